Background: an optimization exercise with open tools, aiming at a short achievable clock period and few clock cycles. Do not read the settings as production practice. At most, simulation tests tie the RTL to the original design; equivalence was not proved. Order is by start time. A run may have started before the one above it ended, and the first run may already hold edits. Not every run is shown, and edits may drop behaviour that the tests do not exercise. Only the layout flow was run in runs 1 and 2; the RTL was not checked for function there. Power figures rest on the tool's default switching activity, not on a simulated workload.

==> flow/design.v <==
`timescale 1ns/1ns
package rv_pkg;
    localparam int XLEN        = 32;
    localparam int REG_ADDR_W  = 5;
    localparam int DMEM_WORDS  = 64;
    localparam int DMEM_ADDR_W = $clog2(DMEM_WORDS);
    typedef logic [XLEN-1:0]       word_t;
    typedef logic [REG_ADDR_W-1:0] reg_addr_t;
    typedef enum logic [6:0] {
        OP_REG    = 7'b0110011,
        OP_IMM    = 7'b0010011,
        OP_LOAD   = 7'b0000011,
        OP_STORE  = 7'b0100011,
        OP_BRANCH = 7'b1100011
    } opcode_e;
    typedef enum logic [3:0] {
        ALU_ADD = 4'd0,
        ALU_SUB = 4'd1,
        ALU_AND = 4'd2,
        ALU_OR  = 4'd3,
        ALU_XOR = 4'd4,
        ALU_SLT = 4'd5,
        ALU_SLL = 4'd6,
        ALU_SRL = 4'd7
    } alu_op_e;
    localparam word_t NOP_INSTR = 32'h0000_0013;
endpackage
`timescale 1ns/1ns
`timescale 1ns/1ns
`timescale 1ns/1ns
`timescale 1ns/1ns
`timescale 1ns/1ns
module rv_core (
    input  logic              clk,
    input  logic              reset,
    output rv_pkg::word_t     instr_addr,
    input  rv_pkg::word_t     instr_data,
    output logic              wb_valid,
    output rv_pkg::reg_addr_t wb_rd,
    output rv_pkg::word_t     wb_data
);
    logic [9:0] pc;
    logic        res_valid;
    logic [4:0]  res_rd;
    logic [31:0] res_data;
    logic [31:0] regs [1:31];
    logic [31:0] dmem [64];
    logic        ex_we;
    logic        ex_store;
    logic        ex_branch;
    logic        ex_load;
    logic [4:0]  ex_rd;
    logic [31:0] ex_a;
    logic [31:0] ex_b;
    logic        ex_fa;
    logic        ex_fb;
    logic [5:0]  ex_idx;
    logic        ex_add;
    logic        ex_sub;
    logic        ex_neg;
    logic        ex_slt;
    logic        ex_sll;
    logic        ex_srl;
    logic        ex_xor;
    logic        ex_or;
    logic        ex_and;
    logic        ex_bne;
    logic        ex_pred;
    logic [9:0]  ex_alt_pc;
    assign instr_addr = {20'd0, pc, 2'b00};
    assign wb_valid   = res_valid;
    assign wb_rd      = res_rd;
    assign wb_data    = res_data;
    logic [6:0]  opcode;
    logic [4:0]  rd;
    logic [4:0]  rs1;
    logic [4:0]  rs2;
    logic [2:0]  f3;
    logic        is_reg;
    logic        is_imm;
    logic        is_load;
    logic        is_store;
    logic        is_branch;
    logic [31:0] imm_i;
    logic [31:0] imm_s;
    logic [9:0]  br_off;
    logic [31:0] rv1;
    logic [31:0] rv2;
    logic        fwd1;
    logic        fwd2;
    logic        stall;
    logic        pred;
    logic [9:0]  pc_seq;
    logic [9:0]  pc_tgt;
    logic [7:0]  mem_addr;
    logic        sub_op;
    assign opcode    = instr_data[6:0];
    assign rd        = instr_data[11:7];
    assign f3        = instr_data[14:12];
    assign rs1       = instr_data[19:15];
    assign rs2       = instr_data[24:20];
    assign is_reg    = opcode == 7'b0110011;
    assign is_imm    = opcode == 7'b0010011;
    assign is_load   = opcode == 7'b0000011;
    assign is_store  = opcode == 7'b0100011;
    assign is_branch = opcode == 7'b1100011;
    assign imm_i     = {{20{instr_data[31]}}, instr_data[31:20]};
    assign imm_s     = {{20{instr_data[31]}}, instr_data[31:25], instr_data[11:7]};
    assign br_off    = {instr_data[7], instr_data[30:25], instr_data[11:9]};
    assign rv1 = (rs1 == 5'd0) ? 32'd0 :
                 (res_valid && res_rd == rs1) ? res_data : regs[rs1];
    assign rv2 = (rs2 == 5'd0) ? 32'd0 :
                 (res_valid && res_rd == rs2) ? res_data : regs[rs2];
    assign fwd1 = ex_we && ex_rd == rs1 && rs1 != 5'd0;
    assign fwd2 = ex_we && ex_rd == rs2 && rs2 != 5'd0;
    assign stall    = (is_load || is_store) && fwd1;
    assign mem_addr = rv1[7:0] + (is_store ? imm_s[7:0] : imm_i[7:0]);
    assign pred   = is_branch && ((rs1 == rs2) ? !f3[0] : f3[0]);
    assign pc_seq = pc + 10'd1;
    assign pc_tgt = pc + br_off;
    assign sub_op = (is_reg || is_imm) && ((is_reg && f3 == 3'b000 && instr_data[30]) || f3 == 3'b010);
    logic [31:0] op_a;
    logic [31:0] op_b;
    logic [31:0] sum;
    logic        lt;
    logic [31:0] sll_r;
    logic [31:0] srl_r;
    logic [31:0] ld_data;
    logic [31:0] result;
    logic        taken;
    logic        mispredict;
    assign op_a = ex_fa ? res_data : ex_a;
    assign op_b = ex_fb ? res_data : ex_b;
    assign sum   = op_a + (ex_neg ? ~op_b : op_b) + {31'd0, ex_neg};
    assign lt    = (op_a[31] ^ op_b[31]) ? op_a[31] : sum[31];
    assign sll_r = op_a << op_b[4:0];
    assign srl_r = op_a >> op_b[4:0];
    assign ld_data = dmem[ex_idx];
    assign result = ({32{ex_add | ex_sub}} & sum)
                  | ({32{ex_slt}} & {31'd0, lt})
                  | ({32{ex_sll}} & sll_r)
                  | ({32{ex_srl}} & srl_r)
                  | ({32{ex_xor}} & (op_a ^ op_b))
                  | ({32{ex_or}}  & (op_a | op_b))
                  | ({32{ex_and}} & (op_a & op_b))
                  | ({32{ex_load}} & ld_data);
    assign taken      = (op_a == op_b) ^ ex_bne;
    assign mispredict = ex_branch && (taken != ex_pred);
    always_ff @(posedge clk) begin
        if (reset) begin
            pc <= '0;
        end else if (mispredict) begin
            pc <= ex_alt_pc;
        end else if (!stall) begin
            pc <= pred ? pc_tgt : pc_seq;
        end
    end
    always_ff @(posedge clk) begin
        if (reset || mispredict || stall) begin
            ex_we     <= 1'b0;
            ex_store  <= 1'b0;
            ex_branch <= 1'b0;
        end else begin
            ex_we     <= (is_reg || is_imm || is_load) && rd != 5'd0;
            ex_store  <= is_store;
            ex_branch <= is_branch;
        end
    end
    always_ff @(posedge clk) begin
        ex_rd     <= rd;
        ex_a      <= rv1;
        ex_b      <= (is_imm || is_load) ? imm_i : rv2;
        ex_fa     <= fwd1;
        ex_fb     <= fwd2 && !(is_imm || is_load);
        ex_idx    <= mem_addr[7:2];
        ex_load   <= is_load;
        ex_add    <= (is_reg || is_imm) && (f3 == 3'b011 || (f3 == 3'b000 && !(is_reg && instr_data[30])));
        ex_sub    <= is_reg && f3 == 3'b000 && instr_data[30];
        ex_neg    <= sub_op;
        ex_slt    <= (is_reg || is_imm) && f3 == 3'b010;
        ex_sll    <= (is_reg || is_imm) && f3 == 3'b001;
        ex_srl    <= (is_reg || is_imm) && f3 == 3'b101;
        ex_xor    <= (is_reg || is_imm) && f3 == 3'b100;
        ex_or     <= (is_reg || is_imm) && f3 == 3'b110;
        ex_and    <= (is_reg || is_imm) && f3 == 3'b111;
        ex_bne    <= f3[0];
        ex_pred   <= pred;
        ex_alt_pc <= pred ? pc_seq : pc_tgt;
    end
    always_ff @(posedge clk) begin
        if (reset) begin
            res_valid <= 1'b0;
        end else begin
            res_valid <= ex_we;
        end
    end
    always_ff @(posedge clk) begin
        res_rd   <= ex_rd;
        res_data <= result;
    end
    always_ff @(posedge clk) begin
        if (reset) begin
            for (int i = 1; i < 32; i++) regs[i] <= '0;
        end else if (res_valid) begin
            regs[res_rd] <= res_data;
        end
    end
    always_ff @(posedge clk) begin
        if (reset) begin
            for (int i = 0; i < 64; i++) dmem[i] <= '0;
        end else if (ex_store) begin
            dmem[ex_idx] <= op_b;
        end
    end
endmodule
==> flow/run.sh <==
#!/bin/bash
# synth_recipe.tcl (not shown) runs the flow's synth.tcl, then flattens the netlist and writes it again
# the make line also repeats each setting of config.mk as NAME=value (left out here)
make -C /OpenROAD-flow-scripts/flow DESIGN_CONFIG=/design/flow/config.mk WORK_HOME=/design/flow/orfs CLKGATE_MAP_FILE= SYNTH_SCRIPT=/design/flow/synth_recipe.tcl finish
==> flow/config.mk <==
export PLATFORM = sky130hd
export DESIGN_NAME = rv_core
export DESIGN_NICKNAME = rv_core
export VERILOG_FILES = /design/flow/design.v
export SDC_FILE = /design/flow/constraint.sdc
export NUM_CORES = 4
export LEC_CHECK = 0
export ABC_CLOCK_PERIOD_IN_PS = 3000
export CAP_MARGIN = 20
export CORE_MARGIN = 2
export CORE_UTILIZATION = 40
export SETUP_SLACK_MARGIN = 3.8
export SLEW_MARGIN = 20
==> flow/constraint.sdc <==
create_clock -name core_clock -period 7.0 [get_ports {clk}]
set_input_delay 1.4000 -clock core_clock [delete_from_list [all_inputs] [get_ports {clk}]]
set_output_delay 1.4000 -clock core_clock [all_outputs]
set_load 0.01 [all_outputs]
==> impl_metrics.json, run 1 <==
{
  "status": "complete, no violations",
  "synth.distinct_cells": 79,
  "io-pin-count": 104,
  "clock_sinks": 3222,
  "drc": 0,
  "end_kind": "flop",
  "grt_usage_pct": 31.8,
  "hold_buffers": 0,
  "ys_seq_elements": 3222,
  "dr.pass1.iters": 6,
  "drt_wl_total_mm": 633,
  "seq_power_share_pct": 40.4,
  "die_w_um": 618,
  "synth_top_area_share_pct": 61.1,
  "power_per_cell_area_nw_per_um2": 299,
  "num_rows": 225,
  "ys_async_sr_fraction_pct": 0,
  "antenna_found_initial": 57,
  "fin_nets": 11723,
  "place_area_sq_um": 158000,
  "cp_max_fo": 14,
  "p_comb_share_pct": 26.2,
  "crit_required_ns": 7.78,
  "design_area_sq_um": 183000,
  "drt_iter0_drc": 18525,
  "areaGrowthSynthToFinish_pct": 21.0,
  "hp-class": "flop to flop",
  "fillers": 31891,
  "drive_above_1_share_pct": 24.5,
  "synth_enable_flop_cells": 3072,
  "path_clk_slew_ns": 0.08,
  "core_sq_um": 376000,
  "fp.dieH_um": 618,
  "grt_overflow": 0,
  "grt_pass1_vias": 104879,
  "finish.utilization_pct": 48.6,
  "worstSetupStartpointType": "flop",
  "postSynthAreaPerCell_sq_um": 13.3,
  "grt_setup_unrepaired": "true",
  "h-tree-depth": 5,
  "timing.slew.headroom_pct": 18.2,
  "maxCapViolCount": 0,
  "start_util_pct": 40.2,
  "holdPathStages": 0,
  "drv_slew": 0,
  "ant_nets": 0,
  "num_vias": 109548,
  "power_switching_uw": 18000,
  "grt_pass1_wl_mm": 852,
  "fin_crit_sh_pct": 54.6,
  "finClkSkew_ns": 0.105,
  "finalSetupTns_ns": 0,
  "clkPwrFrac_pct": 33.4,
  "insertion_delay_ns": 1.01,
  "syn_inst": 11336,
  "period_needed_ns": 3.82,
  "numCtsBuffers": 346,
  "intPower_uw": 36700,
  "synth_area_leaders": "edfxtp_1 (61%), mux4_2 (9.4%), nor2_1 (5.6%)",
  "grt_max_degree": 129,
  "hpwl_mm": 331,
  "synthesis.area_sq_um": 151000,
  "path_class": "flop to flop",
  "hold_viol_final": 0,
  "synth_ff_type": "edfxtp_1",
  "irDropWorstVdd_mv": 0.257,
  "yosys_warnings": 1,
  "synth.largest_area_cell": "edfxtp_1",
  "synth.yosys.seq_area_share_pct": 63.1,
  "final-setup-viol-count": 0,
  "wl_per_cell_um": 37.5,
  "gp_congestion": 0.949,
  "root_buffer": "clkbuf_16",
  "dieArea_sq_um": 382000,
  "port_buffers": 81,
  "p_leak_uw": 0.0646,
  "worstPathArrival_ns": 4.60,
  "swShare_pct": 32.9,
  "worst_slew_pin_slew_ns": 1.22,
  "reg2regPathDepth": 11,
  "tritoncts": "done",
  "fmax_ghz": 0.262,
  "vias_per_cell": 6.48,
  "cts_buffer_depth": 4
}
## metal layers
metal | up-vias | GRT usage [%] | part of all wire (%)
li1 | 43240 | - | -
met1 | 55639 | 39.3 | 34
met2 | 8771 | 48.2 | 44
met3 | 1866 | 8.93 | 13
met4 | 32 | 22.7 | 8.5
met5 | - | 0 | 0.041
## worst max-delay path, stage by stage (launching register included)
cell	delay, ns
dfxtp_4	0.44
buf_12	0.23
nor3b_4	0.11
buf_12	0.17
buf_16	0.17
buf_12	0.16
a22oi_2	0.15
nand4_1	0.77
a21oi_2	0.39
nand4_1	0.41
a221oi_2	0.37
o211ai_1	0.13
## cell usage after synthesis, types with 10 or more instances
master,number
a211oi_1,50
a21o_1,20
a21oi_1,198
a221oi_1,183
a22o_1,178
a22oi_1,686
a31oi_1,184
and2_1,1006
and3_1,18
buf_1,238
buf_2,68
buf_4,24
clkbuf_1,841
dfxtp_1,150
edfxtp_1,3072
ha_1,111
inv_1,78
mux2_2,28
mux2i_1,264
mux4_2,631
nand2_1,253
nand2b_1,76
nand3_1,51
nand3b_1,14
nand4_1,97
nor2_1,2264
nor2b_1,12
nor3_1,30
nor4_1,43
o2111ai_1,13
o211ai_1,41
o21ai_0,127
o22ai_1,10
or2_2,36
xnor2_1,63
xor2_1,37
## layout make-up
| cell class | instances | area, sq um | share of cell area [%] |
|---|---|---|---|
| Antenna cell | 49 | 123 | 0.0672 |
| Sequential cell | 3222 | 95400 | 52.2 |
| Tap cell | 4994 | 6250 | 3.42 |
| Inverter | 83 | 334 | 0.183 |
| Multi-Input combinational cell | 6904 | 56700 | 31.0 |
| Clock buffer | 421 | 9180 | 5.03 |
| Timing Repair Buffer | 1019 | 12800 | 7.02 |
| Clock inverter | 207 | 1800 | 0.985 |
## state kept, by name (all words and copies together), names as in the netlist, 5 cells and up
register and count:
res_data 32, pc 10, res_rd 5, dmem 2048, ex_a 32, ex_idx 6
regs 1024, ex_b 32, ex_rd 5, ex_alt_pc 10
## final timing paths
kind	start	endpoint	slack [ns]
min reg2reg	ex_rd[1]$_DFF_P_	res_rd[1]$_DFF_P_	0.38
max reg2reg	ex_idx[0]$_DFF_P_	res_data[17]$_DFF_P_	3.18
max	ex_idx[0]$_DFF_P_	res_data[17]$_DFF_P_	3.18
min	ex_rd[1]$_DFF_P_	res_rd[1]$_DFF_P_	0.38
## kinds of logic (layout without fill, tap and decap cells)
kind of cell | Yosys count | count (layout) | share of synthesized area, %
other cells | 1 | 71 | 0.00249
fa+ha+maj | 113 | 113 | 0.947
compound gates | 1785 | 1785 | 8.57
buf+inv | 1256 | 1730 | 3.25
xor+xnor | 100 | 100 | 0.580
simple gates | 3935 | 3959 | 12.1
flops | 3222 | 3222 | 63.1
mux | 924 | 925 | 11.4
## power by group through the flow
stage                     clock network [uW]  registers [uW]  logic [uW]
after floorplan                            0           22300        5250
after global placement                     0           22500        9830
after detailed placement                   0           22500        9870
after CTS                              18200           22100       12300
after global routing                   19000           22100       14200
final                                  18300           22100       14300
## timing repair
item / 4_1_cts / 5_1_grt
endpoints found under the setup margin: 2619 / 703
setup buffers: 270 / 158
gates cloned: 95 / 30
endpoints found under the hold margin: 0 / 0
pin swaps: 164 / 225
resized for setup: 978 / 449
## placed cells by master, fill, tap and decap left out, drive strengths merged, types with 14 or more instances in the layout
cell type and n:
clkinv 162, clkbuf 447, conb 22, nand3b 15, a21o 20, o21ai 128, nand2b 89, clkdlybuf4s50 21
clkdlybuf4s15 14, nor3 30, and2 1006, a22oi 686, a21oi 198, and3 20, ha 111, xor2 37
dlygate4sd2 20, mux4 631, bufbuf 58, a31oi 184, diode 49, or2 44, nor2 2264, o211ai 41
a22o 178, nand2 253, nand3 51, bufinv 24, edfxtp 3072, nor4 43, inv 96, nand4 97
a221oi 184, a211oi 50, xnor2 63, mux2 28, buf 879, dfxtp 150, mux2i 266
## per-stage QoR
stage          power (uW)  worst slack (ns)  std cells  hold slack, ns
6_report            54600              3.18      16899           0.384
5_1_grt             55300              3.25      16874           0.392
4_1_cts             52600              3.37      16660           0.393
3_5_place_dp        32400              1.55      15667           0.400
3_3_place_gp        32300              1.25      15664           0.395
2_1_floorplan       27600              2.68      11357           0.373
==> run 2, diff against run 1 <==
--- a/flow/design.v
+++ b/flow/design.v
@@ -29,4 +29,95 @@
 `timescale 1ns/1ns
 `timescale 1ns/1ns
+module ks_add32 (
+    input  logic [31:0] a,
+    input  logic [31:0] b,
+    input  logic        cin,
+    output logic [31:0] s,
+    output logic        c31
+);
+    logic [31:0] g [0:5];
+    logic [31:0] p [0:5];
+    logic [32:0] c;
+    always_comb begin
+        g[0] = a & b;
+        p[0] = a ^ b;
+        g[0][0] = (a[0] & b[0]) | ((a[0] ^ b[0]) & cin);
+        for (int l = 1; l <= 5; l++) begin
+            for (int i = 0; i < 32; i++) begin
+                if (i >= (1 << (l - 1))) begin
+                    g[l][i] = g[l-1][i] | (p[l-1][i] & g[l-1][i - (1 << (l - 1))]);
+                    p[l][i] = p[l-1][i] & p[l-1][i - (1 << (l - 1))];
+                end else begin
+                    g[l][i] = g[l-1][i];
+                    p[l][i] = p[l-1][i];
+                end
+            end
+        end
+        c[0] = cin;
+        for (int i = 1; i <= 32; i++) c[i] = g[5][i-1];
+        s   = p[0] ^ c[31:0];
+        c31 = c[31];
+    end
+endmodule
+module eq32 (
+    input  logic [31:0] a,
+    input  logic [31:0] b,
+    output logic        eq
+);
+    assign eq = ~|(a ^ b);
+endmodule
+module zero_sum32 (
+    input  logic [31:0] a,
+    input  logic [31:0] b,
+    input  logic        cin,
+    output logic        z
+);
+    logic [31:0] t;
+    logic [31:0] o;
+    assign t = a ^ b;
+    assign o = a | b;
+    assign z = (t[0] == cin) && &(t[31:1] ~^ o[30:0]);
+endmodule
+module ks_gp32 (
+    input  logic [31:0] g,
+    input  logic [31:0] p,
+    input  logic        cin,
+    output logic [31:0] s,
+    output logic        c31
+);
+    logic [31:0] gl [0:5];
+    logic [31:0] pl [0:5];
+    logic [32:0] c;
+    always_comb begin
+        gl[0] = g;
+        pl[0] = p;
+        gl[0][0] = g[0] | (p[0] & cin);
+        for (int l = 1; l <= 5; l++) begin
+            for (int i = 0; i < 32; i++) begin
+                if (i >= (1 << (l - 1))) begin
+                    gl[l][i] = gl[l-1][i] | (pl[l-1][i] & gl[l-1][i - (1 << (l - 1))]);
+                    pl[l][i] = pl[l-1][i] & pl[l-1][i - (1 << (l - 1))];
+                end else begin
+                    gl[l][i] = gl[l-1][i];
+                    pl[l][i] = pl[l-1][i];
+                end
+            end
+        end
+        c[0] = cin;
+        for (int i = 1; i <= 32; i++) c[i] = gl[5][i-1];
+        s   = p ^ c[31:0];
+        c31 = c[31];
+    end
+endmodule
+module zero_gp32 (
+    input  logic [31:0] g,
+    input  logic [31:0] p,
+    input  logic        cin,
+    output logic        z
+);
+    logic [31:0] o;
+    assign o = g | p;
+    assign z = (p[0] == cin) && &(p[31:1] ~^ o[30:0]);
+endmodule
 `timescale 1ns/1ns
 `timescale 1ns/1ns
@@ -44,5 +135,10 @@
     logic [4:0]  res_rd;
     logic [31:0] res_data;
+    logic        out_valid;
+    logic [4:0]  out_rd;
+    logic [31:0] out_data;
     logic [31:0] regs [1:31];
+    logic [31:1] zflag;
+    logic        res_kz;
     logic [31:0] dmem [64];
     logic        ex_we;
@@ -55,5 +151,5 @@
     logic        ex_fa;
     logic        ex_fb;
-    logic [5:0]  ex_idx;
+    logic [63:0] ex_sel;
     logic        ex_add;
     logic        ex_sub;
@@ -66,10 +162,17 @@
     logic        ex_and;
     logic        ex_bne;
+    logic [31:0] ex_g;
+    logic [31:0] ex_p;
+    logic        ex_zk;
+    logic        ex_kill;
+    logic        ex_wv;
     logic        ex_pred;
-    logic [9:0]  ex_alt_pc;
+    logic [9:0]  ex_seq;
+    logic [9:0]  ex_tgt;
+    logic [9:0]  alt_pc;
     assign instr_addr = {20'd0, pc, 2'b00};
-    assign wb_valid   = res_valid;
-    assign wb_rd      = res_rd;
-    assign wb_data    = res_data;
+    assign wb_valid   = out_valid;
+    assign wb_rd      = out_rd;
+    assign wb_data    = out_data;
     logic [6:0]  opcode;
     logic [4:0]  rd;
@@ -93,5 +196,12 @@
     logic [9:0]  pc_seq;
     logic [9:0]  pc_tgt;
-    logic [7:0]  mem_addr;
+    logic [7:0]  mimm;
+    logic [5:0]  ma;
+    logic [5:0]  mb;
+    logic        mcin;
+    logic [5:0]  mt;
+    logic [5:0]  mg;
+    logic [5:0]  mp;
+    logic [63:0] msel;
     logic        sub_op;
     assign opcode    = instr_data[6:0];
@@ -112,10 +222,54 @@
     assign rv2 = (rs2 == 5'd0) ? 32'd0 :
                  (res_valid && res_rd == rs2) ? res_data : regs[rs2];
-    assign fwd1 = ex_we && ex_rd == rs1 && rs1 != 5'd0;
-    assign fwd2 = ex_we && ex_rd == rs2 && rs2 != 5'd0;
-    assign stall    = (is_load || is_store) && fwd1;
-    assign mem_addr = rv1[7:0] + (is_store ? imm_s[7:0] : imm_i[7:0]);
-    assign pred   = is_branch && ((rs1 == rs2) ? !f3[0] : f3[0]);
+    assign ex_wv = ex_we && !ex_kill;
+    assign fwd1  = ex_wv && ex_rd == rs1 && rs1 != 5'd0;
+    assign fwd2  = ex_wv && ex_rd == rs2 && rs2 != 5'd0;
+    logic is_addop;
+    assign is_addop = (is_reg || is_imm) && (f3 == 3'b000 || f3 == 3'b010 || f3 == 3'b011);
+    assign stall    = ((is_load || is_store) && fwd1) || (is_addop && (fwd1 || (is_reg && fwd2)));
+    assign mimm     = is_store ? imm_s[7:0] : imm_i[7:0];
+    assign ma   = rv1[7:2];
+    assign mb   = mimm[7:2];
+    assign mcin = (rv1[1] & mimm[1]) | ((rv1[1] | mimm[1]) & rv1[0] & mimm[0]);
+    assign mt   = ma ^ mb;
+    assign mg   = ma & mb;
+    assign mp   = ma | mb;
+    always_comb begin
+        for (int w = 0; w < 64; w++) begin
+            logic [5:0] kw;
+            logic [5:0] cneed;
+            logic [5:0] cgen;
+            kw    = 6'(w);
+            cneed = mt ^ kw;
+            cgen[0] = mcin;
+            for (int i = 1; i < 6; i++) cgen[i] = kw[i-1] ? mg[i-1] : mp[i-1];
+            msel[w] = &(cneed ~^ cgen);
+        end
+    end
+    logic        res_zero;
+    logic [31:0] zk;
+    logic        ex_kz;
+    logic        z1;
+    logic        z2;
+    logic        pred_eq;
+    assign res_zero = ~|res_data;
+    assign ex_kz    = ex_zk && ex_zero;
+    always_comb begin
+        zk[0] = 1'b1;
+        for (int r = 1; r < 32; r++) begin
+            if (res_valid && res_rd == 5'(r)) begin
+                zk[r] = res_kz;
+            end else begin
+                zk[r] = zflag[r];
+            end
+        end
+    end
+    assign z1 = fwd1 ? ex_kz : zk[rs1];
+    assign z2 = fwd2 ? ex_kz : zk[rs2];
+    assign pred_eq = (rs1 == rs2) || (z1 && z2);
+    assign pred    = is_branch && (pred_eq != f3[0]);
     assign pc_seq = pc + 10'd1;
+    logic [31:0] add_b;
+    assign add_b = ((is_imm || is_load) ? imm_i : rv2) ^ {32{sub_op}};
     assign pc_tgt = pc + br_off;
     assign sub_op = (is_reg || is_imm) && ((is_reg && f3 == 3'b000 && instr_data[30]) || f3 == 3'b010);
@@ -132,12 +286,20 @@
     assign op_a = ex_fa ? res_data : ex_a;
     assign op_b = ex_fb ? res_data : ex_b;
-    assign sum   = op_a + (ex_neg ? ~op_b : op_b) + {31'd0, ex_neg};
-    assign lt    = (op_a[31] ^ op_b[31]) ? op_a[31] : sum[31];
+    logic        c31;
+    ks_gp32 i_add (.g(ex_g), .p(ex_p), .cin(ex_neg), .s(sum), .c31(c31));
+    logic        ex_zero;
+    zero_gp32 i_zero (.g(ex_g), .p(ex_p), .cin(ex_neg), .z(ex_zero));
+    assign lt    = (ex_a[31] ^ ex_b[31]) ? ex_a[31] : sum[31];
     assign sll_r = op_a << op_b[4:0];
     assign srl_r = op_a >> op_b[4:0];
-    assign ld_data = dmem[ex_idx];
-    assign result = ({32{ex_add | ex_sub}} & sum)
-                  | ({32{ex_slt}} & {31'd0, lt})
-                  | ({32{ex_sll}} & sll_r)
+    logic [31:0] dm_rd;
+    logic        equal;
+    always_comb begin
+        dm_rd = '0;
+        for (int w = 0; w < 64; w++) dm_rd = dm_rd | ({32{ex_sel[w]}} & dmem[w]);
+    end
+    assign ld_data = dm_rd;
+    logic [31:0] other;
+    assign other  = ({32{ex_sll}} & sll_r)
                   | ({32{ex_srl}} & srl_r)
                   | ({32{ex_xor}} & (op_a ^ op_b))
@@ -145,17 +307,38 @@
                   | ({32{ex_and}} & (op_a & op_b))
                   | ({32{ex_load}} & ld_data);
-    assign taken      = (op_a == op_b) ^ ex_bne;
-    assign mispredict = ex_branch && (taken != ex_pred);
+    assign result = ({32{ex_add | ex_sub}} & sum) | ({32{ex_slt}} & {31'd0, lt}) | other;
+    logic eq_ab;
+    logic eq_ar;
+    logic eq_rb;
+    eq32 i_eq_ab (.a(ex_a),     .b(ex_b),     .eq(eq_ab));
+    eq32 i_eq_ar (.a(ex_a),     .b(res_data), .eq(eq_ar));
+    eq32 i_eq_rb (.a(res_data), .b(ex_b),     .eq(eq_rb));
+    always_comb begin
+        case ({ex_fa, ex_fb})
+            2'b00:   equal = eq_ab;
+            2'b01:   equal = eq_ar;
+            2'b10:   equal = eq_rb;
+            default: equal = 1'b1;
+        endcase
+    end
+    assign taken      = equal ^ ex_bne;
+    assign alt_pc     = ex_pred ? ex_seq : ex_tgt;
+    assign mispredict = ex_branch && !ex_kill && (taken != ex_pred);
     always_ff @(posedge clk) begin
         if (reset) begin
             pc <= '0;
         end else if (mispredict) begin
-            pc <= ex_alt_pc;
+            pc <= alt_pc;
+        end else if (pred) begin
+            pc <= pc_tgt;
         end else if (!stall) begin
-            pc <= pred ? pc_tgt : pc_seq;
+            pc <= pc_seq;
         end
     end
     always_ff @(posedge clk) begin
-        if (reset || mispredict || stall) begin
+        ex_kill <= mispredict;
+    end
+    always_ff @(posedge clk) begin
+        if (reset || stall) begin
             ex_we     <= 1'b0;
             ex_store  <= 1'b0;
@@ -173,5 +356,5 @@
         ex_fa     <= fwd1;
         ex_fb     <= fwd2 && !(is_imm || is_load);
-        ex_idx    <= mem_addr[7:2];
+        ex_sel    <= msel;
         ex_load   <= is_load;
         ex_add    <= (is_reg || is_imm) && (f3 == 3'b011 || (f3 == 3'b000 && !(is_reg && instr_data[30])));
@@ -185,23 +368,39 @@
         ex_and    <= (is_reg || is_imm) && f3 == 3'b111;
         ex_bne    <= f3[0];
+        ex_zk     <= (is_reg || is_imm) && (f3 == 3'b000 || f3 == 3'b011);
+        ex_g      <= rv1 & add_b;
+        ex_p      <= rv1 ^ add_b;
         ex_pred   <= pred;
-        ex_alt_pc <= pred ? pc_seq : pc_tgt;
+        ex_seq    <= pc_seq;
+        ex_tgt    <= pc_tgt;
     end
     always_ff @(posedge clk) begin
         if (reset) begin
-            res_valid <= 1'b0;
+            out_valid <= 1'b0;
         end else begin
-            res_valid <= ex_we;
+            out_valid <= ex_wv;
+        end
+    end
+    always_ff @(posedge clk) begin
+        res_valid <= ex_wv;
+        res_kz    <= ex_kz;
+    end
+    always_ff @(posedge clk) begin
+        if (ex_wv) begin
+            res_rd   <= ex_rd;
+            res_data <= result;
         end
     end
     always_ff @(posedge clk) begin
-        res_rd   <= ex_rd;
-        res_data <= result;
+        out_rd   <= ex_rd;
+        out_data <= result;
     end
     always_ff @(posedge clk) begin
         if (reset) begin
             for (int i = 1; i < 32; i++) regs[i] <= '0;
+            zflag <= '1;
         end else if (res_valid) begin
-            regs[res_rd] <= res_data;
+            regs[res_rd]  <= res_data;
+            zflag[res_rd] <= res_zero;
         end
     end
@@ -209,6 +408,8 @@
         if (reset) begin
             for (int i = 0; i < 64; i++) dmem[i] <= '0;
-        end else if (ex_store) begin
-            dmem[ex_idx] <= op_b;
+        end else if (ex_store && !ex_kill) begin
+            for (int i = 0; i < 64; i++) begin
+                if (ex_sel[i]) dmem[i] <= op_b;
+            end
         end
     end
==> impl_metrics.json, run 2 <==
{
  "largest_reg_flops": 2048,
  "reg2regPathDepth": 9,
  "synth_ff_type": "dfxtp_1",
  "holdPathStages": 0,
  "hold_end": "out_rd[0]$_DFF_P_",
  "drive_above_1_share_pct": 21.1,
  "grt_max_degree": 190,
  "fin_cells": 19658,
  "gp_congestion": 0.979,
  "numCtsBuffers": 359,
  "antenna_found_initial": 64,
  "postSynthAreaPerCell_sq_um": 10.7,
  "synthTopCellsByCount": "dfxtp_1 (2364), nor2_1 (2326), a211oi_1 (2103)",
  "fin_crit_sh_pct": 53.0,
  "grt_usage_pct": 35.4,
  "worstPathArrival_ns": 4.55,
  "num_vias": 131458,
  "reg2reg_from": "ex_sel[60]$_DFF_P_",
  "timing.slew.headroom_pct": -10.5,
  "clock_sinks": 3425,
  "finClkSkew_ns": 0.0997,
  "fp.dieH_um": 626,
  "worst_slack_ns": 3.29,
  "areaGrowthSynthToFinish_pct": 19.3,
  "synth_most_common_cell": "dfxtp_1",
  "die_w_um": 626,
  "place_area_sq_um": 161000,
  "hp-class": "flop to flop",
  "synth.yosys.seq_area_share_pct": 51.1,
  "wl_per_cell_um": 37.4,
  "cp_max_fo": 99,
  "dieArea_sq_um": 392000,
  "synth-adder-area-share_pct": 1.07,
  "synth.largest_area_cell": "dfxtp_1",
  "dpl.cell_count": 18397,
  "drc": 0,
  "grt_setup_unrepaired": "true",
  "h-tree-depth": 5,
  "fin_nets": 14294,
  "end_kind": "flop",
  "synth_compound_area_share_pct": 18.4,
  "violations": "capacitance limit, slew limit",
  "design_area_sq_um": 185000,
  "status": "finished with violations",
  "ys_seq_elements": 3425,
  "core_sq_um": 386000,
  "synth_enable_flop_cells": 1061,
  "io-pin-count": 104,
  "crit_required_ns": 7.84,
  "power_uw": 47400,
  "ys_async_sr_fraction_pct": 0,
  "grt_pass1_vias": 118300,
  "grt_overflow": 0,
  "root_buffer": "clkbuf_16",
  "fmax_ghz": 0.270,
  "insertion_delay_ns": 1.04,
  "num_rows": 228,
  "tritoncts": "done",
  "synthXorXnorAreaFrac_pct": 1.31,
  "dr.pass1.iters": 6,
  "drt_wl_total_mm": 735,
  "drt_iter0_drc": 22891,
  "worstSetupStartpointType": "input port",
  "start_util_pct": 40.2,
  "path_class": "input port to flop",
  "yosys_warnings": 5,
  "cts_buffer_depth": 4,
  "final-setup-viol-count": 0,
  "synthesis.area_sq_um": 155000,
  "layout_commonest_cell": "dfxtp_1",
  "finalSetupTns_ns": 0,
  "hold_viol_final": 0,
  "path_clk_slew_ns": 0.06,
  "period_needed_ns": 3.71,
  "maxCapViolCount": 1,
  "rrSetupSlack_ns": 3.32,
  "port_buffers": 81,
  "mostFrequentLayoutCells": "dfxtp_1 (2266), nor2_1 (2258), a211oi_1 (2094)",
  "synth.distinct_cells": 89,
  "hpwl_mm": 392,
  "r2r-end": "res_data[7]$_DFFE_PP_",
  "irDropWorstVdd_mv": 0.207,
  "power_per_cell_area_nw_per_um2": 256,
  "vias_per_cell": 6.69,
  "synth_simple_gate_area_share_pct": 12.6,
  "worst_slew_pin_slew_ns": 1.66,
  "ant_nets": 0,
  "hold_start": "ex_rd[0]$_DFF_P_",
  "synth_comb_area_leader": "compound AO/OA/AOI/OAI gates",
  "top_register": "dmem",
  "multi_input_area_sq_um": 74300,
  "p_leak_uw": 0.0627,
  "synthMuxAreaShare_pct": 10.9,
  "pre_cts_slack_ns": 1.29,
  "grt_pass1_wl_mm": 977,
  "synth_area_leaders": "dfxtp_1 (31%), edfxtp_1 (21%), a211oi_1 (10%)",
  "syn_inst": 14420,
  "synth_top_area_share_pct": 30.6,
  "final-seq-area_sq_um": 79500,
  "drv_slew": 23,
  "top_regs": "dmem: 2048 flops, regs: 1024 flops, ex_sel: 64 flops",
  "fillers": 34710
}
## run 2: changes by cell type after synthesis, sizes merged, moves of 230 or more
| cell | delta |
|---|---|
| a211oi | +2053 |
| a221oi | +230 |
| a22oi | -461 |
| clkbuf | +439 |
| dfxtp | +2214 |
| edfxtp | -2011 |
## run 2: metal layers
layer / part of all wire [%] / global-route usage, % / wire length (um) / vias up
li1: - / - / - / 53498
met1: 35 / 43.9 / 257000 / 64469
met2: 43 / 53.0 / 315000 / 10559
met3: 13 / 9.73 / 98000 / 2906
met4: 8.8 / 25.6 / 64800 / 26
met5: 0.027 / 0 / 201 / -
## run 2: cells by family (layout without fill, tap and decap cells)
group,count (synthesis),after routing
compound gates,3780,3780
simple gates,4179,4194
xor+xnor,228,228
mux,874,875
flops,3425,3425
buf+inv,1801,1763
other cells,1,86
fa+ha+maj,132,132
## run 2: critical path: stages
cell      delay, ns
buf_16         0.19
buf_4          0.92
buf_4          0.53
buf_4          0.84
a211oi_1       0.11
## run 2: area by class of cell
class	count	area share (%)
Sequential cell	3425	43.0
Multi-Input combinational cell	9231	40.2
Timing Repair Buffer	996	6.62
Clock buffer	496	5.51
Tap cell	5175	3.50
Clock inverter	155	0.793
Inverter	115	0.263
Antenna cell	64	0.0866
Timing Repair inverter	1	0.00474
## run 2: power breakdown
group          internal, uW  leakage (uW)  switching [uW]
Sequential            20800        0.0300             618
Combinational          2180        0.0269            4320
Clock                 10900       0.00577            8560
## run 2: worst max-delay path by stage
stage | from | end | slack, ns
4_1_cts | res_rd[0]$_DFFE_PP_ | pc[8]$_SDFFE_PP0P_ | 3.47
3_3_place_gp | instr_data[18] | ex_sel[50]$_DFF_P_ | 1.36
3_5_place_dp | instr_data[18] | ex_sel[34]$_DFF_P_ | 1.29
5_1_grt | res_rd[0]$_DFFE_PP_ | pc[8]$_SDFFE_PP0P_ | 3.24
2_1_floorplan | instr_data[15] | ex_sel[3]$_DFF_P_ | 2.54
6_report | reset | dmem[42][6]$_SDFFE_PP0P_ | 3.29
## run 2: through the flow
| step | hold WS [ns] | util, % |
|---|---|---|
| 2_1_floorplan | 0.384 | - |
| 3_3_place_gp | 0.439 | 41.7 |
| 3_5_place_dp | 0.434 | 41.7 |
| 4_1_cts | 0.442 | 46.7 |
| 5_1_grt | 0.446 | 47.9 |
| 6_report | 0.439 | 47.9 |
## run 2: what timing repair did
action / in CTS / in global routing
gates cloned: 44 / 40
hold buffers: 0 / 0
setup endpoints to repair: 2307 / 905
setup buffers: 290 / 172
pin swaps: 186 / 210
gates resized for setup: 918 / 454
==> run 3, diff against run 2 <==
--- a/flow/design.v
+++ b/flow/design.v
@@ -134,4 +134,5 @@
     logic        res_valid;
     logic [4:0]  res_rd;
+    logic [31:1] res_oh;     
     logic [31:0] res_data;
     logic        out_valid;
@@ -223,6 +224,6 @@
                  (res_valid && res_rd == rs2) ? res_data : regs[rs2];
     assign ex_wv = ex_we && !ex_kill;
-    assign fwd1  = ex_wv && ex_rd == rs1 && rs1 != 5'd0;
-    assign fwd2  = ex_wv && ex_rd == rs2 && rs2 != 5'd0;
+    assign fwd1  = ex_wv && ex_rd == rs1;
+    assign fwd2  = ex_wv && ex_rd == rs2;
     logic is_addop;
     assign is_addop = (is_reg || is_imm) && (f3 == 3'b000 || f3 == 3'b010 || f3 == 3'b011);
@@ -258,5 +259,5 @@
         zk[0] = 1'b1;
         for (int r = 1; r < 32; r++) begin
-            if (res_valid && res_rd == 5'(r)) begin
+            if (res_valid && res_oh[r]) begin
                 zk[r] = res_kz;
             end else begin
@@ -390,4 +391,5 @@
             res_rd   <= ex_rd;
             res_data <= result;
+            for (int r = 1; r < 32; r++) res_oh[r] <= ex_rd == 5'(r);
         end
     end
@@ -396,15 +398,23 @@
         out_data <= result;
     end
+    logic reset_q;
     always_ff @(posedge clk) begin
-        if (reset) begin
+        reset_q <= reset;
+    end
+    always_ff @(posedge clk) begin
+        if (reset_q) begin
             for (int i = 1; i < 32; i++) regs[i] <= '0;
             zflag <= '1;
         end else if (res_valid) begin
-            regs[res_rd]  <= res_data;
-            zflag[res_rd] <= res_zero;
+            for (int r = 1; r < 32; r++) begin
+                if (res_oh[r]) begin
+                    regs[r]  <= res_data;
+                    zflag[r] <= res_zero;
+                end
+            end
         end
     end
     always_ff @(posedge clk) begin
-        if (reset) begin
+        if (reset_q) begin
             for (int i = 0; i < 64; i++) dmem[i] <= '0;
         end else if (ex_store && !ex_kill) begin
--- a/flow/config.mk
+++ b/flow/config.mk
@@ -7,7 +7,7 @@
 export LEC_CHECK = 0
 export ABC_CLOCK_PERIOD_IN_PS = 3000
-export CAP_MARGIN = 20
+export CAP_MARGIN = 40
 export CORE_MARGIN = 2
 export CORE_UTILIZATION = 40
 export SETUP_SLACK_MARGIN = 3.8
-export SLEW_MARGIN = 20
+export SLEW_MARGIN = 40
==> impl_metrics.json, run 3 <==
{
  "worstSetupStartpointType": "input port",
  "synth.distinct_cells": 102,
  "numCtsBuffers": 373,
  "hp-class": "flop to flop",
  "h-tree-depth": 5,
  "dr.pass1.iters": 13,
  "core_sq_um": 369000,
  "root_buffer": "clkbuf_16",
  "reg2reg_from": "res_rd[4]$_DFFE_PP_",
  "areaGrowthSynthToFinish_pct": 25.6,
  "fp.dieH_um": 612,
  "r2r-end": "ex_sel[50]$_DFF_P_",
  "place_area_sq_um": 155000,
  "gp_congestion": 1.05,
  "reg2regPathDepth": 13,
  "hpwl_mm": 544,
  "timing.slew.headroom_pct": 14.6,
  "die_w_um": 612,
  "design_area_sq_um": 186000,
  "cts_buffer_depth": 4,
  "vias_per_cell": 7.02,
  "top_regs": "dmem: 2048 flops, regs: 992 flops, ex_sel: 64 flops",
  "crit_required_ns": 7.87,
  "synthTopCellsByCount": "dfxtp_1 (3357), nand2_1 (2451), nor2_1 (2400)",
  "crit_end": "ex_sel[50]$_DFF_P_",
  "synthesis.area_sq_um": 148000,
  "grt_usage_pct": 48.2,
  "critPathLaunch": "instr_data[19]",
  "path_depth": 17,
  "num_rows": 223,
  "slowest_delay_ns": 0.47,
  "worst_slack_ns": 2.74,
  "yosys_warnings": 38,
  "holdWs_ns": 0.473,
  "rrSetupSlack_ns": 3.20,
  "drt_wl_total_mm": 956,
  "synth_ff_type": "dfxtp_1",
  "tritoncts": "done",
  "mostFrequentLayoutCells": "dfxtp_1 (3269), nand2_1 (2390), nor2_1 (2300)",
  "cp_max_fo": 17,
  "crit_chain": "buf_12 -> buf_8 -> buf_12 -> buf_4 -> xor2_1 -> nor4_2 -> buf_4 -> nand3_4 -> buf_4 -> o21ai_2 -> a21oi_1 -> o22ai_1 -> maj3_4 -> xnor2_4 -> buf_8 -> buf_8 -> nor4_1",
  "grt_pass1_vias": 139846,
  "worstPathArrival_ns": 5.14,
  "finClkSkew_ns": 0.132,
  "fin_crit_sh_pct": 60.9,
  "pre_cts_slack_ns": 0.540,
  "maxCapViolCount": 0,
  "path_clk_slew_ns": 0.06,
  "postSynthAreaPerCell_sq_um": 8.41,
  "grt_max_degree": 195,
  "finish.utilization_pct": 50.4,
  "ys_seq_elements": 3425,
  "fmax_ghz": 0.235,
  "grt_setup_unrepaired": "true",
  "synth_area_leaders": "dfxtp_1 (45%), a211oi_1 (11%), nand2_1 (6.2%)",
  "worst_slew_pin_slew_ns": 1.28,
  "num_vias": 161118,
  "dieArea_sq_um": 375000,
  "end_kind": "flop",
  "ant_nets": 0,
  "top_register": "dmem",
  "p_leak_uw": 0.0625,
  "synth_top_area_share_pct": 45.4,
  "drive_above_1_share_pct": 18.6,
  "start_util_pct": 40.1,
  "crit_buf_inv": 8,
  "drv_slew": 0,
  "insertion_delay_ns": 1.05,
  "synth.yosys.seq_area_share_pct": 46.8,
  "grt_pass1_wl_mm": 1250,
  "fin_nets": 17734,
  "layout_commonest_cell": "dfxtp_1",
  "finalSetupTns_ns": 0,
  "path_class": "input port to flop",
  "ys_async_sr_fraction_pct": 0,
  "final-setup-viol-count": 0,
  "grt_overflow": 0,
  "power_per_cell_area_nw_per_um2": 240,
  "drc": 0,
  "port_buffers": 81,
  "antenna_found_initial": 95,
  "period_needed_ns": 4.26,
  "irDropWorstVdd_mv": 0.215,
  "io-pin-count": 104,
  "wl_per_cell_um": 41.6,
  "synth_most_common_cell": "dfxtp_1",
  "hold_viol_final": 0,
  "clock_sinks": 3425,
  "synth_enable_flop_cells": 68,
  "status": "complete, no violations",
  "cp_slowest_cell": "maj3_4",
  "synth.largest_area_cell": "dfxtp_1",
  "syn_inst": 17582,
  "drt_iter0_drc": 31795,
  "cp_top_family": "buffers and inverters",
  "largest_reg_flops": 2048
}
[run 3: cells by family (layout without fill, tap and decap cells)]
family	after synthesis	count (layout)	share of synthesized area (%)
buffers and inverters	2133	2401	5.63
muxes	149	149	1.06
and+or+nand+nor	5759	5778	16.1
other	1	135	0.00254
xor gates and xnor gates	223	227	1.36
DFF	3425	3425	46.8
AOI/OAI and AO/OA	5772	5772	28.0
adders and majority gates	120	120	1.02
[run 3: how the worst min path moves through the flow]
stage,from,to,depth (start not counted)
floorplan,ex_rd[2]$_DFF_P_,out_rd[2]$_DFF_P_,0
global placement,zflag[18]$_SDFFE_PP1P_,zflag[18]$_SDFFE_PP1P_,2
detailed placement,zflag[9]$_SDFFE_PP1P_,zflag[9]$_SDFFE_PP1P_,2
CTS,pc[0]$_SDFFE_PP0P_,ex_seq[0]$_DFF_P_,1
global route,pc[0]$_SDFFE_PP0P_,ex_seq[0]$_DFF_P_,1
finish,zflag[16]$_SDFFE_PP1P_,zflag[16]$_SDFFE_PP1P_,2
[run 3: cell type report]
cell class                 instances  area (sq um)
clock inverter                   151          2200
timing repair buffer            1557         18400
inverter                         155           623
antenna                          113           283
timing repair inverter             1          6.26
clock buffer                     537         11000
sequential                      3425         69500
multi-input combinational      12068         77500
tap                             4950          6190
fill                           34100        183000
[run 3: stage by stage]
stage | std cells | power (uW)
3_5_place_dp | 21280 | 22300
3_3_place_gp | 21238 | 22300
2_1_floorplan | 17603 | 21300
6_report | 22957 | 44500
5_1_grt | 22873 | 45000
4_1_cts | 22606 | 43900
[run 3: repair_timing]
action                                  in CTS  in global routing
endpoints found under the setup margin     649                267
setup buffers                              597                213
gates cloned                                41                 16
hold buffers                                 0                  0
gates resized for setup                   1203                611
pin swaps                                  366                367
[run 3: layer usage]
| metal | vias to the layer above | part of all wire (%) | global-route usage [%] |
|---|---|---|---|
| met5 | - | 0.16 | 1.05 |
| met4 | 80 | 11 | 40.7 |
| met3 | 4869 | 16 | 20.0 |
| met2 | 15458 | 38 | 65.0 |
| met1 | 76734 | 35 | 58.9 |
| li1 | 63977 | - | - |
[run 3: worst register-to-register path: stages (launching register included)]
cell	delay [ns]
edfxtp_1	0.46
xor2_1	0.19
nor4_2	0.26
buf_4	0.29
nand3_4	0.20
buf_4	0.25
o21ai_2	0.19
a21oi_1	0.17
o22ai_1	0.26
maj3_4	0.47
xnor2_4	0.15
buf_8	0.18
buf_8	0.19
nor4_1	0.42
[run 3: report_power, final]
group	internal (uW)	switching [uW]	total [uW]	leakage (uW)
Clock	12600	9120	21700	0.00651
Sequential	19600	215	19800	0.0277
Combinational	841	2100	2940	0.0283
Total	33100	11400	44500	0.0625
Testbench counts for the RTL of run 3, summed over its fixed seeds: cycles 15,694.
==> run 4, diff against run 3 <==
--- a/flow/design.v
+++ b/flow/design.v
@@ -219,8 +219,11 @@
     assign imm_s     = {{20{instr_data[31]}}, instr_data[31:25], instr_data[11:7]};
     assign br_off    = {instr_data[7], instr_data[30:25], instr_data[11:9]};
-    assign rv1 = (rs1 == 5'd0) ? 32'd0 :
-                 (res_valid && res_rd == rs1) ? res_data : regs[rs1];
-    assign rv2 = (rs2 == 5'd0) ? 32'd0 :
-                 (res_valid && res_rd == rs2) ? res_data : regs[rs2];
+    logic [31:0] regs_rd [32];
+    always_comb begin
+        regs_rd[0] = '0;
+        for (int r = 1; r < 32; r++) regs_rd[r] = regs[r];
+    end
+    assign rv1 = (res_valid && res_rd == rs1) ? res_data : regs_rd[rs1];
+    assign rv2 = (res_valid && res_rd == rs2) ? res_data : regs_rd[rs2];
     assign ex_wv = ex_we && !ex_kill;
     assign fwd1  = ex_wv && ex_rd == rs1;
@@ -230,4 +233,5 @@
     assign stall    = ((is_load || is_store) && fwd1) || (is_addop && (fwd1 || (is_reg && fwd2)));
     assign mimm     = is_store ? imm_s[7:0] : imm_i[7:0];
+    logic [63:0] s0;
     assign ma   = rv1[7:2];
     assign mb   = mimm[7:2];
@@ -243,7 +247,10 @@
             kw    = 6'(w);
             cneed = mt ^ kw;
-            cgen[0] = mcin;
+            cgen[0] = 1'b0;
             for (int i = 1; i < 6; i++) cgen[i] = kw[i-1] ? mg[i-1] : mp[i-1];
-            msel[w] = &(cneed ~^ cgen);
+            s0[w] = &(cneed ~^ cgen);
+        end
+        for (int w = 0; w < 64; w++) begin
+            msel[w] = mcin ? s0[(w + 63) % 64] : s0[w];
         end
     end
==> impl_metrics.json, run 4 <==
{
  "ant_nets": 0,
  "synth_ff_type": "dfxtp_1",
  "grt_overflow": 0,
  "synthXorXnorAreaFrac_pct": 1.40,
  "largest_reg_flops": 2048,
  "grt_pass1_wl_mm": 1200,
  "synth_most_common_cell": "dfxtp_1",
  "clock_sinks": 3425,
  "p_comb_share_pct": 4.7,
  "synth_simple_gate_area_share_pct": 16.1,
  "irDropWorstVdd_mv": 0.214,
  "ys_async_sr_fraction_pct": 0,
  "fmax_ghz": 0.270,
  "worst_slew_pin_slew_ns": 1.04,
  "tritoncts": "done",
  "areaGrowthSynthToFinish_pct": 25.1,
  "path_class": "input port to flop",
  "synth_comb_area_leader": "compound AO/OA/AOI/OAI gates",
  "fp.dieH_um": 611,
  "synth_compound_area_share_pct": 27.9,
  "drt_wl_total_mm": 920,
  "end_kind": "flop",
  "synth_top_area_share_pct": 45.7,
  "start_util_pct": 40.2,
  "finClkSkew_ns": 0.0798,
  "io-pin-count": 104,
  "synthesis.area_sq_um": 147000,
  "hpwl_mm": 511,
  "timing.slew.headroom_pct": 30.4,
  "core_sq_um": 366000,
  "h-tree-depth": 5,
  "drc": 0,
  "yosys_warnings": 7,
  "grt_setup_unrepaired": "true",
  "worstPathArrival_ns": 4.65,
  "pre_cts_slack_ns": 0.903,
  "die_w_um": 611,
  "grt_pass1_vias": 138896,
  "cp_slowest_cell": "mux2i_4",
  "syn_inst": 17496,
  "dieArea_sq_um": 373000,
  "worst_slack_ns": 3.29,
  "cp_max_fo": 8,
  "p_leak_uw": 0.0617,
  "grt_usage_pct": 46.3,
  "dr.pass1.iters": 13,
  "wl_per_cell_um": 40.5,
  "worstSetupStartpointType": "input port",
  "synthTopCellsByCount": "dfxtp_1 (3357), nand2_1 (2421), nor2_1 (2410)",
  "fin_crit_sh_pct": 52.9,
  "design_area_sq_um": 184000,
  "synth_enable_flop_cells": 68,
  "hp-class": "flop to flop",
  "top_regs": "dmem: 2048 flops, regs: 992 flops, ex_sel: 64 flops",
  "layout_commonest_cell": "dfxtp_1",
  "numCtsBuffers": 372,
  "period_needed_ns": 3.71,
  "finalSetupTns_ns": 0,
  "status": "complete, no violations",
  "path_clk_slew_ns": 0.06,
  "maxCapViolCount": 0,
  "fin_nets": 17650,
  "synth-adder-area-share_pct": 1.03,
  "postSynthAreaPerCell_sq_um": 8.41,
  "num_rows": 222,
  "power_uw": 42300,
  "intPower_uw": 31800,
  "top_register": "dmem",
  "grt_max_degree": 205,
  "finish.utilization_pct": 50.3,
  "hold_viol_final": 0,
  "antenna_found_initial": 73,
  "synth_area_leaders": "dfxtp_1 (46%), a211oi_1 (11%), nand2_1 (6.2%)",
  "drive_above_1_share_pct": 18.3,
  "root_buffer": "clkbuf_16",
  "place_area_sq_um": 154000,
  "insertion_delay_ns": 1.07,
  "synth.largest_area_cell": "dfxtp_1",
  "power_per_cell_area_nw_per_um2": 230,
  "synthMuxAreaShare_pct": 1.11,
  "crit_chain": "buf_12 -> buf_12 -> nand2b_4 -> buf_12 -> buf_4 -> nor2_4 -> buf_4 -> buf_4 -> a221o_1 -> nor4_2 -> a31oi_2 -> a21oi_1 -> buf_4 -> maj3_4 -> mux2i_4 -> nand2_8 -> nor2_4",
  "synth.distinct_cells": 98,
  "swShare_pct": 24.9,
  "num_vias": 158841,
  "cp_common_cell": "buf_4",
  "mostFrequentLayoutCells": "dfxtp_1 (3245), nand2_1 (2360), nor2_1 (2273)",
  "drt_iter0_drc": 28733,
  "ys_seq_elements": 3425,
  "clkPwrFrac_pct": 48.6,
  "drv_slew": 0,
  "synth.yosys.seq_area_share_pct": 47.0,
  "crit_required_ns": 7.95,
  "seq_power_share_pct": 46.7,
  "final-setup-viol-count": 0,
  "port_buffers": 81,
  "power_switching_uw": 10500,
  "slowest_delay_ns": 0.40,
  "cts_buffer_depth": 4,
  "gp_congestion": 1.04,
  "vias_per_cell": 7.00
}
[run 4: path summary, 6_finish.rpt]
kind,depth (start not counted),startpoint,end,slack [ns]
worst max register to register,14,ex_p[0]$_DFF_P_,res_data[28]$_DFFE_PP_,3.40
worst max-delay path,17,instr_data[16],ex_sel[25]$_DFF_P_,3.29
worst min-delay path,2,regs[1][1]$_SDFFE_PP0P_,regs[1][1]$_SDFFE_PP0P_,0.47
worst min register to register,2,regs[1][1]$_SDFFE_PP0P_,regs[1][1]$_SDFFE_PP0P_,0.47
[run 4: kinds of logic (layout without fill, tap and decap cells)]
| logic type | after synthesis | after routing |
|---|---|---|
| flops | 3425 | 3425 |
| simple gates | 5740 | 5747 |
| compound gates | 5761 | 5761 |
| fa+ha+maj | 121 | 123 |
| xor+xnor | 225 | 225 |
| mux | 156 | 156 |
| buf+inv | 2067 | 2337 |
| other cells | 1 | 99 |
[run 4: power groups by stage]
stage / Clock (uW) / Sequential [uW] / Combinational (uW)
2_1_floorplan: 0 / 20100 / 783
3_3_place_gp: 0 / 20200 / 1300
3_5_place_dp: 0 / 20200 / 1310
4_1_cts: 20400 / 19700 / 1680
5_1_grt: 21200 / 19700 / 1950
6_report: 20500 / 19700 / 1980
[run 4: timing repair]
action                     in CTS  in global routing
setup endpoints to repair     562                486
setup buffers                 605                268
hold buffers                    0                  0
resized for setup            1165                619
pin swaps                     297                373
gates cloned                   38                 21
[run 4: layout make-up]
class	count	area, sq um
diodes	77	193
clock buffers	544	11000
clock inverters	129	1420
fillers	34244	182000
inverters	111	457
multi-input cells	12034	76700
flip-flops and latches	3425	69600
well taps	4816	6030
repair buffers	1553	18700
[run 4: through the flow]
stage | cells | hold slack (ns)
6_report | 22689 | 0.473
5_1_grt | 22620 | 0.492
4_1_cts | 22315 | 0.471
3_5_place_dp | 20999 | 0.461
3_3_place_gp | 20975 | 0.448
2_1_floorplan | 17517 | 0.345
[run 4: critical path: cells and delay by family]
family                     cells  cell delay, ns
and+or+nand+nor                5            0.81
muxes                          1            0.40
adders and majority gates      1            0.31
AOI/OAI and AO/OA              3            0.72
buffers and inverters          7            0.99
[run 4: metal layers]
| layer | track usage [%] | share of wire, % | vias to the layer above |
|---|---|---|---|
| met2 | 64.3 | 39 | 14671 |
| li1 | - | - | 63456 |
| met3 | 19.0 | 15 | 5566 |
| met1 | 53.2 | 33 | 75084 |
| met5 | 0.620 | 0.077 | - |
| met4 | 44.3 | 12 | 64 |
Testbench counts for the RTL of run 4, summed over its fixed seeds: cycles 15,694.
==> run 5, diff against run 4 <==
--- a/flow/config.mk
+++ b/flow/config.mk
@@ -7,7 +7,7 @@
 export LEC_CHECK = 0
 export ABC_CLOCK_PERIOD_IN_PS = 3000
-export CAP_MARGIN = 40
+export CAP_MARGIN = 25
 export CORE_MARGIN = 2
 export CORE_UTILIZATION = 40
 export SETUP_SLACK_MARGIN = 3.8
-export SLEW_MARGIN = 40
+export SLEW_MARGIN = 25
==> impl_metrics.json, run 5 <==
{
  "status": "complete, no violations",
  "crit_required_ns": 7.77,
  "synthTopCellsByCount": "dfxtp_1 (3357), nand2_1 (2421), nor2_1 (2410)",
  "synth.largest_area_cell": "dfxtp_1",
  "reg2reg_from": "ex_sel[42]$_DFF_P_",
  "holdPathStages": 2,
  "synthesis.area_sq_um": 147000,
  "ys_seq_elements": 3425,
  "r2r-end": "res_data[28]$_DFFE_PP_",
  "top_register": "dmem",
  "vias_per_cell": 7.03,
  "holdWs_ns": 0.476,
  "worstSetupStartpointType": "flop",
  "drt_iter0_drc": 28868,
  "synth_ff_type": "dfxtp_1",
  "grt_pass1_vias": 138351,
  "tritoncts": "done",
  "path_class": "flop to flop",
  "synth_top_area_share_pct": 45.7,
  "fillers": 34337,
  "p_leak_uw": 0.0613,
  "grt_setup_unrepaired": "true",
  "drive_above_1_share_pct": 18.3,
  "grt_usage_pct": 46.0,
  "cp_max_fo": 11,
  "start_util_pct": 40.2,
  "end_kind": "flop",
  "io-pin-count": 104,
  "worst_slack_ns": 3.13,
  "fin_nets": 17593,
  "synth.distinct_cells": 98,
  "crit_chain": "buf_6 -> a22o_1 -> a221oi_1 -> nand4_1 -> o41ai_4 -> o2111ai_2 -> a21oi_1 -> o211ai_1 -> buf_4",
  "gp_congestion": 1.04,
  "num_vias": 159142,
  "cp_slowest_cell": "o41ai_4",
  "synth_most_common_cell": "dfxtp_1",
  "power_uw": 42500,
  "hp-class": "flop to flop",
  "rrSetupSlack_ns": 3.13,
  "final-setup-viol-count": 0,
  "grt_max_degree": 219,
  "areaGrowthSynthToFinish_pct": 24.5,
  "port_buffers": 81,
  "mostFrequentLayoutCells": "dfxtp_1 (3238), nand2_1 (2360), nor2_1 (2274)",
  "reg2regPathDepth": 9,
  "finish.utilization_pct": 50.1,
  "hold_viol_final": 0,
  "multi_input_area_sq_um": 76900,
  "finalSetupTns_ns": 0,
  "cts_buffer_depth": 4,
  "timing.slew.headroom_pct": 1.02,
  "ys_async_sr_fraction_pct": 0,
  "fmax_ghz": 0.258,
  "layout_commonest_cell": "dfxtp_1",
  "drt_wl_total_mm": 919,
  "insertion_delay_ns": 1.07,
  "core_sq_um": 366000,
  "path_clk_slew_ns": 0.06,
  "hold_end": "regs[13][17]$_SDFFE_PP0P_",
  "dr.pass1.iters": 14,
  "period_needed_ns": 3.87,
  "die_w_um": 611,
  "largest_reg_flops": 2048,
  "grt_pass1_wl_mm": 1200,
  "clock_sinks": 3425,
  "wl_per_cell_um": 40.6,
  "pre_cts_slack_ns": 0.914,
  "antenna_found_initial": 89,
  "root_buffer": "clkbuf_16",
  "finClkSkew_ns": 0.0892,
  "irDropWorstVdd_mv": 0.231,
  "fp.dieH_um": 611,
  "synth_area_leaders": "dfxtp_1 (46%), a211oi_1 (11%), nand2_1 (6.2%)",
  "hold_start": "regs[13][17]$_SDFFE_PP0P_",
  "synth.yosys.seq_area_share_pct": 47.0,
  "maxCapViolCount": 0,
  "numCtsBuffers": 376,
  "grt_overflow": 0,
  "drv_slew": 0,
  "final-seq-area_sq_um": 69600,
  "hold_buffers": 0,
  "worst_slew_pin_slew_ns": 1.48,
  "yosys_warnings": 7,
  "slowest_delay_ns": 1.09,
  "num_rows": 222,
  "h-tree-depth": 5,
  "worstPathArrival_ns": 4.65,
  "hpwl_mm": 507,
  "dieArea_sq_um": 373000,
  "synth_enable_flop_cells": 68,
  "fin_crit_sh_pct": 55.3,
  "drc": 0,
  "postSynthAreaPerCell_sq_um": 8.41,
  "ant_nets": 0,
  "syn_inst": 17496,
  "power_per_cell_area_nw_per_um2": 232,
  "top_regs": "dmem: 2048 flops, regs: 992 flops, ex_sel: 64 flops"
}
-- run 5: repair_timing --
| action | in CTS | in global routing |
|---|---|---|
| endpoints found under the setup margin | 983 | 686 |
| gates resized for setup | 986 | 844 |
| cloned | 31 | 35 |
| setup buffers | 551 | 281 |
| pin swaps | 291 | 368 |
| hold endpoints to repair | 0 | 0 |
-- run 5: worst max-delay path: cells and delay by family, from the launching register on --
family                 cells  cell delay (ns)
and+or+nand+nor            1             0.25
AOI/OAI and AO/OA          6             2.31
buffers and inverters      2             0.53
DFF                        1             0.47
-- run 5: cell families (layout without fill, tap and decap cells) --
kind of cell / after synthesis / in the layout / synth area share [%]
muxes: 156 / 156 / 1.11
buffers and inverters: 2067 / 2275 / 5.41
adders and majority gates: 121 / 123 / 1.03
other: 1 / 108 / 0.00255
AOI/OAI and AO/OA: 5761 / 5761 / 27.9
and+or+nand+nor: 5740 / 5751 / 16.1
DFF: 3425 / 3425 / 47.0
xor gates and xnor gates: 225 / 225 / 1.40
-- run 5: how the worst max path moves through the flow --
stage                             startpoint                     end  depth (start not counted)
after floorplan               instr_data[19]       ex_sel[0]$_DFF_P_                         18
after global placement        instr_data[18]      ex_sel[23]$_DFF_P_                         15
after detailed placement      instr_data[17]      ex_sel[23]$_DFF_P_                         16
after CTS                 ex_sel[35]$_DFF_P_  res_data[28]$_DFFE_PP_                         10
after global routing          instr_data[16]      ex_sel[36]$_DFF_P_                         21
final                     ex_sel[42]$_DFF_P_  res_data[28]$_DFFE_PP_                          9
-- run 5: per-layer routing --
| layer | vias to the layer above | global-route usage, % | share of wire [%] |
|---|---|---|---|
| met5 | - | 0.633 | 0.078 |
| met4 | 50 | 43.1 | 12 |
| met3 | 5510 | 18.6 | 15 |
| met2 | 15081 | 64.4 | 39 |
| met1 | 75159 | 53.0 | 33 |
| li1 | 63342 | - | - |
-- run 5: power by group --
group          internal, uW  switching (uW)
logic                   556            1380
registers             19600             157
clock network         11900            8920
total                 32100           10500
-- run 5: through the flow --
| stage | instances | cell area [sq um] |
|---|---|---|
| 2_1_floorplan | 17517 | 149000 |
| 3_3_place_gp | 20975 | 153000 |
| 3_5_place_dp | 20977 | 153000 |
| 4_1_cts | 22235 | 176000 |
| 5_1_grt | 22569 | 183000 |
| 6_report | 22640 | 183000 |
-- run 5: layout make-up --
cell class	count	area share (%)
multi-input cells	12038	41.9
flip-flops and latches	3425	38.0
repair buffers	1488	9.51
clock buffers	561	6.19
well taps	4816	3.29
clock inverters	115	0.735
inverters	111	0.244
diodes	86	0.117
==> run 6, diff against run 5 <==
--- a/flow/design.v
+++ b/flow/design.v
@@ -313,7 +313,7 @@
                   | ({32{ex_xor}} & (op_a ^ op_b))
                   | ({32{ex_or}}  & (op_a | op_b))
-                  | ({32{ex_and}} & (op_a & op_b))
-                  | ({32{ex_load}} & ld_data);
-    assign result = ({32{ex_add | ex_sub}} & sum) | ({32{ex_slt}} & {31'd0, lt}) | other;
+                  | ({32{ex_and}} & (op_a & op_b));
+    assign result = ex_load ? ld_data
+                  : (({32{ex_add | ex_sub}} & sum) | ({32{ex_slt}} & {31'd0, lt}) | other);
     logic eq_ab;
     logic eq_ar;
@@ -333,14 +333,15 @@
     assign alt_pc     = ex_pred ? ex_seq : ex_tgt;
     assign mispredict = ex_branch && !ex_kill && (taken != ex_pred);
+    logic sel_alt;
+    logic sel_tgt;
+    logic sel_hold;
+    logic sel_seq;
+    assign sel_alt  = !reset && mispredict;
+    assign sel_tgt  = !reset && !mispredict && pred;
+    assign sel_hold = !reset && !mispredict && stall;
+    assign sel_seq  = !reset && !mispredict && !pred && !stall;
     always_ff @(posedge clk) begin
-        if (reset) begin
-            pc <= '0;
-        end else if (mispredict) begin
-            pc <= alt_pc;
-        end else if (pred) begin
-            pc <= pc_tgt;
-        end else if (!stall) begin
-            pc <= pc_seq;
-        end
+        pc <= ({10{sel_alt}} & alt_pc) | ({10{sel_tgt}} & pc_tgt)
+            | ({10{sel_hold}} & pc) | ({10{sel_seq}} & pc_seq);
     end
     always_ff @(posedge clk) begin
--- a/flow/config.mk
+++ b/flow/config.mk
@@ -7,7 +7,7 @@
 export LEC_CHECK = 0
 export ABC_CLOCK_PERIOD_IN_PS = 3000
-export CAP_MARGIN = 25
+export CAP_MARGIN = 40
 export CORE_MARGIN = 2
 export CORE_UTILIZATION = 40
 export SETUP_SLACK_MARGIN = 3.8
-export SLEW_MARGIN = 25
+export SLEW_MARGIN = 40
==> impl_metrics.json, run 6 <==
{
  "status": "complete, no violations",
  "synth.yosys.seq_area_share_pct": 47.1,
  "tritoncts": "done",
  "grt_overflow": 0,
  "die_w_um": 610,
  "synthesis.area_sq_um": 147000,
  "r2r-end": "pc[9]$_DFF_P_",
  "top_regs": "dmem: 2048 flops, regs: 992 flops, ex_sel: 64 flops",
  "synth_most_common_cell": "dfxtp_1",
  "final-seq-area_sq_um": 69500,
  "grt_setup_unrepaired": "true",
  "grt_max_degree": 188,
  "port_buffers": 81,
  "path_depth": 16,
  "drc": 0,
  "insertion_delay_ns": 1.06,
  "yosys_warnings": 7,
  "worstPathArrival_ns": 4.47,
  "drv_slew": 0,
  "synth_compound_area_share_pct": 27.2,
  "reg2regPathDepth": 9,
  "grt-busiest-layer": "met2",
  "finish.utilization_pct": 48.7,
  "period_needed_ns": 3.56,
  "synthTopCellsByCount": "dfxtp_1 (3357), nand2_1 (2582), nor2_1 (2409)",
  "rrSetupSlack_ns": 3.46,
  "numCtsBuffers": 371,
  "dieArea_sq_um": 372000,
  "synth_top_area_share_pct": 45.7,
  "crit_buf_inv": 6,
  "ant_nets": 0,
  "syn_inst": 17585,
  "multi_input_area_sq_um": 75800,
  "mostFrequentLayoutCells": "dfxtp_1 (3271), nand2_1 (2510), nor2_1 (2287)",
  "synth_simple_gate_area_share_pct": 16.4,
  "gp_congestion": 1.03,
  "top_register": "dmem",
  "worstSetupStartpointType": "input port",
  "start_util_pct": 40.2,
  "crit_chain": "buf_12 -> buf_8 -> or3b_4 -> nor2_4 -> buf_12 -> buf_12 -> a222oi_1 -> nand3_1 -> o31a_1 -> a21oi_2 -> nor3_2 -> o21ai_4 -> buf_12 -> mux2i_4 -> buf_12 -> nor2_1",
  "timing.slew.headroom_pct": 27.1,
  "fmax_ghz": 0.281,
  "root_buffer": "clkbuf_16",
  "clock_sinks": 3425,
  "synth_enable_flop_cells": 68,
  "grt_use_met3_pct": 14.6,
  "synth_comb_area_leader": "compound AO/OA/AOI/OAI gates",
  "drt_wl_total_mm": 864,
  "synth-adder-area-share_pct": 1.02,
  "synth.distinct_cells": 92,
  "grtUsageMet1_pct": 52.5,
  "cp_slowest_cell": "a222oi_1",
  "vias_per_cell": 6.91,
  "num_vias": 154227,
  "num_rows": 222,
  "io-pin-count": 104,
  "path_class": "input port to flop",
  "power_per_cell_area_nw_per_um2": 235,
  "layout_commonest_cell": "dfxtp_1",
  "critPathLaunch": "instr_data[17]",
  "slowest_delay_ns": 0.35,
  "hp-class": "flop to flop",
  "drive_above_1_share_pct": 15.3,
  "worst_slew_pin_slew_ns": 1.09,
  "cts_buffer_depth": 4,
  "final-setup-viol-count": 0,
  "p_leak_uw": 0.0584,
  "antenna_found_initial": 45,
  "fin_crit_sh_pct": 50.8,
  "ys_async_sr_fraction_pct": 0,
  "synth_area_leaders": "dfxtp_1 (46%), a211oi_1 (11%), a22oi_1 (7.2%)",
  "reg2reg_from": "ex_p[4]$_DFF_P_",
  "largest_reg_flops": 2048,
  "fillers": 34686,
  "wl_per_cell_um": 38.7,
  "cp_max_fo": 12,
  "grt_pass1_vias": 137380,
  "drt_iter0_drc": 26900,
  "finClkSkew_ns": 0.0734,
  "synth_ff_type": "dfxtp_1",
  "fin_nets": 17332,
  "fp.dieH_um": 610,
  "postSynthAreaPerCell_sq_um": 8.36,
  "cp_top_family": "compound AO/OA/AOI/OAI gates",
  "grt_pass1_wl_mm": 1150,
  "finalSetupTns_ns": 0,
  "dr.pass1.iters": 12,
  "ys_seq_elements": 3425,
  "crit_end": "ex_sel[22]$_DFF_P_",
  "h-tree-depth": 5,
  "core_sq_um": 366000,
  "irDropWorstVdd_mv": 0.201,
  "crit_required_ns": 7.91,
  "synth.largest_area_cell": "dfxtp_1",
  "end_kind": "flop",
  "cp_common_cell": "buf_12",
  "grt_usage_pct": 44.0,
  "synthXorXnorAreaFrac_pct": 1.39,
  "maxCapViolCount": 0,
  "path_clk_slew_ns": 0.06,
  "areaGrowthSynthToFinish_pct": 21.2,
  "use_met2_pct": 62.7,
  "synthMuxAreaShare_pct": 1.43,
  "hold_viol_final": 0,
  "hold_buffers": 0,
  "hpwl_mm": 498
}
==> run 6: worst min path at each step <==
stage,cells past startpoint,startpoint,slack [ns],endpoint
global route,1,pc[0]$_DFF_P_,0.48,ex_seq[0]$_DFF_P_
detailed placement,2,zflag[25]$_SDFFE_PP1P_,0.46,zflag[25]$_SDFFE_PP1P_
floorplan,0,ex_rd[2]$_DFF_P_,0.34,out_rd[2]$_DFF_P_
CTS,1,pc[0]$_DFF_P_,0.47,ex_seq[0]$_DFF_P_
finish,2,zflag[25]$_SDFFE_PP1P_,0.47,zflag[25]$_SDFFE_PP1P_
global placement,2,zflag[17]$_SDFFE_PP1P_,0.45,zflag[17]$_SDFFE_PP1P_
==> run 6: routing by layer <==
| layer | wire length, um | vias to the layer above |
|---|---|---|
| met1 | 295000 | 72967 |
| met3 | 123000 | 4837 |
| li1 | - | 62645 |
| met4 | 98400 | 38 |
| met5 | 311 | - |
| met2 | 347000 | 13740 |
==> run 6: through the flow <==
| stage | cells | total power [uW] | cell area [sq um] | setup slack (ns) | hold WS (ns) |
|---|---|---|---|---|---|
| after global placement | 21071 | 21300 | 153000 | 0.738 | 0.447 |
| after detailed placement | 21094 | 21300 | 154000 | 0.934 | 0.456 |
| after global routing | 22297 | 42600 | 178000 | 3.40 | 0.482 |
| final | 22326 | 41900 | 178000 | 3.44 | 0.470 |
| after CTS | 22117 | 41600 | 174000 | 3.51 | 0.469 |
| after floorplan | 17606 | 20800 | 149000 | 2.88 | 0.345 |
==> run 6: power by group <==
group          switching, uW  total (uW)  internal, uW  leakage, uW
clock network           8840       20700         11800      0.00615
registers                145       19700         19600       0.0277
logic                   1150        1560           402       0.0245
total                  10100       41900         31800       0.0584
==> run 6: area by class of cell <==
cell class / count / share of cell area (%)
timing repair buffer: 1141 / 7.63
sequential: 3425 / 39.0
antenna: 33 / 0.0464
clock inverter: 131 / 0.918
tap: 4816 / 3.38
multi-input combinational: 12125 / 42.6
inverter: 115 / 0.270
clock buffer: 540 / 6.14
==> run 6: worst reg2reg max path, stage by stage, from the launching register on <==
cell and delay [ns]:
dfxtp_1 0.52, xor2_1 0.53, nand4_1 0.42, nor3_2 0.59, a32oi_1 0.27, nor2_4 0.22
a21boi_4 0.08, xnor2_2 0.15, and3b_2 0.29, a221o_1 0.32
==> run 6: cells by family (layout without fill, tap and decap cells) <==
kind of cell	after synthesis	count (layout)
and+or+nand+nor	5898	5905
AOI/OAI and AO/OA	5650	5650
DFF	3425	3425
buffers and inverters	2064	1927
xor gates and xnor gates	228	228
muxes	200	201
adders and majority gates	119	119
other	1	55
==> run 6: what timing repair did <==
action / in CTS / in global routing
setup buffers: 314 / 149
gates resized for setup: 943 / 490
setup endpoints to repair: 658 / 295
hold endpoints to repair: 0 / 0
cloned: 38 / 15
pin swaps: 164 / 226
Testbench counts for the RTL of run 6, summed over its fixed seeds: cycles 15,694.
==> run 7, diff against run 6 <==
--- a/flow/config.mk
+++ b/flow/config.mk
@@ -7,7 +7,7 @@
 export LEC_CHECK = 0
 export ABC_CLOCK_PERIOD_IN_PS = 3000
-export CAP_MARGIN = 40
+export CAP_MARGIN = 30
 export CORE_MARGIN = 2
 export CORE_UTILIZATION = 40
-export SETUP_SLACK_MARGIN = 3.8
-export SLEW_MARGIN = 40
+export SETUP_SLACK_MARGIN = 4.0
+export SLEW_MARGIN = 30
==> impl_metrics.json, run 7 <==
{
  "pre_cts_slack_ns": 0.712,
  "drt_iter0_drc": 30520,
  "grt_max_degree": 214,
  "num_rows": 222,
  "grt_pass1_vias": 139136,
  "reg2reg_from": "res_data[31]$_DFFE_PP_",
  "port_buffers": 81,
  "io-pin-count": 104,
  "end_kind": "flop",
  "fin_crit_sh_pct": 51.7,
  "ys_async_sr_fraction_pct": 0,
  "top_regs": "dmem: 2048 flops, regs: 992 flops, ex_sel: 64 flops",
  "fp.dieH_um": 610,
  "worstPathArrival_ns": 4.53,
  "finClkSkew_ns": 0.101,
  "hold_viol_final": 0,
  "hp-class": "flop to flop",
  "cp_slowest_cell": "o211ai_1",
  "syn_inst": 17585,
  "crit_chain": "buf_12 -> xnor2_4 -> nand4_1 -> nor4_1 -> a21oi_1 -> o211ai_1 -> mux2i_2 -> buf_4 -> nor3b_4 -> buf_6 -> mux2_4 -> a211o_1",
  "crit_required_ns": 7.91,
  "vias_per_cell": 6.99,
  "cts_buffer_depth": 4,
  "ys_seq_elements": 3425,
  "drive_above_1_share_pct": 18.6,
  "finalSetupTns_ns": 0,
  "worst_slack_ns": 3.38,
  "grt_overflow": 0,
  "wl_per_cell_um": 39.2,
  "synth_enable_flop_cells": 68,
  "final-setup-viol-count": 0,
  "core_sq_um": 366000,
  "synthesis.area_sq_um": 147000,
  "antenna_found_initial": 56,
  "layout_commonest_cell": "dfxtp_1",
  "root_buffer": "clkbuf_16",
  "power_uw": 41900,
  "tritoncts": "done",
  "hpwl_mm": 488,
  "synth.yosys.seq_area_share_pct": 47.1,
  "status": "complete, no violations",
  "worst_slew_pin_slew_ns": 1.24,
  "path_class": "flop to flop",
  "critPathLaunch": "res_data[31]$_DFFE_PP_",
  "grt_pass1_wl_mm": 1170,
  "die_w_um": 610,
  "h-tree-depth": 5,
  "gp_congestion": 1.08,
  "synth_top_area_share_pct": 45.7,
  "period_needed_ns": 3.62,
  "drt_wl_total_mm": 893,
  "path_clk_slew_ns": 0.06,
  "fillers": 33579,
  "mostFrequentLayoutCells": "dfxtp_1 (3270), nand2_1 (2495), nor2_1 (2256)",
  "numCtsBuffers": 370,
  "dr.pass1.iters": 14,
  "clock_sinks": 3425,
  "synth.distinct_cells": 92,
  "holdWs_ns": 0.471,
  "multi_input_area_sq_um": 77500,
  "largest_reg_flops": 2048,
  "slowest_delay_ns": 0.86,
  "yosys_warnings": 7,
  "postSynthAreaPerCell_sq_um": 8.36,
  "synth_area_leaders": "dfxtp_1 (46%), a211oi_1 (11%), a22oi_1 (7.2%)",
  "top_register": "dmem",
  "synth_most_common_cell": "dfxtp_1",
  "dieArea_sq_um": 372000,
  "drv_slew": 0,
  "cp_max_fo": 5,
  "synth_ff_type": "dfxtp_1",
  "hold_start": "zflag[25]$_SDFFE_PP1P_",
  "grt_setup_unrepaired": "true",
  "drc": 0,
  "p_leak_uw": 0.0610,
  "synthTopCellsByCount": "dfxtp_1 (3357), nand2_1 (2582), nor2_1 (2409)",
  "maxCapViolCount": 0,
  "fmax_ghz": 0.276,
  "timing.slew.headroom_pct": 17.5,
  "power_per_cell_area_nw_per_um2": 227,
  "num_vias": 159063,
  "grt_usage_pct": 44.8,
  "irDropWorstVdd_mv": 0.233,
  "synth.largest_area_cell": "dfxtp_1",
  "insertion_delay_ns": 1.07,
  "worstSetupStartpointType": "flop",
  "final-seq-area_sq_um": 69600,
  "start_util_pct": 40.2,
  "ant_nets": 0,
  "fin_nets": 17734,
  "areaGrowthSynthToFinish_pct": 25.5
}
-- run 7: logic make-up after synthesis --
kind of cell	Yosys count	synth area share [%]
flops	3425	47.1
buf+inv	2064	5.39
xor+xnor	228	1.39
mux	200	1.43
simple gates	5898	16.4
other cells	1	0.00255
fa+ha+maj	119	1.02
compound gates	5650	27.2
-- run 7: metal layers --
layer | vias to the layer above | GRT usage [%] | routed length, um
met4 | 56 | 41.2 | 110000
met1 | 74244 | 52.2 | 296000
met2 | 15425 | 62.0 | 344000
met5 | - | 1.25 | 1080
li1 | 63505 | - | -
met3 | 5833 | 18.2 | 141000
-- run 7: per-stage QoR --
stage	util (%)	instance area, sq um	instances
detailed placement	41.8	153000	21093
global route	50.4	184000	22701
CTS	48.6	178000	22375
finish	50.4	184000	22750
floorplan	-	149000	17606
global placement	41.7	153000	21080
-- run 7: critical path: cells and delay by family (launching register included) --
kind,cells,cell delay (ns)
and+or+nand+nor,3,0.53
AOI/OAI and AO/OA,3,1.21
xor gates and xnor gates,1,0.25
DFF,1,0.43
muxes,2,0.59
buffers and inverters,3,0.50
-- run 7: area by class of cell --
type,instances,area share (%)
sequential,3425,37.7
tap,4816,3.27
timing repair inverter,2,0.00814
antenna,56,0.0760
clock buffer,560,6.08
inverter,115,0.263
timing repair buffer,1531,9.89
multi-input combinational,12136,42.0
clock inverter,109,0.673
-- run 7: what timing repair did --
item | in CTS | in global routing
gates resized for setup | 1406 | 742
gates cloned | 59 | 31
hold endpoints to repair | 0 | 0
setup buffers | 554 | 285
endpoints found under the setup margin | 1477 | 695
hold buffers | 0 | 0
pin swaps | 349 | 394
-- run 7: path summary, 6_finish.rpt --
path	endpoint	slack (ns)	depth (start not counted)
max	pc[0]$_DFF_P_	3.38	12
min	zflag[25]$_SDFFE_PP1P_	0.47	2
max reg2reg	pc[0]$_DFF_P_	3.38	12
min reg2reg	zflag[25]$_SDFFE_PP1P_	0.47	2
-- run 7: power by group --
group / internal (uW) / switching [uW] / leakage, uW
Sequential: 19600 / 132 / 0.0277
Combinational: 498 / 1260 / 0.0272
Clock: 11700 / 8830 / 0.00613
Total: 31700 / 10200 / 0.0610
==> run 8, diff against run 7 <==
--- a/flow/config.mk
+++ b/flow/config.mk
@@ -7,7 +7,8 @@
 export LEC_CHECK = 0
 export ABC_CLOCK_PERIOD_IN_PS = 3000
-export CAP_MARGIN = 30
+export CAP_MARGIN = 40
 export CORE_MARGIN = 2
-export CORE_UTILIZATION = 40
-export SETUP_SLACK_MARGIN = 4.0
-export SLEW_MARGIN = 30
+export CORE_UTILIZATION = 45
+export PLACE_DENSITY = 0.65
+export SETUP_SLACK_MARGIN = 3.8
+export SLEW_MARGIN = 40
==> impl_metrics.json, run 8 <==
{
  "power_per_cell_area_nw_per_um2": 234,
  "drc": 0,
  "fillers": 29360,
  "path_clk_slew_ns": 0.06,
  "grt_pass1_vias": 138607,
  "hold_viol_final": 0,
  "root_buffer": "clkbuf_16",
  "wl_per_cell_um": 39.7,
  "synth_ff_type": "dfxtp_1",
  "synth_enable_flop_cells": 68,
  "ant_nets": 0,
  "finClkSkew_ns": 0.0929,
  "crit_chain": "buf_12 -> buf_12 -> buf_12 -> nor2_2 -> and3_1 -> a31oi_1 -> o22ai_1 -> nor4_2 -> a21oi_2 -> a21o_1 -> o21ai_4 -> buf_6 -> buf_6 -> mux2_4 -> nor2_1",
  "h-tree-depth": 5,
  "irDropWorstVdd_mv": 0.243,
  "synth_top_area_share_pct": 45.7,
  "period_needed_ns": 3.59,
  "p_leak_uw": 0.0588,
  "maxCapViolCount": 0,
  "tritoncts": "done",
  "fin_cells": 21998,
  "grt_pass1_wl_mm": 1160,
  "clock_sinks": 3425,
  "fmax_ghz": 0.279,
  "grt_overflow": 0,
  "antenna_found_initial": 69,
  "synth.yosys.seq_area_share_pct": 47.1,
  "synthesis.area_sq_um": 147000,
  "drive_above_1_share_pct": 15.9,
  "finalSetupTns_ns": 0,
  "reg2regPathDepth": 15,
  "drt_iter0_drc": 29348,
  "final-seq-area_sq_um": 69500,
  "hpwl_mm": 514,
  "timing.slew.headroom_pct": 30.7,
  "dr.pass1.iters": 12,
  "crit_required_ns": 7.97,
  "mostFrequentLayoutCells": "dfxtp_1 (3269), nand2_1 (2512), nor2_1 (2294)",
  "hold_buffers": 0,
  "top_regs": "dmem: 2048 flops, regs: 992 flops, ex_sel: 64 flops",
  "numCtsBuffers": 368,
  "syn_inst": 17585,
  "hp-class": "flop to flop",
  "ys_seq_elements": 3425,
  "yosys_warnings": 7,
  "reg2reg_from": "ex_p[0]$_DFF_P_",
  "grt_usage_pct": 49.9,
  "start_util_pct": 45.3,
  "grt_max_degree": 196,
  "grtUsageMet1_pct": 60.1,
  "dpl.cell_count": 20640,
  "largest_reg_flops": 2048,
  "core_sq_um": 325000,
  "grt_setup_unrepaired": "true",
  "finish.utilization_pct": 54.9,
  "r2r-end": "res_data[20]$_DFFE_PP_",
  "top_register": "dmem",
  "cts_buffer_depth": 4,
  "io-pin-count": 104,
  "vias_per_cell": 7.13,
  "fin_crit_sh_pct": 51.2,
  "synth.distinct_cells": 92,
  "grt-busiest-layer": "met2",
  "worstSetupStartpointType": "input port",
  "synth_area_leaders": "dfxtp_1 (46%), a211oi_1 (11%), a22oi_1 (7.2%)",
  "cp_common_cell": "buf_12",
  "cp_slowest_cell": "o22ai_1",
  "drv_slew": 0,
  "status": "complete, no violations",
  "postSynthAreaPerCell_sq_um": 8.36,
  "end_kind": "flop",
  "rrSetupSlack_ns": 3.46,
  "num_rows": 209,
  "multi_input_area_sq_um": 76000,
  "num_vias": 156785,
  "fp.dieH_um": 575,
  "worstPathArrival_ns": 4.55,
  "fin_nets": 17448,
  "port_buffers": 81,
  "holdWs_ns": 0.468,
  "path_class": "input port to flop",
  "worst_slew_pin_slew_ns": 1.04,
  "use_met2_pct": 69.0,
  "grt_use_met3_pct": 19.0,
  "synth_most_common_cell": "dfxtp_1",
  "layout_commonest_cell": "dfxtp_1",
  "synthTopCellsByCount": "dfxtp_1 (3357), nand2_1 (2582), nor2_1 (2409)",
  "critPathLaunch": "instr_data[15]",
  "dieArea_sq_um": 331000,
  "synth.largest_area_cell": "dfxtp_1",
  "drt_wl_total_mm": 874,
  "cp_max_fo": 8,
  "slowest_delay_ns": 0.47,
  "gp_congestion": 1.04,
  "areaGrowthSynthToFinish_pct": 21.2,
  "final-setup-viol-count": 0,
  "ys_async_sr_fraction_pct": 0,
  "crit_end": "ex_sel[12]$_DFF_P_",
  "die_w_um": 575,
  "insertion_delay_ns": 1.05
}
[run 8: cell counts after synthesis]
Identical to the previous run, type by type.
[run 8: critical path: cells and delay by family]
kind / cells / cell delay [ns]
buffers and inverters: 5 / 0.70
and+or+nand+nor: 4 / 0.88
muxes: 1 / 0.30
AOI/OAI and AO/OA: 5 / 1.28
[run 8: worst min-delay path by stage]
stage,startpoint,endpoint,cells past startpoint
finish,zflag[9]$_SDFFE_PP1P_,zflag[9]$_SDFFE_PP1P_,2
global route,regs[24][31]$_SDFFE_PP0P_,regs[24][31]$_SDFFE_PP0P_,2
CTS,regs[2][27]$_SDFFE_PP0P_,regs[2][27]$_SDFFE_PP0P_,2
detailed placement,zflag[26]$_SDFFE_PP1P_,zflag[26]$_SDFFE_PP1P_,2
global placement,zflag[16]$_SDFFE_PP1P_,zflag[16]$_SDFFE_PP1P_,2
floorplan,ex_rd[2]$_DFF_P_,out_rd[2]$_DFF_P_,0
[run 8: metal layers]
| metal | wire length [um] | share of wire (%) |
|---|---|---|
| met2 | 343000 | 39 |
| met3 | 136000 | 16 |
| met5 | 959 | 0.11 |
| met1 | 297000 | 34 |
| met4 | 97100 | 11 |
[run 8: kinds of logic after synthesis]
family / share of synthesized area [%]
and+or+nand+nor: 16.4
adders and majority gates: 1.02
xor gates and xnor gates: 1.39
muxes: 1.43
AOI/OAI and AO/OA: 27.2
DFF: 47.1
other: 0.00255
buffers and inverters: 5.39
[run 8: cell type report]
type	instances	area share [%]
Clock inverter	138	0.924
Timing Repair inverter	1	0.00913
Tap cell	4325	3.04
Inverter	115	0.277
Timing Repair Buffer	1254	7.95
Multi-Input combinational cell	12130	42.7
Antenna cell	76	0.107
Sequential cell	3425	39.0
Clock buffer	534	6.03
[run 8: where the power goes]
part           leakage (uW)  total [uW]  internal (uW)  switching, uW
sequential           0.0277       19700          19600            151
clock               0.00610       20300          11400           8860
combinational        0.0250        1620            436           1180
[run 8: metrics by stage]
step / cell area, sq um / worst slack, ns / power [uW]
after floorplan: 149000 / 2.88 / 20800
after global placement: 152000 / 0.568 / 21400
after detailed placement: 153000 / 0.859 / 21400
after CTS: 174000 / 3.52 / 41300
after global routing: 178000 / 3.34 / 42300
final: 178000 / 3.41 / 41600
[run 8: what timing repair did]
| action | in CTS | in global routing |
|---|---|---|
| gates cloned | 27 | 17 |
| endpoints found under the setup margin | 829 | 489 |
| setup buffers | 391 | 166 |
| pin swaps | 277 | 217 |
| resized for setup | 983 | 416 |

-- static timing again, ports no longer ideal --
The results above use ideal ports. As a check the final layouts listed here were re-extracted and re-timed, cells and wires unchanged. Step 1 assumes that a clkbuf_16 drives the clock port and a buf_2 every other input. Step 2 moves the port delays by t, midway between the first and last clock arrival at a register: inputs arrive t later, outputs are due t later. That takes back most of the time a late clock gives input paths. Three values: ideal, step 1, step 2; two values: the first two.
run | shift t [ns] | setup slack, ns | hold WS [ns] | worst setup path at the end | slew at the worst register clock pin (ns)
run 1 | 1.069 | 3.179 / 2.993 / 1.924 | 0.384 / 0.384 / 0.384 | input to register | 0.08 / 0.08
run 2 | 1.101 | 3.292 / 3.044 / 1.943 | 0.439 / 0.439 / 0.439 | input to register | 0.08 / 0.08
run 3 | 1.116 | 2.736 / 2.775 / 1.659 | 0.473 / 0.473 / 0.473 | input to register | 0.07 / 0.07
run 4 | 1.163 | 3.294 / 3.362 / 2.199 | 0.473 / 0.473 / 0.473 | input to register | 0.07 / 0.07
run 5 | 1.143 | 3.127 / 3.127 / 2.248 | 0.476 / 0.476 / 0.476 | input to register | 0.07 / 0.07
run 6 | 1.137 | 3.443 / 3.352 / 2.214 | 0.470 / 0.470 / 0.470 | input to register | 0.07 / 0.07
run 7 | 1.145 | 3.382 / 3.269 / 2.124 | 0.471 / 0.471 / 0.471 | input to register | 0.08 / 0.08
run 8 | 1.122 | 3.414 / 3.347 / 2.225 | 0.468 / 0.468 / 0.468 | input to register | 0.07 / 0.07
For run 2, which loses most, drivers alone change the setup slack by -0.248 ns; drivers and shift together by -1.349 ns.
